This is an optimization exercise on Yosys and OpenROAD, whose aim is small area, a short achievable clock period and few clock cycles per item, not a production implementation.
RTL that was checked went through simulation tests only; none was proved equivalent to the original.
Order is by start time. A run may have started before the one above it ended, and the first run may already hold edits.
The series may have gaps, and a smaller design here may also do less where the tests do not look.
The RTL of runs 2 and 3 was laid out without a check of its function.
No activity file was given, so power comes from the tool's default toggle rates.

==> design/flow/config.mk <==
export PLATFORM = sky130hd
export DESIGN_NAME = pixel_histogram
export DESIGN_NICKNAME = pixel_histogram
export VERILOG_FILES = /design/flow/design.v
export SDC_FILE = /design/flow/constraint.sdc
export NUM_CORES = 4
export LEC_CHECK = 0
export CAP_MARGIN = 20
export CORE_MARGIN = 2
export CORE_UTILIZATION = 40
export SLEW_MARGIN = 20
==> design/flow/constraint.sdc <==
create_clock -name core_clock -period 6.0 [get_ports {clk}]
set_input_delay 1.2000 -clock core_clock [delete_from_list [all_inputs] [get_ports {clk}]]
set_output_delay 1.2000 -clock core_clock [all_outputs]
set_load 0.01 [all_outputs]
==> design/flow/design.v <==
module pixel_histogram #(
    parameter int CNT_W = 16,
    parameter int TOT_W = 24
) (
    input  logic             clk,
    input  logic             rst_n,
    input  logic             start,
    input  logic             in_valid,
    input  logic [7:0]       inbyte,
    input  logic             frame_end,
    output logic             in_ready,
    output logic             out_valid,
    input  logic             out_ready,
    output logic [7:0]       out_bin,
    output logic [CNT_W-1:0] out_count,
    output logic [TOT_W-1:0] pixel_total,
    output logic             busy,
    output logic             done
);
    localparam logic [2:0] ST_IDLE  = 3'd0;
    localparam logic [2:0] ST_CLEAR = 3'd1;
    localparam logic [2:0] ST_ACCUM = 3'd2;
    localparam logic [2:0] ST_DRAIN = 3'd3;
    localparam logic [2:0] ST_DUMP  = 3'd4;
    localparam logic [CNT_W-1:0] CNT_ONE = {{(CNT_W-1){1'b0}}, 1'b1};
    localparam logic [TOT_W-1:0] TOT_ONE = {{(TOT_W-1){1'b0}}, 1'b1};
    logic [CNT_W-1:0] mem [0:255];
    logic [CNT_W-1:0] rd_data_q;
    logic [2:0]       state_q, state_d;
    logic [7:0]       clr_q, clr_d;
    logic [7:0]       out_bin_q, out_bin_d;
    logic [TOT_W-1:0] tot_q, tot_d;
    logic             done_q, done_d;
    logic             s1_valid_q, s1_valid_d;
    logic [7:0]       s1_addr_q, s1_addr_d;
    logic             wb_valid_q, wb_valid_d;
    logic [7:0]       wb_addr_q, wb_addr_d;
    logic [CNT_W-1:0] wb_data_q, wb_data_d;
    logic             accept;
    logic [7:0]       rd_addr;
    logic             wr_en;
    logic [7:0]       wr_addr;
    logic [CNT_W-1:0] wr_data;
    logic [CNT_W-1:0] cur_count;
    logic [CNT_W-1:0] inc_count;
    assign accept = (state_q == ST_ACCUM) && in_valid;
    always_comb begin
        state_d   = state_q;
        clr_d     = clr_q;
        out_bin_d = out_bin_q;
        tot_d     = tot_q;
        done_d    = 1'b0;
        case (state_q)
            ST_IDLE: begin
                if (start) begin
                    state_d = ST_CLEAR;
                    clr_d   = 8'd0;
                end
            end
            ST_CLEAR: begin
                tot_d = '0;
                clr_d = clr_q + 8'd1;
                if (clr_q == 8'hFF) begin
                    state_d = ST_ACCUM;
                end
            end
            ST_ACCUM: begin
                if (accept && (tot_q != {TOT_W{1'b1}})) begin
                    tot_d = tot_q + TOT_ONE;
                end
                if (frame_end) begin
                    state_d = ST_DRAIN;
                end
            end
            ST_DRAIN: begin
                out_bin_d = 8'd0;
                if (!s1_valid_q) begin
                    state_d = ST_DUMP;
                end
            end
            ST_DUMP: begin
                if (out_ready) begin
                    out_bin_d = out_bin_q + 8'd1;
                    if (out_bin_q == 8'hFF) begin
                        state_d = ST_IDLE;
                        done_d  = 1'b1;
                    end
                end
            end
            default: begin
                state_d = ST_IDLE;
            end
        endcase
    end
    always_comb begin
        s1_valid_d = accept;
        s1_addr_d  = inbyte;
        if (wb_valid_q && (wb_addr_q == s1_addr_q)) begin
            cur_count = wb_data_q;
        end else begin
            cur_count = rd_data_q;
        end
        if (cur_count == {CNT_W{1'b1}}) begin
            inc_count = cur_count;
        end else begin
            inc_count = cur_count + CNT_ONE;
        end
    end
    always_comb begin
        wr_en   = 1'b0;
        wr_addr = 8'd0;
        wr_data = '0;
        if (state_q == ST_CLEAR) begin
            wr_en   = 1'b1;
            wr_addr = clr_q;
            wr_data = '0;
        end else if (s1_valid_q) begin
            wr_en   = 1'b1;
            wr_addr = s1_addr_q;
            wr_data = inc_count;
        end
        wb_valid_d = wr_en;
        wb_addr_d  = wr_addr;
        wb_data_d  = wr_data;
        rd_addr = 8'd0;
        case (state_q)
            ST_ACCUM: rd_addr = inbyte;
            ST_DUMP:  rd_addr = out_ready ? (out_bin_q + 8'd1) : out_bin_q;
            default:  rd_addr = 8'd0;
        endcase
    end
    always_ff @(posedge clk) begin
        if (wr_en) begin
            mem[wr_addr] <= wr_data;
        end
        rd_data_q <= mem[rd_addr];
    end
    always_ff @(posedge clk or negedge rst_n) begin
        if (!rst_n) begin
            state_q    <= ST_IDLE;
            clr_q      <= 8'd0;
            out_bin_q  <= 8'd0;
            tot_q      <= '0;
            done_q     <= 1'b0;
            s1_valid_q <= 1'b0;
            s1_addr_q  <= 8'd0;
            wb_valid_q <= 1'b0;
            wb_addr_q  <= 8'd0;
            wb_data_q  <= '0;
        end else begin
            state_q    <= state_d;
            clr_q      <= clr_d;
            out_bin_q  <= out_bin_d;
            tot_q      <= tot_d;
            done_q     <= done_d;
            s1_valid_q <= s1_valid_d;
            s1_addr_q  <= s1_addr_d;
            wb_valid_q <= wb_valid_d;
            wb_addr_q  <= wb_addr_d;
            wb_data_q  <= wb_data_d;
        end
    end
    assign in_ready    = (state_q == ST_ACCUM);
    assign out_valid   = (state_q == ST_DUMP);
    assign out_bin     = out_bin_q;
    assign out_count   = out_valid ? rd_data_q : '0;
    assign pixel_total = tot_q;
    assign busy        = (state_q != ST_IDLE);
    assign done        = done_q;
endmodule
==> design/flow/run.sh <==
#!/bin/bash
# synth_recipe.tcl (not shown) runs the flow's synth.tcl, then flattens the netlist and writes it again
# the make line also repeats each setting of config.mk as NAME=value (left out here)
make -C /OpenROAD-flow-scripts/flow DESIGN_CONFIG=/design/flow/config.mk WORK_HOME=/design/flow/orfs CLKGATE_MAP_FILE= SYNTH_SCRIPT=/design/flow/synth_recipe.tcl finish
==> results of run 1 <==
sequential cells by signal (all words and copies together) (netlist names):
register	count
mem	4096
tot_q	24
rd_data_q	16
wb_data_q	16
clr_q	8
out_bin_q	8
s1_addr_q	8
wb_addr_q	8
state_q	3
done_q	1
s1_valid_q	1
wb_valid_q	1
where the power goes:
group / total [µW] / internal [µW] / switching [µW] / leakage [µW]
Clock: 25600 / 14400 / 11200 / 0.00646
Sequential: 32900 / 32600 / 294 / 0.0308
Combinational: 2820 / 671 / 2150 / 0.0295
stage by stage:
stage | worst slack [ns] | utilization
6_report | 0.5196 | 0.4618
2_1_floorplan | -1.126 | -
4_1_cts | 0.6657 | 0.4616
3_3_place_gp | -0.4833 | 0.4302
5_1_grt | 0.4186 | 0.4617
3_5_place_dp | -0.2932 | 0.4303
kinds of logic after synthesis:
group           synth area share
xor+xnor                0.001748
fa+ha+maj              0.0002938
simple gates             0.07767
flops                     0.7353
compound gates           0.09097
buf+inv                  0.02345
mux                      0.07055
area by class of cell:
cell class,count,area [µm²],share of cell area
Clock inverter,244,2082,0.01063
Timing Repair Buffer,846,8249,0.04213
Antenna cell,10,25.02,0.0001278
Tap cell,5663,7086,0.03618
Clock buffer,533,11210,0.05724
Multi-Input combinational cell,6261,41570,0.2123
Inverter,87,326.6,0.001668
Sequential cell,4190,125300,0.6397
layer usage:
| layer | GRT usage | vias to the layer above | routed length [µm] |
|---|---|---|---|
| met5 | 0 | - | 56 |
| met4 | 0.09924 | 8 | 25590 |
| met3 | 0.04439 | 973 | 47850 |
| met2 | 0.3605 | 5326 | 234500 |
| met1 | 0.3151 | 53500 | 205800 |
| li1 | - | 45110 | - |
path summary, 6_finish.rpt:
kind,start,endpoint
max reg2reg,state_q[1]$_DFFE_PN0P_,rd_data_q[14]$_DFF_P_
min in group core_clock,clr_q[7]$_DFFE_PN0P_,clr_q[7]$_DFFE_PN0P_
max,state_q[1]$_DFFE_PN0P_,rd_data_q[14]$_DFF_P_
min reg2reg,clr_q[7]$_DFFE_PN0P_,clr_q[7]$_DFFE_PN0P_
max in group asynchronous,rst_n,out_bin_q[6]$_DFFE_PN0P_
min,rst_n,tot_q[14]$_DFFE_PN0P_
critical path, cell delays in order (launching register included):
cell       delay (ns)
dfrtp_1          0.60
or3b_4           0.52
inv_2            0.58
o21ai_0          0.21
buf_4            0.22
nand2_2          0.40
or2_4            0.56
buf_12           0.28
a21oi_1          0.09
o41ai_1          0.88
buf_4            0.29
o2111ai_1        0.33
nor4_1           0.37
Yosys cell counts, drive strengths merged, types with 77 or more instances:
master	n	area share
edfxtp	4096	0.72
nand2	1818	0.040
mux2i	1161	0.068
nand3	658	0.019
a211oi	512	0.023
clkbuf	468	0.010
buf	393	0.011
nor2	333	0.0074
o211a	314	0.018
a311oi	241	0.012
a21oi	186	0.0055
o211ai	161	0.0071
a31oi	97	0.0036
and3	95	0.0035
inv	87	0.0019
dfrtp	78	0.011
o22a	77	0.0040
==> impl_metrics.env, run 1 <==
export IMPL_drt_vias_per_instance=5.883
export IMPL_die_w_um=656.6
export IMPL_syn_nets=11420
export IMPL_yosysSeqAreaShare=0.7353
export IMPL_critPathArrivalTime_ns=6.41
export IMPL_placed_cell_area_um2=182400
export IMPL_setup_viol=0
export IMPL_drt_total_wl_mm=513.8
export IMPL_grt_overflow_total=0
export IMPL_ff2ff_path_depth=12
export IMPL_postCtsSetupBuffers=0
export IMPL_syn_cell_area_um2=170400
export IMPL_die_y_um=656.6
export IMPL_grt_total_usage=0.2306
export IMPL_synthCells=11400
export IMPL_ant_nets=0
export IMPL_die_area_um2=431100
export IMPL_cts_tree="built"
export IMPL_hold_viol_final=0
export IMPL_power_total_uw=61280
export IMPL_drv_slew=0
export IMPL_htree_num_levels=5
export IMPL_worst_pin_slew_ns=1.229
export IMPL_numClockSinks=4190
export IMPL_gp_congestion=0.9090
export IMPL_grt_pass1_wl_mm=732.4
export IMPL_clockBufferDepth=4
export IMPL_hold_buffers=0
export IMPL_synth_avg_cell_area_um2=14.95
export IMPL_status="finished clean"
export IMPL_dp_cells=17050
export IMPL_min_period_ns=5.480
export IMPL_fillers=36500
export IMPL_finalNonFillerCells=17830
export IMPL_rows=239
export IMPL_path_clk_slew_ns=0.06
export IMPL_leakagePower_uw=0.06668
export IMPL_vias=104900
export IMPL_route_detailed_drc=0
export IMPL_crit_path_end_kind="flip-flop"
export IMPL_clock_skew_ns=0.1131
export IMPL_synthToLayoutAreaGrowth_pct=14.94
export IMPL_grt_max_degree=189
export IMPL_antenna_found_initial=29
export IMPL_io_buffers=65
export IMPL_start_kind="flip-flop"
export IMPL_dp_hpwl_mm=309.0
export IMPL_start_util=0.4018
export IMPL_final_area_um2=195800
export IMPL_synth_ff_latch_count=4190
export IMPL_firstDrtPassIters=8
export IMPL_r2r_setup_slack_ns=0.52
export IMPL_cts_buffers=424
export IMPL_layout_nets=11830
export IMPL_drt_initial_drc_count=13130
export IMPL_holdWs_ns=0.1003
export IMPL_root_buffer="clkbuf_16"
export IMPL_maxCapViolCount=0
export IMPL_rsz0062_at_grt="false"
export IMPL_first_global_vias=99930
export IMPL_async_flop_share=0.01862
export IMPL_drive_above_1_share=0.1282
export IMPL_crit_required_ns=6.93
export IMPL_crit_fanout=32
export IMPL_layout_common_cells="edfxtp_1 (4,096), nand2_1 (1,800), mux2i_1 (1,157), nand3_1 (653), buf_4 (641)"
export IMPL_synth_edf_count=4096
export IMPL_ios=66
export IMPL_min_path_type="in -> async"
export IMPL_fin_setup_tns_ns=0
export IMPL_ir_drop_mv=0.3024
export IMPL_fmax_mhz=182.5
export IMPL_timing_final_crit_share=0.9134
export IMPL_final_common_cell="edfxtp_1"
export IMPL_synth_cell_types=77
export IMPL_criticalPathCategory="reg -> reg"
export IMPL_core_area_um2=424000
export IMPL_post_cts_resized=0
export IMPL_power_density_nw_per_um2=312.9
export IMPL_clkLatencyLatePin_ns=1.03
export IMPL_slew_limit_headroom=0.1807
export IMPL_synth_flop_cell="edfxtp_1"
export IMPL_ys_warnings_count=1
export IMPL_drt_wirelength_per_cell_um=28.81
Testbench counts, summed over its fixed seeds: cycles 108,627, pixels 63,825.
==> run 2, diff against run 1 <==
==> design/flow/design.v (replaced) <==
module pixel_histogram #(
    parameter int CNT_W = 16,
    parameter int TOT_W = 24
) (
    input  logic             clk,
    input  logic             rst_n,
    input  logic             start,
    input  logic             in_valid,
    input  logic [7:0]       inbyte,
    input  logic             frame_end,
    output logic             in_ready,
    output logic             out_valid,
    input  logic             out_ready,
    output logic [7:0]       out_bin,
    output logic [CNT_W-1:0] out_count,
    output logic [TOT_W-1:0] pixel_total,
    output logic             busy,
    output logic             done
);
    logic             busy_q, ir_q, dmp_q, done_q, clr_q;
    logic [8:0]       dcnt_q;
    logic             ov_q;
    logic [7:0]       ob_q;
    logic [CNT_W-1:0] oc_q;
    logic [TOT_W-1:0] tot_q;
    logic start_take, take, fe_take, stall, xfer, last, issue;
    assign start_take = start && !busy_q;
    assign take       = ir_q && in_valid;
    assign fe_take    = ir_q && frame_end;
    assign stall      = ov_q && !out_ready;
    assign xfer       = ov_q && out_ready;
    assign last       = xfer && (ob_q == 8'hFF);
    assign issue      = dmp_q && !dcnt_q[8] && !stall;
    logic             a_v, a_d;
    logic [7:0]       a_addr;
    logic [15:0]      a_hi, a_lo;
    logic             b_v, b_d, f1_q, f2_q;
    logic [7:0]       b_addr;
    logic [3:0][CNT_W-1:0] part_q;
    logic             c_v;
    logic [7:0]       c_addr;
    logic [CNT_W-1:0] c_val;
    logic             d_v;
    logic [7:0]       d_addr;
    logic [CNT_W-1:0] d_val;
    logic [255:0][CNT_W-1:0] mem;
    logic [7:0] ad;
    assign ad = issue ? dcnt_q[7:0] : inbyte;
    always_ff @(posedge clk) begin
        a_addr <= ad;
        for (int i = 0; i < 16; i++) begin
            a_hi[i] <= (ad[7:4] == i[3:0]);
            a_lo[i] <= (ad[3:0] == i[3:0]);
        end
    end
    logic [3:0][CNT_W-1:0] part_d;
    always_comb begin
        for (int g = 0; g < 4; g++) begin
            part_d[g] = '0;
            for (int h = 0; h < 4; h++) begin
                logic [CNT_W-1:0] row;
                row = '0;
                for (int l = 0; l < 16; l++) begin
                    row = row | (mem[(4*g+h)*16+l] & {CNT_W{a_lo[l]}});
                end
                part_d[g] = part_d[g] | (row & {CNT_W{a_hi[4*g+h]}});
            end
        end
    end
    always_ff @(posedge clk) begin
        part_q <= part_d;
        b_addr <= a_addr;
        f1_q   <= b_v && (a_addr == b_addr);
        f2_q   <= c_v && (a_addr == c_addr);
    end
    logic [CNT_W-1:0] rd, cur, nxt;
    assign rd  = part_q[0] | part_q[1] | part_q[2] | part_q[3];
    assign cur = f1_q ? c_val : (f2_q ? d_val : rd);
    assign nxt = (&cur) ? cur : cur + 1'b1;
    always_ff @(posedge clk) begin
        c_addr <= b_addr;
        c_val  <= b_v ? nxt : '0;
        d_addr <= c_addr;
        d_val  <= c_val;
        clr_q  <= !busy_q;
    end
    logic [15:0] w_hi, w_lo;
    always_comb begin
        for (int i = 0; i < 16; i++) begin
            w_hi[i] = clr_q || (c_v && (c_addr[7:4] == i[3:0]));
            w_lo[i] = clr_q || (c_v && (c_addr[3:0] == i[3:0]));
        end
    end
    for (genvar w = 0; w < 256; w++) begin : g_word
        always_ff @(posedge clk) begin
            if (w_hi[w/16] && w_lo[w%16]) mem[w] <= c_val;
        end
    end
    always_ff @(posedge clk or negedge rst_n) begin
        if (!rst_n) begin
            busy_q <= 1'b0;
            ir_q   <= 1'b0;
            dmp_q  <= 1'b0;
            done_q <= 1'b0;
            dcnt_q <= 9'd0;
            a_v    <= 1'b0;
            a_d    <= 1'b0;
            b_v    <= 1'b0;
            b_d    <= 1'b0;
            c_v    <= 1'b0;
            d_v    <= 1'b0;
            ov_q   <= 1'b0;
            ob_q   <= 8'd0;
            oc_q   <= '0;
            tot_q  <= '0;
        end else begin
            done_q <= last;
            if (start_take) begin
                busy_q <= 1'b1;
                ir_q   <= 1'b1;
            end
            if (fe_take) begin
                ir_q   <= 1'b0;
                dmp_q  <= 1'b1;
                dcnt_q <= 9'd0;
            end else if (stall) begin
                dcnt_q <= {1'b0, ob_q} + 9'd1;
            end else if (issue) begin
                dcnt_q <= dcnt_q + 9'd1;
            end
            if (last) begin
                busy_q <= 1'b0;
                dmp_q  <= 1'b0;
            end
            a_v <= take;
            a_d <= issue;
            b_v <= a_v;
            b_d <= a_d && !stall;
            c_v <= b_v;
            d_v <= c_v;
            if (!stall) begin
                ov_q <= b_d;
                if (b_d) oc_q <= cur;
            end
            if (xfer) ob_q <= ob_q + 8'd1;
            if (start_take) tot_q <= '0;
            else if (a_v && !(&tot_q)) tot_q <= tot_q + 1'b1;
        end
    end
    assign in_ready    = ir_q;
    assign out_valid   = ov_q;
    assign out_bin     = ob_q;
    assign out_count   = oc_q;
    assign pixel_total = tot_q;
    assign busy        = busy_q;
    assign done        = done_q;
endmodule
==> impl_metrics.env, run 2 <==
export IMPL_reg_largest_list="mem: 4096 flops, part_q: 64 flops, tot_q: 24 flops"
export IMPL_min_period_ns=3.935
export IMPL_cts_tree="built"
export IMPL_power_density_nw_per_um2=377.2
export IMPL_path_clk_slew_ns=0.06
export IMPL_synthCells=8360
export IMPL_worst_pin_slew_ns=1.219
export IMPL_start_util=0.4016
export IMPL_leakagePower_uw=0.05005
export IMPL_io_buffers=65
export IMPL_synth_cell_types=64
export IMPL_cts_buffers=428
export IMPL_slew_limit_headroom=0.1874
export IMPL_dp_hpwl_mm=269.2
export IMPL_die_area_um2=392200
export IMPL_drive_above_1_share=0.1479
export IMPL_layout_nets=8735
export IMPL_ios=66
export IMPL_min_path_type="in -> async"
export IMPL_vias=90100
export IMPL_synth_top_area_share=0.7942
export IMPL_synth_area_top_cells="edfxtp_1 (79%), a221oi_1 (3.8%), a22o_1 (3.8%)"
export IMPL_power_total_uw=67440
export IMPL_drt_wirelength_per_cell_um=34.35
export IMPL_maxCapViolCount=0
export IMPL_ir_drop_mv=0.2679
export IMPL_postCtsSetupBuffers=0
export IMPL_hold_viol_final=0
export IMPL_synth_most_common_cell="edfxtp_1"
export IMPL_crit_fanout=32
export IMPL_syn_cell_area_um2=154900
export IMPL_die_w_um=626.3
export IMPL_numClockSinks=4318
export IMPL_grt_max_degree=226
export IMPL_hold_buffers=0
export IMPL_synth_flop_cell="edfxtp_1"
export IMPL_criticalPathCategory="reg -> reg"
export IMPL_clock_skew_ns=0.05579
export IMPL_yosysSeqAreaShare=0.8250
export IMPL_antenna_found_initial=17
export IMPL_layout_common_cells="edfxtp_1 (4,096), a22oi_1 (754), a22o_1 (677), a221oi_1 (677), clkbuf_16 (437)"
export IMPL_drt_total_wl_mm=489.8
export IMPL_fin_setup_tns_ns=0
export IMPL_die_y_um=626.3
export IMPL_largest_register="mem"
export IMPL_drv_slew=0
export IMPL_ant_nets=0
export IMPL_fmax_mhz=254.1
export IMPL_crit_required_ns=6.88
export IMPL_route_detailed_drc=0
export IMPL_post_cts_resized=0
export IMPL_crit_path_end_kind="flip-flop"
export IMPL_ys_warnings_count=1
export IMPL_synth_avg_cell_area_um2=18.53
export IMPL_status="finished clean"
export IMPL_synthToLayoutAreaGrowth_pct=15.45
export IMPL_grt_total_usage=0.2432
export IMPL_final_common_cell="edfxtp_1"
export IMPL_core_area_um2=385700
export IMPL_timing_final_crit_share=0.6559
export IMPL_syn_nets=8378
export IMPL_drt_vias_per_instance=6.318
export IMPL_setup_viol=0
export IMPL_gp_congestion=0.8645
export IMPL_root_buffer="clkbuf_16"
export IMPL_fillers=32050
export IMPL_clkLatencyLatePin_ns=0.98
export IMPL_firstDrtPassIters=8
export IMPL_r2r_setup_slack_ns=2.06
export IMPL_start_kind="flip-flop"
export IMPL_grt_overflow_total=0
export IMPL_synth_common_cells="edfxtp_1 (4,096), a22oi_1 (754), a221oi_1 (677), a22o_1 (677), clkbuf_1 (431)"
export IMPL_synth_edf_count=4096
export IMPL_clockBufferDepth=4
export IMPL_largest_reg_flops=4096
export IMPL_rows=228
export IMPL_synth_ff_latch_count=4318
export IMPL_first_global_vias=86230
export IMPL_htree_num_levels=5
export IMPL_drt_initial_drc_count=13120
export IMPL_async_flop_share=0.01552
export IMPL_rsz0062_at_grt="false"
export IMPL_synth_top_area_cell="edfxtp_1"
export IMPL_grt_pass1_wl_mm=678.1
export IMPL_critPathArrivalTime_ns=4.82
run 2: changes by cell type in the layout (fill, tap and decap cells not counted), moves of 298 or more:
cell	previous run	this run
a22o_1	2	677
nand3_1	653	285
a211oi_1	502	13
nand2_1	1800	63
a221oi_1	3	677
buf_4	641	343
a22oi_1	4	754
o211a_1	314	0
mux2i_1	1157	17
run 2: per-stage QoR:
stage	setup slack [ns]	instance area [µm²]	cells	util	hold slack [ns]
final	2.065	178800	14260	0.4636	0.3703
after global routing	1.786	178800	14250	0.4636	0.3788
after CTS	2.130	178500	14240	0.4628	0.3591
after detailed placement	1.613	164700	13450	0.4270	0.3586
after global placement	1.565	164300	13440	0.4259	0.3569
after floorplan	0.2254	154900	8360	-	0.3489
run 2: critical path, stage by stage, from the launching register on:
cell      delay [ns]
dfxtp_1         0.97
nor2_2          0.35
a221o_2         0.48
inv_1           0.12
ha_1            0.20
o21ai_0         0.11
nor4b_2         0.77
and2_1          0.46
a211oi_1        0.13
a211oi_1        0.23
run 2: worst paths after layout:
path,from,end,cells past startpoint
setup / recovery,f1_q$_DFF_P_,c_val[10]$_SDFF_PN0_,9
hold / removal,rst_n,tot_q[20]$_DFFE_PN0P_,1
setup reg to reg,f1_q$_DFF_P_,c_val[10]$_SDFF_PN0_,9
hold reg to reg,b_addr[6]$_DFF_P_,c_addr[6]$_DFF_P_,0
max in group asynchronous,rst_n,a_d$_DFF_PN0_,1
min in group core_clock,b_addr[6]$_DFF_P_,c_addr[6]$_DFF_P_,0
run 2: cell type report:
class / instances / area [µm²] / share of cell area
Tap cell: 5175 / 6475 / 0.03621
Clock buffer: 546 / 11530 / 0.06448
Sequential cell: 4318 / 127900 / 0.7153
Clock inverter: 242 / 2286 / 0.01278
Timing Repair Buffer: 468 / 4358 / 0.02437
Multi-Input combinational cell: 3480 / 26150 / 0.1463
Antenna cell: 11 / 27.53 / 0.0001539
Inverter: 21 / 78.83 / 0.0004408
run 2: cells by family (layout without fill, tap and decap cells):
kind of cell / Yosys count / in the layout / share of synthesized area
muxes: 25 / 25 / 0.001680
adders and majority gates: 4 / 4 / 0.0003232
xor gates and xnor gates: 54 / 54 / 0.003054
other: 0 / 11 / 0
DFF: 4318 / 4318 / 0.8250
and+or+nand+nor: 1011 / 1011 / 0.03276
buffers and inverters: 562 / 1277 / 0.01393
AOI/OAI and AO/OA: 2386 / 2386 / 0.1232
run 2: report_power, final:
part           leakage (µW)  switching [µW]  internal [µW]
clock network       0.00678           11300          15300
logic               0.00999            4660           2840
registers            0.0333             642          32700
total                0.0500           16600          50800
run 2: layer usage:
layer / share of wire / GRT usage / vias up
li1: - / - / 36090
met1: 0.38 / 0.3291 / 47270
met2: 0.46 / 0.3850 / 5801
met3: 0.11 / 0.05235 / 920
met4: 0.043 / 0.09433 / 10
met5: 0.00011 / 0 / -
==> run 3, diff against run 2 <==
--- a/design/flow/config.mk
+++ b/design/flow/config.mk
@@ -8,4 +8,5 @@
 export CAP_MARGIN = 20
 export CORE_MARGIN = 2
-export CORE_UTILIZATION = 40
+export CORE_UTILIZATION = 60
+export SETUP_SLACK_MARGIN = 3.0
 export SLEW_MARGIN = 20
==> impl_metrics.env, run 3 <==
export IMPL_synth_top_area_cell="edfxtp_1"
export IMPL_synth_avg_cell_area_um2=18.53
export IMPL_syn_cell_area_um2=154900
export IMPL_multi_input_area_um2=26470
export IMPL_firstDrtPassIters=6
export IMPL_r2r_setup_slack_ns=2.91
export IMPL_slew_limit_headroom=0.2315
export IMPL_htree_num_levels=5
export IMPL_switchingPower_uw=16700
export IMPL_drive_above_1_share=0.1500
export IMPL_ff2ff_path_depth=5
export IMPL_clockBufferDepth=4
export IMPL_worst_pin_slew_ns=1.151
export IMPL_cpMostUsedCell="buf_4"
export IMPL_dp_hpwl_mm=264.7
export IMPL_power_total_uw=67570
export IMPL_cp_slowest_cell="a21oi_4"
export IMPL_antenna_found_initial=15
export IMPL_synth_common_cells="edfxtp_1 (4,096), a22oi_1 (754), a221oi_1 (677), a22o_1 (677), clkbuf_1 (431)"
export IMPL_drt_initial_drc_count=13100
export IMPL_synth_most_common_cell="edfxtp_1"
export IMPL_p_clk_frac=0.395
export IMPL_synth_area_top_cells="edfxtp_1 (79%), a221oi_1 (3.8%), a22o_1 (3.8%)"
export IMPL_finalNonFillerCells=12430
export IMPL_route_detailed_drc=0
export IMPL_synth_edf_count=4096
export IMPL_io_buffers=65
export IMPL_grt_max_degree=194
export IMPL_ys_warnings_count=1
export IMPL_finish_utilization=0.6880
export IMPL_fin_setup_tns_ns=0
export IMPL_maxCapViolCount=0
export IMPL_async_flop_share=0.01552
export IMPL_gp_congestion=0.9050
export IMPL_slowest_delay_ns=0.87
export IMPL_p_seq_frac=0.493
export IMPL_ios=66
export IMPL_swShare=0.2472
export IMPL_clock_skew_ns=0.05928
export IMPL_drt_wirelength_per_cell_um=38.83
export IMPL_drt_vias_per_instance=7.218
export IMPL_vias=89710
export IMPL_synth_ff_latch_count=4318
export IMPL_yosysSeqAreaShare=0.8250
export IMPL_largest_reg_flops=4096
export IMPL_grt_pass1_wl_mm=673.1
export IMPL_final_common_cell="edfxtp_1"
export IMPL_setup_slack_ns=2.906
export IMPL_root_buffer="clkbuf_16"
export IMPL_power_density_nw_per_um2=382.6
export IMPL_largest_register="mem"
export IMPL_fillers=16620
export IMPL_die_w_um=512.1
export IMPL_min_to="c_addr[5]$_DFF_P_"
export IMPL_layout_nets=8706
export IMPL_synth_top_area_share=0.7942
export IMPL_dp_cells=11620
export IMPL_cts_tree="built"
export IMPL_seq_area_um2=127900
export IMPL_die_area_um2=262200
export IMPL_place_ws_ns=1.874
export IMPL_status="finished clean"
export IMPL_numClockSinks=4318
export IMPL_rsz0062_at_grt="true"
export IMPL_r2r_start="c_addr[0]$_DFF_P_"
export IMPL_die_y_um=512.1
export IMPL_p_int_uw=50870
export IMPL_rows=186
export IMPL_min_path_type="reg -> reg"
export IMPL_whs_path_depth=0
export IMPL_path_buf_inv=2
export IMPL_core_area_um2=256700
export IMPL_path_clk_slew_ns=0.06
export IMPL_reg_largest_list="mem: 4096 flops, part_q: 64 flops, tot_q: 24 flops"
export IMPL_syn_nets=8378
export IMPL_cts_buffers=426
export IMPL_ant_nets=0
export IMPL_start_util=0.6034
export IMPL_synthToLayoutAreaGrowth_pct=14.03
export IMPL_crit_fanout=13
export IMPL_hold_viol_final=0
export IMPL_crit_required_ns=6.66
export IMPL_worst_r2r_endpoint="mem[1895]$_DFFE_PP_"
export IMPL_synthCells=8360
export IMPL_worstPathCellList="nor2b_2 -> a21oi_4 -> buf_4 -> nor2_1 -> buf_4"
export IMPL_ir_drop_mv=0.2956
export IMPL_leakagePower_uw=0.05006
export IMPL_min_period_ns=3.094
export IMPL_path_delay_family="compound AO/OA/AOI/OAI gates"
export IMPL_timing_final_crit_share=0.5156
export IMPL_layout_common_cells="edfxtp_1 (4,096), a22oi_1 (741), a22o_1 (677), a221oi_1 (674), clkbuf_16 (430)"
export IMPL_crit_path_end_kind="flip-flop"
export IMPL_first_global_vias=86040
export IMPL_synth_cell_types=64
export IMPL_critPathArrivalTime_ns=3.75
export IMPL_drv_slew=0
export IMPL_min_from="b_addr[5]$_DFF_P_"
export IMPL_synth_flop_cell="edfxtp_1"
export IMPL_fmax_mhz=323.2
export IMPL_power_frac_comb=0.113
export IMPL_drt_total_wl_mm=482.6
export IMPL_criticalPathCategory="reg -> reg"
export IMPL_start_kind="flip-flop"
export IMPL_clkLatencyLatePin_ns=0.95
export IMPL_grt_overflow_total=0
export IMPL_grt_total_usage=0.3649
export IMPL_setup_viol=0
-- run 3: area by class of cell --
class | count | area share
diodes | 7 | 0.00009919
clock inverters | 236 | 0.01390
flip-flops and latches | 4318 | 0.7243
well taps | 3384 | 0.02397
repair buffers | 441 | 0.02271
inverters | 21 | 0.0004463
clock buffers | 542 | 0.06467
multi-input cells | 3480 | 0.1499
-- run 3: what timing repair did --
action | 4_1_cts | 5_1_grt
endpoints found under the setup margin | 1419 | 384
resized for setup | 130 | 28
pin swaps | 4 | 5
setup buffers | 17 | 5
hold buffers | 0 | 0
-- run 3: per-layer routing --
metal / up-vias / track usage / wire (µm) / share of wire
li1: 35980 / - / - / -
met1: 47120 / 0.5229 / 186100 / 0.39
met2: 5667 / 0.5568 / 220900 / 0.46
met3: 930 / 0.07437 / 53220 / 0.11
met4: 10 / 0.1453 / 22310 / 0.046
met5: - / 0 / 57 / 0.00012
-- run 3: worst max-delay path by stage --
stage	from	to	cells after the start
floorplan	c_val[0]$_SDFF_PN0_	c_val[5]$_SDFF_PN0_	10
global placement	out_ready	a_lo[12]$_DFF_P_	8
detailed placement	out_ready	a_lo[12]$_DFF_P_	8
CTS	c_addr[0]$_DFF_P_	mem[3611]$_DFFE_PP_	4
global route	c_addr[1]$_DFF_P_	mem[1902]$_DFFE_PP_	5
finish	c_addr[0]$_DFF_P_	mem[1895]$_DFFE_PP_	5
-- run 3: through the flow --
step	area (µm²)	hold slack, ns
2_1_floorplan	155000	0.3489
3_3_place_gp	161800	0.3619
3_5_place_dp	162100	0.3612
4_1_cts	176300	0.3727
5_1_grt	176600	0.3771
6_report	176600	0.3723
-- run 3: logic make-up after synthesis --
logic type                 Yosys count  share of synthesized area
DFF                               4318                     0.8250
AOI/OAI and AO/OA                 2386                     0.1232
and+or+nand+nor                   1011                    0.03276
buffers and inverters              562                    0.01393
xor gates and xnor gates            54                   0.003054
muxes                               25                   0.001680
adders and majority gates            4                  0.0003232
-- run 3: power by group through the flow --
stage / Combinational, µW / Sequential, µW / Clock, µW
floorplan: 4420 / 33500 / 0
global placement: 7360 / 33900 / 0
detailed placement: 7400 / 33900 / 0
CTS: 7450 / 33300 / 26800
global route: 7990 / 33300 / 27900
finish: 7620 / 33300 / 26700
==> run 4, diff against run 3 <==
--- a/design/flow/design.v
+++ b/design/flow/design.v
@@ -18,5 +18,5 @@
     output logic             done
 );
-    logic             busy_q, ir_q, dmp_q, done_q, clr_q;
+    logic             busy_q, ir_q, dmp_q, done_q;
     logic [8:0]       dcnt_q;
     logic             ov_q;
@@ -74,25 +74,29 @@
         f2_q   <= c_v && (a_addr == c_addr);
     end
+    function automatic logic [CNT_W-1:0] sat_inc(input logic [CNT_W-1:0] v);
+        sat_inc = (&v) ? v : v + 1'b1;
+    endfunction
     logic [CNT_W-1:0] rd, cur, nxt;
     assign rd  = part_q[0] | part_q[1] | part_q[2] | part_q[3];
     assign cur = f1_q ? c_val : (f2_q ? d_val : rd);
-    assign nxt = (&cur) ? cur : cur + 1'b1;
+    assign nxt = f1_q ? sat_inc(c_val) : (f2_q ? sat_inc(d_val) : sat_inc(rd));
+    logic [CNT_W-1:0] w_val;
     always_ff @(posedge clk) begin
         c_addr <= b_addr;
-        c_val  <= b_v ? nxt : '0;
+        c_val  <= nxt;
+        w_val  <= b_v ? nxt : '0;
         d_addr <= c_addr;
         d_val  <= c_val;
-        clr_q  <= !busy_q;
     end
     logic [15:0] w_hi, w_lo;
-    always_comb begin
+    always_ff @(posedge clk) begin
         for (int i = 0; i < 16; i++) begin
-            w_hi[i] = clr_q || (c_v && (c_addr[7:4] == i[3:0]));
-            w_lo[i] = clr_q || (c_v && (c_addr[3:0] == i[3:0]));
+            w_hi[i] <= !busy_q || (b_v && (b_addr[7:4] == i[3:0]));
+            w_lo[i] <= !busy_q || (b_v && (b_addr[3:0] == i[3:0]));
         end
     end
     for (genvar w = 0; w < 256; w++) begin : g_word
         always_ff @(posedge clk) begin
-            if (w_hi[w/16] && w_lo[w%16]) mem[w] <= c_val;
+            if (w_hi[w/16] && w_lo[w%16]) mem[w] <= w_val;
         end
     end
--- a/design/flow/config.mk
+++ b/design/flow/config.mk
@@ -9,4 +9,6 @@
 export CORE_MARGIN = 2
 export CORE_UTILIZATION = 60
-export SETUP_SLACK_MARGIN = 3.0
+export CTS_CLUSTER_DIAMETER = 80
+export CTS_CLUSTER_SIZE = 25
+export SETUP_SLACK_MARGIN = 3.5
 export SLEW_MARGIN = 20
==> impl_metrics.env, run 4 <==
export IMPL_leakagePower_uw=0.05830
export IMPL_place_ws_ns=1.587
export IMPL_setup_slack_ns=3.307
export IMPL_synthCells=8548
export IMPL_criticalPathCategory="reg -> reg"
export IMPL_clkLatencyLatePin_ns=0.89
export IMPL_critPathArrivalTime_ns=3.37
export IMPL_start_util=0.6016
export IMPL_drt_wirelength_per_cell_um=40.51
export IMPL_worst_pin_slew_ns=1.356
export IMPL_cts_buffers=197
export IMPL_route_detailed_drc=0
export IMPL_dp_cells=11830
export IMPL_rsz0062_at_grt="true"
export IMPL_yosysSeqAreaShare=0.8179
export IMPL_syn_cell_area_um2=157400
export IMPL_r2r_start="a_lo[14]$_DFF_P_"
export IMPL_crit_path_end_kind="flip-flop"
export IMPL_power_density_nw_per_um2=341.2
export IMPL_swShare=0.2729
export IMPL_largest_register="mem"
export IMPL_ff2ff_path_depth=8
export IMPL_root_buffer="clkbuf_16"
export IMPL_synth_edf_count=4096
export IMPL_setup_viol=0
export IMPL_largest_reg_flops=4096
export IMPL_final_common_cell="edfxtp_1"
export IMPL_vias=91900
export IMPL_status="finished clean"
export IMPL_io_buffers=65
export IMPL_crit_fanout=21
export IMPL_fin_setup_tns_ns=0
export IMPL_drt_vias_per_instance=7.346
export IMPL_start_kind="flip-flop"
export IMPL_worst_r2r_endpoint="part_q[30]$_DFF_P_"
export IMPL_synth_flop_cell="edfxtp_1"
export IMPL_grt_total_usage=0.3713
export IMPL_synth_common_cells="edfxtp_1 (4,096), a22o_1 (707), a22oi_1 (706)"
export IMPL_dp_hpwl_mm=255.6
export IMPL_layout_common_cells="edfxtp_1 (4,096), a22o_1 (707), a221oi_1 (654), a22oi_1 (653), nand3_1 (284)"
export IMPL_die_w_um=516.1
export IMPL_drv_slew=0
export IMPL_fmax_mhz=371.3
export IMPL_p_seq_frac=0.578
export IMPL_syn_nets=8568
export IMPL_ir_drop_mv=0.3565
export IMPL_synth_top_area_share=0.7816
export IMPL_synth_ff_latch_count=4365
export IMPL_holdWs_ns=0.2016
export IMPL_grt_pass1_wl_mm=680.4
export IMPL_die_y_um=516.1
export IMPL_r2r_setup_slack_ns=3.31
export IMPL_core_area_um2=261600
export IMPL_rows=188
export IMPL_timing_final_crit_share=0.4489
export IMPL_drt_total_wl_mm=506.8
export IMPL_drive_above_1_share=0.1223
export IMPL_layout_nets=8736
export IMPL_firstDrtPassIters=6
export IMPL_first_global_vias=84430
export IMPL_maxCapViolCount=0
export IMPL_antenna_found_initial=41
export IMPL_slew_limit_headroom=0.09626
export IMPL_htree_num_levels=4
export IMPL_synth_cell_types=63
export IMPL_gp_congestion=0.8387
export IMPL_p_clk_frac=0.270
export IMPL_numClockSinks=4365
export IMPL_p_int_uw=43040
export IMPL_grt_max_degree=225
export IMPL_ys_warnings_count=1
export IMPL_crit_required_ns=6.68
export IMPL_path_clk_slew_ns=0.10
export IMPL_clock_skew_ns=0.03543
export IMPL_synth_top_area_cell="edfxtp_1"
export IMPL_power_frac_comb=0.152
export IMPL_die_area_um2=266400
export IMPL_reg_largest_list="mem: 4096 flops, part_q: 64 flops, tot_q: 24 flops"
export IMPL_clockBufferDepth=3
export IMPL_ant_nets=0
export IMPL_grt_overflow_total=0
export IMPL_min_path_type="in -> async"
export IMPL_cts_tree="built"
export IMPL_async_flop_share=0.01535
export IMPL_synth_avg_cell_area_um2=18.41
export IMPL_min_period_ns=2.693
export IMPL_seq_area_um2=128900
export IMPL_drt_initial_drc_count=15460
export IMPL_ios=66
export IMPL_synth_area_top_cells="edfxtp_1 (78%), a22o_1 (3.9%), a221oi_1 (3.9%)"
export IMPL_switchingPower_uw=16150
export IMPL_synthToLayoutAreaGrowth_pct=10.25
export IMPL_multi_input_area_um2=27640
export IMPL_hold_viol_final=0
export IMPL_fillers=17710
export IMPL_synth_most_common_cell="edfxtp_1"
export IMPL_finalNonFillerCells=12510
[run 4: cell count changes after synthesis, moves of 15 or more]
cell | previous run | this run
and2_1 | 6 | 270
nor2_1 | 329 | 110
a22oi_1 | 754 | 706
dfxtp_1 | 155 | 202
a22o_1 | 677 | 707
clkbuf_1 | 431 | 460
a221oi_1 | 677 | 704
o21ai_0 | 172 | 191
a21oi_1 | 43 | 25
o211ai_1 | 1 | 17
buf_1 | 98 | 83
[run 4: metrics by stage]
| stage | util | instance area [µm²] | total power (µW) |
|---|---|---|---|
| after floorplan | - | 157400 | 38340 |
| after global placement | 0.6229 | 162900 | 42110 |
| after global routing | 0.6623 | 173200 | 60420 |
| after CTS | 0.6561 | 171600 | 58460 |
| after detailed placement | 0.6240 | 163200 | 42170 |
| final | 0.6633 | 173500 | 59200 |
[run 4: cell type report]
| class | instances | area share |
|---|---|---|
| well taps | 3515 | 0.02535 |
| inverters | 14 | 0.0003534 |
| clock inverters | 30 | 0.002055 |
| multi-input cells | 3622 | 0.1593 |
| repair buffers | 515 | 0.03568 |
| repair inverters | 1 | 0.00002885 |
| clock buffers | 327 | 0.03256 |
| flip-flops and latches | 4365 | 0.7429 |
| diodes | 121 | 0.001745 |
[run 4: power groups by stage]
stage | Combinational [µW] | Clock [µW] | Sequential, µW
final | 9000 | 16000 | 34200
after global routing | 9250 | 16900 | 34200
after CTS | 8290 | 16000 | 34200
after global placement | 7110 | 0 | 35000
after detailed placement | 7150 | 0 | 35000
after floorplan | 4090 | 0 | 34200
[run 4: per-layer routing]
layer | routed length, µm | global-route usage
met5 | 68 | 0
met4 | 15900 | 0.1201
met3 | 63530 | 0.08540
met2 | 232800 | 0.5579
met1 | 194500 | 0.5451
[run 4: worst max path at each step]
stage / slack [ns] / startpoint / endpoint
2_1_floorplan: 3.50 / out_ready / dcnt_q[4]$_DFFE_PN0P_
3_3_place_gp: 1.64 / out_ready / dcnt_q[8]$_DFFE_PN0P_
3_5_place_dp: 1.59 / out_ready / a_lo[7]$_DFF_P_
4_1_cts: 3.27 / tot_q[21]$_DFFE_PN0P_ / pixel_total[21]
5_1_grt: 3.29 / tot_q[15]$_DFFE_PN0P_ / pixel_total[15]
6_report: 3.31 / a_lo[14]$_DFF_P_ / part_q[30]$_DFF_P_
[run 4: cells by family (layout without fill, tap and decap cells)]
kind of cell / after synthesis / in the layout / share of synthesized area
xor gates and xnor gates: 76 / 76 / 0.004230
and+or+nand+nor: 1099 / 1100 / 0.03923
DFF: 4365 / 4365 / 0.8179
AOI/OAI and AO/OA: 2418 / 2418 / 0.1231
buffers and inverters: 562 / 887 / 0.01359
other: 0 / 121 / 0
muxes: 22 / 22 / 0.001423
adders and majority gates: 6 / 6 / 0.0004770
[run 4: what timing repair did]
action / in CTS / in global routing
pin swaps: 34 / 66
hold buffers: 0 / 0
cloned: 17 / 14
setup endpoints to repair: 474 / 191
gates resized for setup: 444 / 142
setup buffers: 113 / 56
[run 4: critical path, cell delays in order (launching register included)]
cell and delay [ns]:
dfxtp_4 0.46, buf_12 0.18, buf_16 0.16, buf_8 0.21, a22o_1 0.23, a221oi_1 0.28, nand4_1 0.24, a22oi_2 0.40
nand3_4 0.30
Testbench counts for the RTL of run 4, summed over its fixed seeds: cycles 84,147, pixels 63,825.
==> run 5, diff against run 4 <==
==> design/flow/flow/run.sh (new file) <==
#!/bin/bash
set -euo pipefail
export BUFFER_PORTS_ARGS="-buffer_cell sky130_fd_sc_hd__buf_4"
bash standard.sh > standard_flow.log 2>&1
==> design/flow/standard.sh (new file) <==
#!/bin/bash
# synth_recipe.tcl (not shown) runs the flow's synth.tcl, then flattens the netlist and writes it again
# the make line also repeats each setting of config.mk as NAME=value (left out here)
make -C /OpenROAD-flow-scripts/flow DESIGN_CONFIG=/design/flow/config.mk WORK_HOME=/design/flow/orfs CLKGATE_MAP_FILE= SYNTH_SCRIPT=/design/flow/synth_recipe.tcl "${@:-finish}"
removed: design/flow/run.sh
==> impl_metrics.env, run 5 <==
export IMPL_largest_register="mem"
export IMPL_synth_area_top_cells="edfxtp_1 (78%), a22o_1 (3.9%), a221oi_1 (3.9%)"
export IMPL_final_common_cell="edfxtp_1"
export IMPL_path_buf_inv=2
export IMPL_p_int_uw=43190
export IMPL_synthToLayoutAreaGrowth_pct=10.80
export IMPL_maxCapViolCount=0
export IMPL_drt_vias_per_instance=7.378
export IMPL_switchingPower_uw=16380
export IMPL_ys_warnings_count=1
export IMPL_die_w_um=516.1
export IMPL_critPathArrivalTime_ns=1.60
export IMPL_power_frac_comb=0.158
export IMPL_crit_required_ns=4.80
export IMPL_start_kind="flip-flop"
export IMPL_synth_ff_latch_count=4365
export IMPL_min_period_ns=2.804
export IMPL_core_area_um2=261600
export IMPL_io_buffers=65
export IMPL_syn_nets=8568
export IMPL_largest_reg_flops=4096
export IMPL_synth_top_area_cell="edfxtp_1"
export IMPL_rsz0062_at_grt="true"
export IMPL_slowest_delay_ns=0.45
export IMPL_dp_hpwl_mm=255.2
export IMPL_power_total_uw=59570
export IMPL_ant_nets=0
export IMPL_htree_num_levels=4
export IMPL_route_detailed_drc=0
export IMPL_worstPathCellList="buf_12 -> buf_6"
export IMPL_cp_slowest_cell="dfrtp_2"
export IMPL_grt_overflow_total=0
export IMPL_root_buffer="clkbuf_16"
export IMPL_rows=188
export IMPL_hold_viol_final=0
export IMPL_synthCells=8548
export IMPL_synth_cell_types=63
export IMPL_slew_limit_headroom=0.1754
export IMPL_status="finished clean"
export IMPL_reg_largest_list="mem: 4096 flops, part_q: 64 flops, tot_q: 24 flops"
export IMPL_synth_edf_count=4096
export IMPL_syn_cell_area_um2=157400
export IMPL_p_clk_frac=0.269
export IMPL_clock_skew_ns=0.03226
export IMPL_cts_buffers=198
export IMPL_worst_pin_slew_ns=1.237
export IMPL_setup_viol=0
export IMPL_vias=92470
export IMPL_criticalPathCategory="reg -> out"
export IMPL_final_area_um2=174400
export IMPL_drt_initial_drc_count=16530
export IMPL_leakagePower_uw=0.05881
export IMPL_numClockSinks=4365
export IMPL_synth_common_cells="edfxtp_1 (4,096), a22o_1 (707), a22oi_1 (706)"
export IMPL_layout_common_cells="edfxtp_1 (4,096), a22o_1 (707), a22oi_1 (654), a221oi_1 (645), buf_4 (331)"
export IMPL_crit_fanout=2
export IMPL_cts_tree="built"
export IMPL_path_delay_family="flip-flops"
export IMPL_fin_setup_tns_ns=0
export IMPL_clkLatencyLatePin_ns=0.92
export IMPL_drive_above_1_share=0.1293
export IMPL_synth_avg_cell_area_um2=18.41
export IMPL_drt_wirelength_per_cell_um=41.41
export IMPL_min_path_type="in -> async"
export IMPL_gp_congestion=0.8463
export IMPL_finish_utilization=0.6666
export IMPL_grt_pass1_wl_mm=683.1
export IMPL_layout_nets=8805
export IMPL_place_ws_ns=1.985
export IMPL_placed_cell_area_um2=163100
export IMPL_fmax_mhz=356.6
export IMPL_die_y_um=516.1
export IMPL_firstDrtPassIters=6
export IMPL_ir_drop_mv=0.3834
export IMPL_start_util=0.6016
export IMPL_power_density_nw_per_um2=341.7
export IMPL_setup_slack_ns=3.196
export IMPL_die_area_um2=266400
export IMPL_synth_flop_cell="edfxtp_1"
export IMPL_first_global_vias=84830
export IMPL_path_clk_slew_ns=0.10
export IMPL_p_seq_frac=0.574
export IMPL_crit_path_end_kind="primary output"
export IMPL_swShare=0.2749
export IMPL_drv_slew=0
export IMPL_clockBufferDepth=3
export IMPL_timing_final_crit_share=0.4673
export IMPL_ios=66
export IMPL_drt_total_wl_mm=519.0
export IMPL_synth_most_common_cell="edfxtp_1"
export IMPL_grt_total_usage=0.3731
export IMPL_grt_max_degree=209
export IMPL_async_flop_share=0.01535
export IMPL_synth_top_area_share=0.7816
export IMPL_yosysSeqAreaShare=0.8179
export IMPL_antenna_found_initial=43
-- run 5: cell type report --
class	instances	area, µm²
sequential	4365	128900
fill	17550	87210
multi-input combinational	3624	27580
timing repair buffer	582	7207
clock buffer	322	5567
tap	3515	4398
clock inverter	32	451.7
antenna	79	197.7
inverter	14	60.06
-- run 5: cells by family after synthesis --
| family | share of synthesized area |
|---|---|
| compound gates | 0.1231 |
| flops | 0.8179 |
| buf+inv | 0.01359 |
| simple gates | 0.03923 |
| fa+ha+maj | 0.0004770 |
| mux | 0.001423 |
| xor+xnor | 0.004230 |
-- run 5: per-stage QoR --
step	std cells	hold WS, ns
3_5_place_dp	11840	0.4132
2_1_floorplan	8548	0.3290
6_report	12530	0.1778
3_3_place_gp	11840	0.4101
5_1_grt	12480	0.1668
4_1_cts	12340	0.1236
-- run 5: worst paths after layout --
| check | cells after the start | end | slack (ns) | from |
|---|---|---|---|---|
| hold / removal | 1 | oc_q[6]$_DFFE_PN0P_ | 0.18 | rst_n |
| setup reg to reg | 8 | part_q[33]$_DFF_P_ | 3.33 | a_lo[13]$_DFF_P_ |
| min in group core_clock | 0 | d_val[9]$_DFF_P_ | 0.43 | c_val[9]$_DFF_P_ |
| setup / recovery | 2 | busy | 3.20 | busy_q$_DFFE_PN0P_ |
| hold reg to reg | 0 | d_val[9]$_DFF_P_ | 0.43 | c_val[9]$_DFF_P_ |
| max in group asynchronous | 2 | ob_q[0]$_DFFE_PN0P_ | 4.53 | rst_n |
-- run 5: repair_timing --
action                                  in CTS  in global routing
gates resized for setup                    253                142
hold endpoints to repair                     0                  0
endpoints found under the setup margin     488                191
pin swaps                                   37                 75
cloned                                      14                 32
setup buffers                              130                 78
hold buffers                                 0                  0
-- run 5: power by group through the flow --
stage	combinational, µW	clock, µW	sequential, µW
floorplan	4090	0	34200
global placement	7120	0	35000
detailed placement	7160	0	35000
CTS	8330	16000	34200
global route	9610	17000	34200
finish	9380	16000	34200
-- run 5: per-layer routing --
| layer | wire length [µm] | global-route usage | up-vias |
|---|---|---|---|
| li1 | - | - | 36400 |
| met1 | 195400 | 0.5521 | 48270 |
| met2 | 232800 | 0.5549 | 6941 |
| met3 | 72300 | 0.09065 | 826 |
| met4 | 18120 | 0.1149 | 28 |
| met5 | 379 | 0 | - |
==> run 6, diff against run 5 <==
--- a/design/flow/design.v
+++ b/design/flow/design.v
@@ -18,5 +18,5 @@
     output logic             done
 );
-    logic             busy_q, ir_q, dmp_q, done_q;
+    logic             busy_q, idle_q, ir_q, dmp_q, done_q;
     logic [8:0]       dcnt_q;
     logic             ov_q;
@@ -25,5 +25,5 @@
     logic [TOT_W-1:0] tot_q;
     logic start_take, take, fe_take, stall, xfer, last, issue;
-    assign start_take = start && !busy_q;
+    assign start_take = start && idle_q;
     assign take       = ir_q && in_valid;
     assign fe_take    = ir_q && frame_end;
@@ -34,5 +34,5 @@
     logic             a_v, a_d;
     logic [7:0]       a_addr;
-    logic [15:0]      a_hi, a_lo;
+    logic [15:0]      a_hi, a_lo, a_lon;
     logic             b_v, b_d, f1_q, f2_q;
     logic [7:0]       b_addr;
@@ -51,5 +51,6 @@
         for (int i = 0; i < 16; i++) begin
             a_hi[i] <= (ad[7:4] == i[3:0]);
-            a_lo[i] <= (ad[3:0] == i[3:0]);
+            a_lo[i]  <= (ad[3:0] == i[3:0]);
+            a_lon[i] <= (ad[3:0] != i[3:0]);
         end
     end
@@ -62,5 +63,6 @@
                 row = '0;
                 for (int l = 0; l < 16; l++) begin
-                    row = row | (mem[(4*g+h)*16+l] & {CNT_W{a_lo[l]}});
+                    if (g < 2) row = row | (mem[(4*g+h)*16+l] & {CNT_W{a_lo[l]}});
+                    else       row = row | (mem[(4*g+h)*16+l] & {CNT_W{!a_lon[l]}});
                 end
                 part_d[g] = part_d[g] | (row & {CNT_W{a_hi[4*g+h]}});
@@ -92,6 +94,6 @@
     always_ff @(posedge clk) begin
         for (int i = 0; i < 16; i++) begin
-            w_hi[i] <= !busy_q || (b_v && (b_addr[7:4] == i[3:0]));
-            w_lo[i] <= !busy_q || (b_v && (b_addr[3:0] == i[3:0]));
+            w_hi[i] <= idle_q || (b_v && (b_addr[7:4] == i[3:0]));
+            w_lo[i] <= idle_q || (b_v && (b_addr[3:0] == i[3:0]));
         end
     end
@@ -104,4 +106,5 @@
         if (!rst_n) begin
             busy_q <= 1'b0;
+            idle_q <= 1'b1;
             ir_q   <= 1'b0;
             dmp_q  <= 1'b0;
@@ -122,4 +125,5 @@
             if (start_take) begin
                 busy_q <= 1'b1;
+                idle_q <= 1'b0;
                 ir_q   <= 1'b1;
             end
@@ -135,4 +139,5 @@
             if (last) begin
                 busy_q <= 1'b0;
+                idle_q <= 1'b1;
                 dmp_q  <= 1'b0;
             end
==> design/flow/run.sh (new file) <==
#!/bin/bash
# synth_recipe.tcl (not shown) runs the flow's synth.tcl, then flattens the netlist and writes it again
# the make line also repeats each setting of config.mk as NAME=value (left out here)
make -C /OpenROAD-flow-scripts/flow DESIGN_CONFIG=/design/flow/config.mk WORK_HOME=/design/flow/orfs CLKGATE_MAP_FILE= SYNTH_SCRIPT=/design/flow/synth_recipe.tcl finish
--- a/design/flow/config.mk
+++ b/design/flow/config.mk
@@ -8,5 +8,5 @@
 export CAP_MARGIN = 20
 export CORE_MARGIN = 2
-export CORE_UTILIZATION = 60
+export CORE_UTILIZATION = 75
 export CTS_CLUSTER_DIAMETER = 80
 export CTS_CLUSTER_SIZE = 25
removed: design/flow/flow/run.sh
removed: design/flow/standard.sh
==> impl_metrics.env, run 6 <==
export IMPL_timing_final_crit_share=0.4595
export IMPL_hold_buffers=0
export IMPL_finish_utilization=0.8179
export IMPL_slew_limit_headroom=0.1353
export IMPL_layout_nets=8594
export IMPL_antenna_found_initial=64
export IMPL_grt_total_usage=0.4368
export IMPL_async_flop_share=0.01552
export IMPL_multi_input_area_um2=27420
export IMPL_path_delay_family="flip-flops"
export IMPL_vias=94040
export IMPL_crit_fanout=2
export IMPL_start_kind="flip-flop"
export IMPL_crit_required_ns=4.80
export IMPL_setup_slack_ns=3.243
export IMPL_placed_cell_area_um2=162100
export IMPL_io_buffers=65
export IMPL_layout_common_cells="edfxtp_1 (4,096), a22o_1 (870), a221oi_1 (845), a22oi_1 (351), nand4_1 (243)"
export IMPL_ant_nets=0
export IMPL_synth_area_top_cells="edfxtp_1 (78%), a22o_1 (4.8%), a221oi_1 (4.8%)"
export IMPL_route_detailed_drc=0
export IMPL_die_y_um=463.1
export IMPL_fmax_mhz=362.7
export IMPL_drt_vias_per_instance=8.063
export IMPL_synth_ff_latch_count=4382
export IMPL_hold_viol_final=0
export IMPL_htree_num_levels=4
export IMPL_grt_pass1_wl_mm=653.1
export IMPL_synthToLayoutAreaGrowth_pct=8.448
export IMPL_synthCells=8535
export IMPL_maxCapViolCount=0
export IMPL_yosysSeqAreaShare=0.8166
export IMPL_syn_nets=8555
export IMPL_synth_cell_types=73
export IMPL_gp_congestion=0.9398
export IMPL_synth_top_area_share=0.7782
export IMPL_clockBufferDepth=3
export IMPL_rows=168
export IMPL_power_density_nw_per_um2=328.3
export IMPL_synth_avg_cell_area_um2=18.52
export IMPL_numClockSinks=4382
export IMPL_cp_slowest_cell="dfrtp_2"
export IMPL_drt_wirelength_per_cell_um=41.47
export IMPL_seq_area_um2=129300
export IMPL_ir_drop_mv=0.3898
export IMPL_synth_edf_count=4096
export IMPL_rsz0062_at_grt="true"
export IMPL_drive_above_1_share=0.1075
export IMPL_path_clk_slew_ns=0.10
export IMPL_synth_flop_cell="edfxtp_1"
export IMPL_cts_buffers=193
export IMPL_clock_skew_ns=0.04187
export IMPL_largest_register="mem"
export IMPL_min_path_type="in -> async"
export IMPL_dp_hpwl_mm=246.8
export IMPL_worst_pin_slew_ns=1.295
export IMPL_largest_reg_flops=4096
export IMPL_synth_most_common_cell="edfxtp_1"
export IMPL_drt_total_wl_mm=483.6
export IMPL_reg_largest_list="mem: 4096 flops, part_q: 64 flops, tot_q: 24 flops"
export IMPL_criticalPathCategory="reg -> out"
export IMPL_setup_viol=0
export IMPL_worstPathCellList="buf_6"
export IMPL_start_util=0.7542
export IMPL_die_area_um2=214400
export IMPL_min_period_ns=2.757
export IMPL_cts_tree="built"
export IMPL_synth_common_cells="edfxtp_1 (4,096), a22o_1 (870), a221oi_1 (864)"
export IMPL_grt_max_degree=257
export IMPL_path_buf_inv=1
export IMPL_ios=66
export IMPL_ys_warnings_count=1
export IMPL_drv_slew=0
export IMPL_synth_top_area_cell="edfxtp_1"
export IMPL_firstDrtPassIters=7
export IMPL_slowest_delay_ns=0.51
export IMPL_grt_overflow_total=0
export IMPL_fillers=9986
export IMPL_status="finished clean"
export IMPL_syn_cell_area_um2=158100
export IMPL_critPathArrivalTime_ns=1.56
export IMPL_first_global_vias=86960
export IMPL_core_area_um2=209600
export IMPL_clkLatencyLatePin_ns=0.92
export IMPL_root_buffer="clkbuf_16"
export IMPL_leakagePower_uw=0.05825
export IMPL_crit_path_end_kind="primary output"
export IMPL_place_ws_ns=1.680
export IMPL_drt_initial_drc_count=18630
export IMPL_die_w_um=463.1
export IMPL_final_common_cell="edfxtp_1"
export IMPL_final_area_um2=171400
export IMPL_fin_setup_tns_ns=0
==> run 6: kinds of logic (layout without fill, tap and decap cells) <==
group / count (synthesis) / in the layout / synth area share
other: 0 / 123 / 0
xor gates and xnor gates: 69 / 69 / 0.003824
and+or+nand+nor: 1038 / 1038 / 0.03730
AOI/OAI and AO/OA: 2385 / 2385 / 0.1248
muxes: 29 / 29 / 0.001884
buffers and inverters: 626 / 825 / 0.01517
adders and majority gates: 6 / 6 / 0.0004750
DFF: 4382 / 4382 / 0.8166
==> run 6: layer usage <==
metal  GRT usage  share of wire  vias to the layer above
met1      0.6112           0.33                    47130
li1            -              -                    36060
met4      0.2226          0.057                       34
met5    0.005348        0.00060                        -
met3      0.1365           0.17                     1539
met2      0.6326           0.45                     9278
==> run 6: metrics by stage <==
| stage | std cells | hold slack [ns] | power (µW) |
|---|---|---|---|
| 4_1_cts | 11450 | 0.2462 | 55270 |
| 2_1_floorplan | 8535 | 0.3258 | 37570 |
| 3_5_place_dp | 11020 | 0.3909 | 40350 |
| 6_report | 11660 | 0.2759 | 56270 |
| 3_3_place_gp | 11020 | 0.3963 | 40270 |
| 5_1_grt | 11600 | 0.3008 | 57160 |
==> run 6: timing repair <==
item / in CTS / in global routing
pin swaps: 38 / 53
endpoints found under the setup margin: 379 / 346
resized for setup: 444 / 168
gates cloned: 7 / 21
setup buffers: 60 / 63
hold endpoints to repair: 0 / 0
==> run 6: area by class of cell <==
type | instances | share of cell area
Antenna cell | 123 | 0.001796
Clock buffer | 349 | 0.03283
Multi-Input combinational cell | 3527 | 0.1600
Clock inverter | 6 | 0.0004161
Sequential cell | 4382 | 0.7541
Timing Repair inverter | 6 | 0.0002628
Timing Repair Buffer | 406 | 0.02742
Inverter | 58 | 0.002774
Tap cell | 2805 | 0.02048
==> run 6: report_power, final <==
| group | total (µW) | internal (µW) | switching [µW] |
|---|---|---|---|
| combinational | 6880 | 2320 | 4560 |
| sequential | 34000 | 33300 | 768 |
| clock | 15400 | 6450 | 8910 |
| total | 56300 | 42000 | 14200 |
==> run 6: worst reg2reg max path, delay by kind of cell (launching register included) <==
kind	cells	cell delay (ns)
flops	1	0.68
simple gates	1	1.08
buf+inv	1	0.54
==> run 6: worst paths after layout <==
kind | slack (ns) | from | end | cells past startpoint
max | 3.24 | ir_q$_DFFE_PN0P_ | in_ready | 1
min | 0.28 | rst_n | oc_q[10]$_DFFE_PN0P_ | 1
max reg2reg | 3.32 | w_lo[0]$_DFF_P_ | mem[2310]$_DFFE_PP_ | 2
min reg2reg | 0.42 | a_addr[7]$_DFF_P_ | b_addr[7]$_DFF_P_ | 0
max in group asynchronous | 4.61 | rst_n | tot_q[16]$_DFFE_PN0P_ | 2
min in group core_clock | 0.42 | a_addr[7]$_DFF_P_ | b_addr[7]$_DFF_P_ | 0
Testbench counts for the RTL of run 6, summed over its fixed seeds: cycles 84,147, pixels 63,825.
==> run 7, diff against run 6 <==
--- a/design/flow/design.v
+++ b/design/flow/design.v
@@ -21,5 +21,5 @@
     logic [8:0]       dcnt_q;
     logic             ov_q;
-    logic [7:0]       ob_q;
+    logic [7:0]       ob_q, obn_q;    
     logic [CNT_W-1:0] oc_q;
     logic [TOT_W-1:0] tot_q;
@@ -30,5 +30,5 @@
     assign stall      = ov_q && !out_ready;
     assign xfer       = ov_q && out_ready;
-    assign last       = xfer && (ob_q == 8'hFF);
+    assign last       = xfer && (obn_q == 8'h00);
     assign issue      = dmp_q && !dcnt_q[8] && !stall;
     logic             a_v, a_d;
@@ -119,4 +119,5 @@
             ov_q   <= 1'b0;
             ob_q   <= 8'd0;
+            obn_q  <= 8'd1;
             oc_q   <= '0;
             tot_q  <= '0;
@@ -133,5 +134,5 @@
                 dcnt_q <= 9'd0;
             end else if (stall) begin
-                dcnt_q <= {1'b0, ob_q} + 9'd1;
+                dcnt_q <= {(obn_q == 8'h00), obn_q};
             end else if (issue) begin
                 dcnt_q <= dcnt_q + 9'd1;
@@ -152,5 +153,8 @@
                 if (b_d) oc_q <= cur;
             end
-            if (xfer) ob_q <= ob_q + 8'd1;
+            if (xfer) begin
+                ob_q  <= obn_q;
+                obn_q <= obn_q + 8'd1;
+            end
             if (start_take) tot_q <= '0;
             else if (a_v && !(&tot_q)) tot_q <= tot_q + 1'b1;
--- a/design/flow/config.mk
+++ b/design/flow/config.mk
@@ -8,5 +8,5 @@
 export CAP_MARGIN = 20
 export CORE_MARGIN = 2
-export CORE_UTILIZATION = 75
+export CORE_UTILIZATION = 60
 export CTS_CLUSTER_DIAMETER = 80
 export CTS_CLUSTER_SIZE = 25
==> impl_metrics.env, run 7 <==
export IMPL_min_path_type="reg -> reg"
export IMPL_synth_most_common_cell="edfxtp_1"
export IMPL_io_buffers=65
export IMPL_firstDrtPassIters=6
export IMPL_path_delay_family="flip-flops"
export IMPL_worst_pin_slew_ns=1.229
export IMPL_drt_vias_per_instance=7.388
export IMPL_crit_path_end_kind="primary output"
export IMPL_syn_cell_area_um2=158200
export IMPL_layout_common_cells="edfxtp_1 (4,096), a22o_1 (866), a221oi_1 (856), a22oi_1 (372), buf_4 (268)"
export IMPL_die_w_um=517.4
export IMPL_criticalPathCategory="reg -> out"
export IMPL_cts_tree="built"
export IMPL_min_period_ns=2.757
export IMPL_timing_final_crit_share=0.4595
export IMPL_ios=66
export IMPL_holdWs_ns=0.3981
export IMPL_largest_reg_flops=4096
export IMPL_synthToLayoutAreaGrowth_pct=8.894
export IMPL_path_clk_slew_ns=0.10
export IMPL_clockBufferDepth=3
export IMPL_hold_buffers=0
export IMPL_final_common_cell="edfxtp_1"
export IMPL_htree_num_levels=4
export IMPL_slew_limit_headroom=0.1806
export IMPL_ys_warnings_count=1
export IMPL_r2r_setup_slack_ns=3.44
export IMPL_ir_drop_mv=0.3717
export IMPL_grt_total_usage=0.3637
export IMPL_place_ws_ns=1.751
export IMPL_start_kind="flip-flop"
export IMPL_clock_skew_ns=0.04385
export IMPL_yosysSeqAreaShare=0.8173
export IMPL_die_area_um2=267700
export IMPL_maxCapViolCount=0
export IMPL_setup_slack_ns=3.243
export IMPL_vias=90980
export IMPL_setup_viol=0
export IMPL_synth_top_area_share=0.7777
export IMPL_largest_register="mem"
export IMPL_drv_slew=0
export IMPL_synth_common_cells="edfxtp_1 (4,096), a22o_1 (866), a221oi_1 (864)"
export IMPL_drt_initial_drc_count=15120
export IMPL_clkLatencyLatePin_ns=0.90
export IMPL_antenna_found_initial=43
export IMPL_synth_flop_cell="edfxtp_1"
export IMPL_fin_setup_tns_ns=0
export IMPL_rows=188
export IMPL_critPathArrivalTime_ns=1.56
export IMPL_gp_congestion=0.9028
export IMPL_numClockSinks=4390
export IMPL_first_global_vias=84200
export IMPL_dp_hpwl_mm=265.2
export IMPL_grt_overflow_total=0
export IMPL_power_density_nw_per_um2=374.1
export IMPL_reg_largest_list="mem: 4096 flops, part_q: 64 flops, tot_q: 24 flops"
export IMPL_root_buffer="clkbuf_16"
export IMPL_drt_total_wl_mm=503.0
export IMPL_crit_fanout=2
export IMPL_slowest_delay_ns=0.51
export IMPL_so_faults="antenna violations"
export IMPL_cp_slowest_cell="dfrtp_2"
export IMPL_synth_cell_types=75
export IMPL_crit_required_ns=4.80
export IMPL_async_flop_share=0.01731
export IMPL_start_util=0.6030
export IMPL_syn_nets=8552
export IMPL_route_detailed_drc=0
export IMPL_fmax_mhz=362.7
export IMPL_worstPathCellList="buf_6"
export IMPL_hold_viol_final=0
export IMPL_die_y_um=517.4
export IMPL_core_area_um2=262300
export IMPL_layout_nets=8645
export IMPL_grt_pass1_wl_mm=673.7
export IMPL_grt_max_degree=193
export IMPL_ant_nets=1
export IMPL_cts_buffers=198
export IMPL_synth_edf_count=4096
export IMPL_synth_area_top_cells="edfxtp_1 (78%), a22o_1 (4.8%), a221oi_1 (4.8%)"
export IMPL_leakagePower_uw=0.05704
export IMPL_synth_avg_cell_area_um2=18.54
export IMPL_path_buf_inv=1
export IMPL_status="complete, but fails checks"
export IMPL_drive_above_1_share=0.1086
export IMPL_synth_ff_latch_count=4390
export IMPL_synth_top_area_cell="edfxtp_1"
export IMPL_rsz0062_at_grt="true"
export IMPL_drt_wirelength_per_cell_um=40.84
export IMPL_synthCells=8531
run 7: cell types whose count changed after synthesis, sizes merged, moves of 7 or more:
cell and delta:
and3 -9, buf -14, dfrtp +7, inv -7, mux2i -10, nand2 +10, nand2b +7, o211ai +14
o21a +11, xnor2 -9
run 7: report_power, final:
part	internal (µW)	leakage, µW	switching, µW
combinational	3940	0.0113	8390
clock	6640	0.00284	9300
sequential	34400	0.0429	1820
total	44900	0.0570	19500
run 7: logic make-up after synthesis:
| family | after synthesis | share of synthesized area |
|---|---|---|
| adder cells (fa/ha/maj) | 7 | 0.0005537 |
| AO/OA/AOI/OAI | 2399 | 0.1254 |
| XOR/XNOR | 61 | 0.003378 |
| buffers and inverters | 609 | 0.01470 |
| flip-flops | 4390 | 0.8173 |
| multiplexers | 22 | 0.001487 |
| AND/OR/NAND/NOR | 1043 | 0.03717 |
run 7: what timing repair did:
item	CTS	global route
gates cloned	4	17
resized for setup	393	136
setup endpoints to repair	200	171
pin swaps	15	40
setup buffers	27	23
run 7: routing by layer:
metal / up-vias / track usage / wire length [µm]
li1: 36040 / - / -
met1: 47870 / 0.5314 / 191900
met2: 6271 / 0.5579 / 233700
met3: 778 / 0.07157 / 59730
met4: 20 / 0.1177 / 17500
met5: - / 0 / 128
run 7: path summary, 6_finish.rpt:
kind	startpoint	cells after the start	endpoint
max in group asynchronous	rst_n	2	tot_q[20]$_DFFE_PN0P_
worst min register to register	a_addr[4]$_DFF_P_	0	b_addr[4]$_DFF_P_
worst max-delay path	oc_q[0]$_DFFE_PN0P_	1	out_count[0]
min in group asynchronous	rst_n	1	oc_q[0]$_DFFE_PN0P_
worst max register to register	w_lo[15]$_DFF_P_	3	mem[3066]$_DFFE_PP_
worst min-delay path	a_addr[4]$_DFF_P_	0	b_addr[4]$_DFF_P_
run 7: stage by stage:
step,util,total power (µW),cells,area (µm²)
after floorplan,-,41780,8531,158200
after global routing,0.6563,65830,12280,172100
after CTS,0.6507,63450,12220,170700
after detailed placement,0.6253,47760,11860,164000
after global placement,0.6246,47640,11850,163800
final,0.6567,64440,12310,172200
run 7: layout make-up:
type	instances	area, µm²
antenna	43	107.6
clock buffer	306	5559
clock inverter	26	352.8
fill	17840	90050
inverter	51	387.9
multi-input combinational	3532	27020
sequential	4390	129500
tap	3515	4398
timing repair buffer	449	4917
timing repair inverter	2	17.52
Testbench counts for the RTL of run 7, summed over its fixed seeds: cycles 84,147, pixels 63,825.
==> run 8, diff against run 7 <==
--- a/design/flow/config.mk
+++ b/design/flow/config.mk
@@ -8,7 +8,7 @@
 export CAP_MARGIN = 20
 export CORE_MARGIN = 2
-export CORE_UTILIZATION = 60
+export CORE_UTILIZATION = 65
 export CTS_CLUSTER_DIAMETER = 80
 export CTS_CLUSTER_SIZE = 25
-export SETUP_SLACK_MARGIN = 3.5
+export SETUP_SLACK_MARGIN = 3.4
 export SLEW_MARGIN = 20
==> impl_metrics.env, run 8 <==
export IMPL_status="complete, but fails checks"
export IMPL_so_faults="antenna violations"
export IMPL_vias=90480
export IMPL_htree_num_levels=4
export IMPL_ff2ff_path_depth=1
export IMPL_cp_slowest_cell="dfrtp_2"
export IMPL_synth_top_area_cell="edfxtp_1"
export IMPL_synth_most_common_cell="edfxtp_1"
export IMPL_power_density_nw_per_um2=373.7
export IMPL_clkLatencyLatePin_ns=0.92
export IMPL_crit_fanout=2
export IMPL_synth_area_top_cells="edfxtp_1 (78%), a22o_1 (4.8%), a221oi_1 (4.8%)"
export IMPL_ir_drop_mv=0.3455
export IMPL_fin_setup_tns_ns=0
export IMPL_synth_common_cells="edfxtp_1 (4,096), a22o_1 (866), a221oi_1 (864)"
export IMPL_largest_reg_flops=4096
export IMPL_slowest_delay_ns=0.51
export IMPL_synthCells=8531
export IMPL_crit_path_end_kind="primary output"
export IMPL_timing_final_crit_share=0.4627
export IMPL_synth_flop_cell="edfxtp_1"
export IMPL_ios=66
export IMPL_worst_r2r_endpoint="mem[3180]$_DFFE_PP_"
export IMPL_path_buf_inv=1
export IMPL_synth_cell_types=75
export IMPL_ys_warnings_count=1
export IMPL_rows=181
export IMPL_drt_wirelength_per_cell_um=40.08
export IMPL_root_buffer="clkbuf_16"
export IMPL_die_y_um=497.3
export IMPL_hold_viol_final=0
export IMPL_grt_pass1_wl_mm=655.9
export IMPL_finalNonFillerCells=11980
export IMPL_dp_cells=11470
export IMPL_cp_endpoint="out_count[13]"
export IMPL_grt_total_usage=0.3781
export IMPL_clock_skew_ns=0.03088
export IMPL_synth_ff_latch_count=4390
export IMPL_grt_max_degree=193
export IMPL_cts_buffers=197
export IMPL_power_total_uw=63780
export IMPL_min_period_ns=2.776
export IMPL_drt_total_wl_mm=480.1
export IMPL_synth_avg_cell_area_um2=18.54
export IMPL_criticalPathCategory="reg -> out"
export IMPL_firstDrtPassIters=6
export IMPL_drive_above_1_share=0.09605
export IMPL_syn_cell_area_um2=158200
export IMPL_worstPathCellList="buf_6"
export IMPL_syn_nets=8552
export IMPL_die_w_um=497.3
export IMPL_maxCapViolCount=0
export IMPL_setup_viol=0
export IMPL_numClockSinks=4390
export IMPL_die_area_um2=247300
export IMPL_seq_area_um2=129500
export IMPL_drt_initial_drc_count=15510
export IMPL_drv_slew=0
export IMPL_gp_congestion=0.9015
export IMPL_ant_nets=1
export IMPL_crit_cells=1
export IMPL_grt_overflow_total=0
export IMPL_dp_hpwl_mm=247.8
export IMPL_io_buffers=65
export IMPL_reg_largest_list="mem: 4096 flops, part_q: 64 flops, tot_q: 24 flops"
export IMPL_yosysSeqAreaShare=0.8173
export IMPL_first_global_vias=85040
export IMPL_synth_edf_count=4096
export IMPL_r2r_setup_slack_ns=3.29
export IMPL_leakagePower_uw=0.05638
export IMPL_path_delay_family="flip-flops"
export IMPL_antenna_found_initial=33
export IMPL_fmax_mhz=360.2
export IMPL_async_flop_share=0.01731
export IMPL_worst_pin_slew_ns=1.333
export IMPL_slew_limit_headroom=0.1114
export IMPL_layout_nets=8543
export IMPL_drt_vias_per_instance=7.554
export IMPL_crit_required_ns=4.80
export IMPL_fillers=15130
export IMPL_synthToLayoutAreaGrowth_pct=7.909
export IMPL_startpoint="oc_q[13]$_DFFE_PN0P_"
export IMPL_cts_tree="built"
export IMPL_layout_common_cells="edfxtp_1 (4,096), a22o_1 (866), a221oi_1 (861), a22oi_1 (379), nand4_1 (245)"
export IMPL_clockBufferDepth=3
export IMPL_route_detailed_drc=0
export IMPL_final_common_cell="edfxtp_1"
export IMPL_synth_top_area_share=0.7777
export IMPL_min_path_type="in -> async"
export IMPL_core_area_um2=242500
export IMPL_largest_register="mem"
export IMPL_multi_input_area_um2=26900
export IMPL_critPathArrivalTime_ns=1.58
export IMPL_rsz0062_at_grt="true"
export IMPL_start_kind="flip-flop"
export IMPL_start_util=0.6521
export IMPL_path_clk_slew_ns=0.10
export IMPL_hold_buffers=0
export IMPL_r2r_start="w_lo[6]$_DFF_P_"
run 8: cell counts after synthesis:
Identical to the previous run, type by type.
run 8: cells by family (layout without fill, tap and decap cells):
kind of cell               Yosys count  after routing  synth area share
muxes                               22             22          0.001487
DFF                               4390           4390            0.8173
xor gates and xnor gates            61             61          0.003378
and+or+nand+nor                   1043           1043           0.03717
AOI/OAI and AO/OA                 2399           2399            0.1254
other                                0             82                 0
buffers and inverters              609            771           0.01470
adders and majority gates            7              7         0.0005537
run 8: final cells by class:
class | count | area share
sequential | 4390 | 0.7585
multi-input combinational | 3532 | 0.1576
clock buffer | 348 | 0.03357
tap | 3202 | 0.02347
timing repair buffer | 350 | 0.02215
inverter | 51 | 0.001803
clock inverter | 22 | 0.001664
antenna | 82 | 0.001202
run 8: repair_timing:
item,4_1_cts,5_1_grt
pin swaps,5,18
resized for setup,327,55
cloned,2,6
endpoints found under the setup margin,203,143
setup buffers,27,17
run 8: per-layer routing:
layer | wire [µm] | vias up | share of wire | global-route usage
met5 | 120 | - | 0.00025 | 0
li1 | - | 35910 | - | -
met2 | 222300 | 6780 | 0.46 | 0.5805
met1 | 174500 | 46850 | 0.36 | 0.5398
met4 | 19260 | 18 | 0.040 | 0.1421
met3 | 63960 | 918 | 0.13 | 0.08436
run 8: report_power, final:
part           switching [µW]  internal, µW  total, µW
clock network            9210          6710      15900
logic                    7900          3720      11600
registers                1890         34400      36200
run 8: how the worst min path moves through the flow:
| stage | from | endpoint | cells after the start |
|---|---|---|---|
| finish | rst_n | tot_q[20]$_DFFE_PN0P_ | 1 |
| detailed placement | a_addr[5]$_DFF_P_ | b_addr[5]$_DFF_P_ | 0 |
| floorplan | b_addr[1]$_DFF_P_ | c_addr[1]$_DFF_P_ | 0 |
| global placement | a_addr[3]$_DFF_P_ | b_addr[3]$_DFF_P_ | 0 |
| CTS | rst_n | tot_q[20]$_DFFE_PN0P_ | 1 |
| global route | a_addr[2]$_DFF_P_ | b_addr[2]$_DFF_P_ | 0 |
run 8: metrics by stage:
| step | utilization | setup slack, ns | hold WS [ns] | instance area [µm²] |
|---|---|---|---|---|
| after CTS | 0.6994 | 3.186 | 0.3715 | 169600 |
| final | 0.7037 | 3.224 | 0.3906 | 170700 |
| after global placement | 0.6718 | 2.078 | 0.3853 | 162900 |
| after global routing | 0.7029 | 3.190 | 0.4047 | 170500 |
| after detailed placement | 0.6727 | 2.039 | 0.3870 | 163200 |
| after floorplan | - | 3.518 | 0.3290 | 158200 |
==> run 9, diff against run 8 <==
--- a/design/flow/design.v
+++ b/design/flow/design.v
@@ -91,14 +91,17 @@
         d_val  <= c_val;
     end
-    logic [15:0] w_hi, w_lo;
+    logic [15:0] w_hi, w_lo, w_hin, w_lon;
     always_ff @(posedge clk) begin
         for (int i = 0; i < 16; i++) begin
-            w_hi[i] <= idle_q || (b_v && (b_addr[7:4] == i[3:0]));
-            w_lo[i] <= idle_q || (b_v && (b_addr[3:0] == i[3:0]));
+            w_hi[i]  <= idle_q || (b_v && (b_addr[7:4] == i[3:0]));
+            w_lo[i]  <= idle_q || (b_v && (b_addr[3:0] == i[3:0]));
+            w_hin[i] <= !idle_q && !(b_v && (b_addr[7:4] == i[3:0]));
+            w_lon[i] <= !idle_q && !(b_v && (b_addr[3:0] == i[3:0]));
         end
     end
     for (genvar w = 0; w < 256; w++) begin : g_word
         always_ff @(posedge clk) begin
-            if (w_hi[w/16] && w_lo[w%16]) mem[w] <= w_val;
+            if ((w % 16 < 8 ? w_hi[w/16] : !w_hin[w/16]) &&
+                (w / 16 < 8 ? w_lo[w%16] : !w_lon[w%16])) mem[w] <= w_val;
         end
     end
--- a/design/flow/config.mk
+++ b/design/flow/config.mk
@@ -8,7 +8,7 @@
 export CAP_MARGIN = 20
 export CORE_MARGIN = 2
-export CORE_UTILIZATION = 65
+export CORE_UTILIZATION = 60
 export CTS_CLUSTER_DIAMETER = 80
 export CTS_CLUSTER_SIZE = 25
-export SETUP_SLACK_MARGIN = 3.4
+export SETUP_SLACK_MARGIN = 3.5
 export SLEW_MARGIN = 20
==> impl_metrics.env, run 9 <==
export IMPL_start_util=0.6037
export IMPL_fmax_mhz=361.3
export IMPL_r2r_setup_slack_ns=3.37
export IMPL_setup_viol=0
export IMPL_min_period_ns=2.768
export IMPL_syn_nets=8632
export IMPL_min_path_type="in -> async"
export IMPL_ir_drop_mv=0.4213
export IMPL_synth_flop_cell="edfxtp_1"
export IMPL_drv_slew=0
export IMPL_worst_pin_slew_ns=1.181
export IMPL_fillers=17480
export IMPL_finalNonFillerCells=12580
export IMPL_slew_limit_headroom=0.2126
export IMPL_ios=66
export IMPL_path_clk_slew_ns=0.10
export IMPL_worstPathCellList="buf_6"
export IMPL_drt_wirelength_per_cell_um=41.85
export IMPL_io_buffers=65
export IMPL_p_int_uw=45690
export IMPL_first_global_vias=85790
export IMPL_ff2ff_path_depth=8
export IMPL_antenna_found_initial=37
export IMPL_reg_largest_list="mem: 4096 flops, part_q: 64 flops, tot_q: 24 flops"
export IMPL_critPathArrivalTime_ns=1.57
export IMPL_maxCapViolCount=0
export IMPL_p_seq_frac=0.548
export IMPL_synth_common_cells="edfxtp_1 (4,096), a22o_1 (860), a221oi_1 (859)"
export IMPL_power_density_nw_per_um2=376.3
export IMPL_root_buffer="clkbuf_16"
export IMPL_synth_most_common_cell="edfxtp_1"
export IMPL_hold_viol_final=0
export IMPL_layout_common_cells="edfxtp_1 (4,096), a22o_1 (860), a221oi_1 (828), buf_4 (394), a22oi_1 (382)"
export IMPL_clkLatencyLatePin_ns=0.94
export IMPL_synthToLayoutAreaGrowth_pct=10.85
export IMPL_layout_nets=8901
export IMPL_drt_vias_per_instance=7.399
export IMPL_firstDrtPassIters=6
export IMPL_timing_final_crit_share=0.4614
export IMPL_core_area_um2=262700
export IMPL_cts_tree="built"
export IMPL_synthCells=8611
export IMPL_clock_skew_ns=0.03502
export IMPL_synth_cell_types=67
export IMPL_drt_initial_drc_count=16000
export IMPL_swShare=0.3094
export IMPL_synth_edf_count=4096
export IMPL_numClockSinks=4422
export IMPL_crit_fanout=2
export IMPL_criticalPathCategory="reg -> out"
export IMPL_grt_max_degree=193
export IMPL_slowest_delay_ns=0.49
export IMPL_die_y_um=518.2
export IMPL_crit_required_ns=4.80
export IMPL_start_kind="flip-flop"
export IMPL_async_flop_share=0.01719
export IMPL_p_clk_frac=0.241
export IMPL_synth_area_top_cells="edfxtp_1 (78%), a22o_1 (4.7%), a221oi_1 (4.7%)"
export IMPL_synth_avg_cell_area_um2=18.42
export IMPL_clockBufferDepth=3
export IMPL_rsz0062_at_grt="true"
export IMPL_route_detailed_drc=0
export IMPL_cts_buffers=199
export IMPL_switchingPower_uw=20470
export IMPL_die_area_um2=268500
export IMPL_cp_slowest_cell="dfrtp_2"
export IMPL_power_frac_comb=0.210
export IMPL_status="finished clean"
export IMPL_crit_path_end_kind="primary output"
export IMPL_gp_congestion=0.8969
export IMPL_final_common_cell="edfxtp_1"
export IMPL_grt_total_usage=0.3812
export IMPL_grt_overflow_total=0
export IMPL_drt_total_wl_mm=526.6
export IMPL_drive_above_1_share=0.1433
export IMPL_crit_cells=1
export IMPL_ys_warnings_count=1
export IMPL_synth_top_area_cell="edfxtp_1"
export IMPL_largest_register="mem"
export IMPL_ant_nets=0
export IMPL_vias=93100
export IMPL_synth_ff_latch_count=4422
export IMPL_syn_cell_area_um2=158600
export IMPL_die_w_um=518.2
export IMPL_fin_setup_tns_ns=0
export IMPL_largest_reg_flops=4096
export IMPL_synth_top_area_share=0.7754
export IMPL_leakagePower_uw=0.05829
export IMPL_path_buf_inv=1
export IMPL_dp_cells=11990
export IMPL_grt_pass1_wl_mm=705.8
export IMPL_htree_num_levels=4
export IMPL_dp_hpwl_mm=260.4
export IMPL_path_delay_family="flip-flops"
export IMPL_rows=188
export IMPL_yosysSeqAreaShare=0.8190
[run 9: logic make-up (layout without fill, tap and decap cells)]
group	count (synthesis)	after routing	share of synthesized area
AOI/OAI and AO/OA	2377	2377	0.1241
xor gates and xnor gates	58	58	0.003203
adders and majority gates	7	7	0.0005521
buffers and inverters	630	1054	0.01492
DFF	4422	4422	0.8190
muxes	19	19	0.001270
other	0	33	0
and+or+nand+nor	1098	1098	0.03700
[run 9: worst paths after layout]
kind                                           start                   end
worst max-delay path            oc_q[15]$_DFFE_PN0P_         out_count[15]
worst min-delay path                           rst_n   oc_q[7]$_DFFE_PN0P_
worst max register to register     a_lon[15]$_DFF_P_    part_q[34]$_DFF_P_
worst min register to register      c_val[6]$_DFF_P_      d_val[6]$_DFF_P_
max in group asynchronous                      rst_n  tot_q[4]$_DFFE_PN0P_
min in group core_clock             c_val[6]$_DFF_P_      d_val[6]$_DFF_P_
[run 9: area by class of cell]
cell class              count  area (µm²)  share of cell area
well taps                3515        4398             0.02501
repair inverters           10       90.09           0.0005123
clock inverters            27       357.8            0.002035
multi-input cells        3559       27700              0.1575
repair buffers            600        6885             0.03916
clock buffers             329        5592             0.03180
diodes                     33       82.58           0.0004696
flip-flops and latches   4422      130100              0.7401
inverters                  88       599.3            0.003408
[run 9: timing repair]
action / 4_1_cts / 5_1_grt
resized for setup: 512 / 80
setup endpoints to repair: 210 / 201
pin swaps: 33 / 53
setup buffers: 73 / 65
gates cloned: 43 / 16
hold buffers: 0 / 0
[run 9: routing by layer]
layer,GRT usage,part of all wire
met4,0.1462,0.044
met2,0.5764,0.45
met1,0.5532,0.37
met5,0,0.00022
met3,0.07861,0.13
[run 9: per-stage QoR]
stage	hold slack [ns]	setup slack, ns	util	area, µm²	total power, µW
after global routing	0.2902	3.216	0.6691	175800	67430
after CTS	0.2582	3.195	0.6637	174400	65180
after detailed placement	0.3644	1.975	0.6296	165400	48360
after floorplan	0.3290	3.518	-	158600	42100
after global placement	0.3631	1.992	0.6292	165300	48260
final	0.2789	3.232	0.6692	175800	66170
[run 9: power groups by stage]
stage	clock [µW]	sequential, µW	combinational (µW)
3_3_place_gp	0	37000	11200
3_5_place_dp	0	37100	11300
6_report	16000	36300	13900
2_1_floorplan	0	36100	6010
4_1_cts	16000	36300	13000
5_1_grt	17000	36300	14200
Testbench counts for the RTL of run 9, summed over its fixed seeds: cycles 84,147, pixels 63,825.
==> run 10, diff against run 9 <==
==> design/flow/design.v: back to that of run 4 <==
--- a/design/flow/config.mk
+++ b/design/flow/config.mk
@@ -11,4 +11,4 @@
 export CTS_CLUSTER_DIAMETER = 80
 export CTS_CLUSTER_SIZE = 25
-export SETUP_SLACK_MARGIN = 3.5
+export SETUP_SLACK_MARGIN = 3.4
 export SLEW_MARGIN = 20
==> impl_metrics.env, run 10 <==
export IMPL_dp_hpwl_mm=257.2
export IMPL_final_area_um2=172100
export IMPL_synth_edf_count=4096
export IMPL_gp_congestion=0.8421
export IMPL_maxCapViolCount=0
export IMPL_synth_compound_area_frac=0.1231
export IMPL_drt_wirelength_per_cell_um=39.97
export IMPL_power_density_nw_per_um2=340.2
export IMPL_status="finished clean"
export IMPL_syn_nets=8568
export IMPL_hold_viol_final=0
export IMPL_placed_cell_area_um2=163300
export IMPL_timing_final_crit_share=0.4537
export IMPL_synth_fa_ha_area_frac=0.0004770
export IMPL_setup_viol=0
export IMPL_grt_pass1_wl_mm=673.9
export IMPL_syn_cell_area_um2=157400
export IMPL_largest_reg_flops=4096
export IMPL_grt_overflow_total=0
export IMPL_drt_vias_per_instance=7.309
export IMPL_start_kind="flip-flop"
export IMPL_slew_limit_headroom=0.1905
export IMPL_synth_top_area_cell="edfxtp_1"
export IMPL_synth_common_cells="edfxtp_1 (4,096), a22o_1 (707), a22oi_1 (706)"
export IMPL_ios=66
export IMPL_reg_largest_list="mem: 4096 flops, part_q: 64 flops, tot_q: 24 flops"
export IMPL_async_flop_share=0.01535
export IMPL_synth_cell_types=63
export IMPL_synth_comb_area_leader="compound AO/OA/AOI/OAI gates"
export IMPL_finish_utilization=0.6578
export IMPL_root_buffer="clkbuf_16"
export IMPL_firstDrtPassIters=6
export IMPL_drv_slew=0
export IMPL_antenna_found_initial=31
export IMPL_power_total_uw=58540
export IMPL_cts_tree="built"
export IMPL_route_detailed_drc=0
export IMPL_first_global_vias=84630
export IMPL_core_area_um2=261600
export IMPL_fin_setup_tns_ns=0
export IMPL_rsz0062_at_grt="true"
export IMPL_synth_area_top_cells="edfxtp_1 (78%), a22o_1 (3.9%), a221oi_1 (3.9%)"
export IMPL_ff2ff_path_depth=7
export IMPL_crit_path_end_kind="flip-flop"
export IMPL_grt_total_usage=0.3665
export IMPL_fmax_mhz=367.4
export IMPL_cts_buffers=197
export IMPL_clock_skew_ns=0.04136
export IMPL_critPathArrivalTime_ns=3.50
export IMPL_fillers=17780
export IMPL_hold_buffers=0
export IMPL_grt_max_degree=193
export IMPL_synth_xor_area_frac=0.004230
export IMPL_layout_common_cells="edfxtp_1 (4,096), a22o_1 (707), a221oi_1 (696), a22oi_1 (655), buf_4 (312)"
export IMPL_die_area_um2=266400
export IMPL_synth_most_common_cell="edfxtp_1"
export IMPL_worst_pin_slew_ns=1.214
export IMPL_leakagePower_uw=0.05775
export IMPL_synth_ff_latch_count=4365
export IMPL_drive_above_1_share=0.1129
export IMPL_synth_top_area_share=0.7816
export IMPL_ys_warnings_count=1
export IMPL_min_path_type="in -> async"
export IMPL_min_period_ns=2.722
export IMPL_ant_nets=0
export IMPL_crit_required_ns=6.78
export IMPL_final_common_cell="edfxtp_1"
export IMPL_drt_total_wl_mm=498.7
export IMPL_synthMuxAreaShare=0.001423
export IMPL_die_w_um=516.1
export IMPL_die_y_um=516.1
export IMPL_synth_avg_cell_area_um2=18.41
export IMPL_synthToLayoutAreaGrowth_pct=9.339
export IMPL_ir_drop_mv=0.4000
export IMPL_path_clk_slew_ns=0.10
export IMPL_drt_initial_drc_count=15120
export IMPL_numClockSinks=4365
export IMPL_rows=188
export IMPL_synth_flop_cell="edfxtp_1"
export IMPL_criticalPathCategory="reg -> reg"
export IMPL_yosysSeqAreaShare=0.8179
export IMPL_start_util=0.6016
export IMPL_yosys_area_share_simple=0.03923
export IMPL_layout_nets=8727
export IMPL_holdWs_ns=0.1320
export IMPL_crit_fanout=68
export IMPL_htree_num_levels=4
export IMPL_clockBufferDepth=3
export IMPL_vias=91190
export IMPL_synthCells=8548
export IMPL_io_buffers=65
export IMPL_clkLatencyLatePin_ns=0.93
export IMPL_largest_register="mem"
run 10: stage by stage:
step,std cells,setup WS [ns]
3_3_place_gp,11860,1.580
6_report,12480,3.278
5_1_grt,12390,3.241
2_1_floorplan,8548,3.433
3_5_place_dp,11870,1.523
4_1_cts,12320,3.215
run 10: metal layers:
| metal | GRT usage | vias up | wire length, µm |
|---|---|---|---|
| met3 | 0.08163 | 720 | 63760 |
| met2 | 0.5547 | 6275 | 228500 |
| met4 | 0.1178 | 6 | 15750 |
| met5 | 0 | - | 41 |
| met1 | 0.5364 | 47940 | 190600 |
| li1 | - | 36260 | - |
run 10: timing repair:
action | CTS | global route
setup buffers | 98 | 38
gates resized for setup | 390 | 71
pin swaps | 22 | 33
gates cloned | 5 | 7
endpoints found under the setup margin | 316 | 147
run 10: worst paths after layout:
kind | from | endpoint | slack, ns
setup reg to reg | a_lo[14]$_DFF_P_ | part_q[49]$_DFF_P_ | 3.28
hold / removal | rst_n | oc_q[9]$_DFFE_PN0P_ | 0.13
hold reg to reg | a_addr[6]$_DFF_P_ | b_addr[6]$_DFF_P_ | 0.42
max in group asynchronous | rst_n | tot_q[4]$_DFFE_PN0P_ | 4.58
setup / recovery | a_lo[14]$_DFF_P_ | part_q[49]$_DFF_P_ | 3.28
min in group core_clock | a_addr[6]$_DFF_P_ | b_addr[6]$_DFF_P_ | 0.42
run 10: logic make-up after synthesis:
group / Yosys count
buf+inv: 562
mux: 22
simple gates: 1099
fa+ha+maj: 6
xor+xnor: 76
flops: 4365
compound gates: 2418
run 10: power breakdown:
group | switching [µW] | internal, µW | leakage, µW
registers | 1060 | 33200 | 0.0437
logic | 5630 | 2920 | 0.0112
clock network | 9240 | 6470 | 0.00280
run 10: final cells by class:
| cell class | instances | area, µm² | area share |
|---|---|---|---|
| Timing Repair inverter | 1 | 5.005 | 0.00002909 |
| Timing Repair Buffer | 507 | 5413 | 0.03146 |
| Multi-Input combinational cell | 3621 | 27190 | 0.1580 |
| Tap cell | 3515 | 4398 | 0.02556 |
| Clock buffer | 319 | 5564 | 0.03234 |
| Antenna cell | 106 | 265.3 | 0.001542 |
| Clock inverter | 29 | 276.5 | 0.001607 |
| Sequential cell | 4365 | 128900 | 0.7491 |
| Inverter | 14 | 61.31 | 0.0003563 |
run 10: critical path, stage by stage, from the launching register on:
cell and delay (ns):
dfxtp_4 0.47, buf_4 0.19, buf_12 0.17, a22o_1 0.37
a221oi_1 0.23, nand4_1 0.25, a22oi_2 0.53, nand3_1 0.14
Testbench counts for the RTL of run 10, summed over its fixed seeds: cycles 84,147, pixels 63,825.
==> run 11, diff against run 10 <==
--- a/design/flow/design.v
+++ b/design/flow/design.v
@@ -18,5 +18,5 @@
     output logic             done
 );
-    logic             busy_q, ir_q, dmp_q, done_q;
+    logic             busy_q, idle_q, ir_q, dmp_q, done_q;
     logic [8:0]       dcnt_q;
     logic             ov_q;
@@ -25,5 +25,5 @@
     logic [TOT_W-1:0] tot_q;
     logic start_take, take, fe_take, stall, xfer, last, issue;
-    assign start_take = start && !busy_q;
+    assign start_take = start && idle_q;
     assign take       = ir_q && in_valid;
     assign fe_take    = ir_q && frame_end;
@@ -34,5 +34,5 @@
     logic             a_v, a_d;
     logic [7:0]       a_addr;
-    logic [15:0]      a_hi, a_lo;
+    logic [15:0]      a_hi, a_lo, a_lon;
     logic             b_v, b_d, f1_q, f2_q;
     logic [7:0]       b_addr;
@@ -51,5 +51,6 @@
         for (int i = 0; i < 16; i++) begin
             a_hi[i] <= (ad[7:4] == i[3:0]);
-            a_lo[i] <= (ad[3:0] == i[3:0]);
+            a_lo[i]  <= (ad[3:0] == i[3:0]);
+            a_lon[i] <= (ad[3:0] != i[3:0]);
         end
     end
@@ -62,5 +63,6 @@
                 row = '0;
                 for (int l = 0; l < 16; l++) begin
-                    row = row | (mem[(4*g+h)*16+l] & {CNT_W{a_lo[l]}});
+                    if (g < 2) row = row | (mem[(4*g+h)*16+l] & {CNT_W{a_lo[l]}});
+                    else       row = row | (mem[(4*g+h)*16+l] & {CNT_W{!a_lon[l]}});
                 end
                 part_d[g] = part_d[g] | (row & {CNT_W{a_hi[4*g+h]}});
@@ -92,6 +94,6 @@
     always_ff @(posedge clk) begin
         for (int i = 0; i < 16; i++) begin
-            w_hi[i] <= !busy_q || (b_v && (b_addr[7:4] == i[3:0]));
-            w_lo[i] <= !busy_q || (b_v && (b_addr[3:0] == i[3:0]));
+            w_hi[i] <= idle_q || (b_v && (b_addr[7:4] == i[3:0]));
+            w_lo[i] <= idle_q || (b_v && (b_addr[3:0] == i[3:0]));
         end
     end
@@ -104,4 +106,5 @@
         if (!rst_n) begin
             busy_q <= 1'b0;
+            idle_q <= 1'b1;
             ir_q   <= 1'b0;
             dmp_q  <= 1'b0;
@@ -122,4 +125,5 @@
             if (start_take) begin
                 busy_q <= 1'b1;
+                idle_q <= 1'b0;
                 ir_q   <= 1'b1;
             end
@@ -135,4 +139,5 @@
             if (last) begin
                 busy_q <= 1'b0;
+                idle_q <= 1'b1;
                 dmp_q  <= 1'b0;
             end
--- a/design/flow/config.mk
+++ b/design/flow/config.mk
@@ -11,4 +11,4 @@
 export CTS_CLUSTER_DIAMETER = 80
 export CTS_CLUSTER_SIZE = 25
-export SETUP_SLACK_MARGIN = 3.4
+export SETUP_SLACK_MARGIN = 3.5
 export SLEW_MARGIN = 20
==> impl_metrics.env, run 11 <==
export IMPL_min_path_type="in -> async"
export IMPL_start_util=0.6026
export IMPL_vias=92020
export IMPL_layout_common_cells="edfxtp_1 (4,096), a22o_1 (870), a221oi_1 (847), a22oi_1 (378), buf_4 (273)"
export IMPL_route_detailed_drc=0
export IMPL_path_buf_inv=1
export IMPL_clkLatencyLatePin_ns=0.93
export IMPL_timing_final_crit_share=0.4728
export IMPL_clock_skew_ns=0.06128
export IMPL_root_buffer="clkbuf_16"
export IMPL_htree_num_levels=4
export IMPL_fmax_mhz=352.5
export IMPL_slowest_delay_ns=0.53
export IMPL_largest_reg_flops=4096
export IMPL_synth_edf_count=4096
export IMPL_async_flop_share=0.01552
export IMPL_cts_tree="built"
export IMPL_drv_slew=0
export IMPL_ir_drop_mv=0.3265
export IMPL_use_met2=0.5980
export IMPL_crit_required_ns=4.80
export IMPL_rsz0062_at_grt="true"
export IMPL_hold_viol_final=0
export IMPL_numClockSinks=4382
export IMPL_fin_setup_tns_ns=0
export IMPL_r2r_setup_slack_ns=3.35
export IMPL_synth_cell_types=73
export IMPL_die_area_um2=267500
export IMPL_setup_slack_ns=3.163
export IMPL_die_y_um=517.2
export IMPL_fillers=17760
export IMPL_gr_max_usage_layer="met2"
export IMPL_leakagePower_uw=0.05884
export IMPL_finish_utilization=0.6605
export IMPL_synth_flop_cell="edfxtp_1"
export IMPL_synth_area_top_cells="edfxtp_1 (78%), a22o_1 (4.8%), a221oi_1 (4.8%)"
export IMPL_reg_largest_list="mem: 4096 flops, part_q: 64 flops, tot_q: 24 flops"
export IMPL_synth_top_area_cell="edfxtp_1"
export IMPL_slew_limit_headroom=0.1484
export IMPL_cts_buffers=199
export IMPL_drt_vias_per_instance=7.427
export IMPL_dp_hpwl_mm=258.8
export IMPL_synthCells=8535
export IMPL_clockBufferDepth=3
export IMPL_syn_cell_area_um2=158100
export IMPL_synthToLayoutAreaGrowth_pct=9.601
export IMPL_first_global_vias=85010
export IMPL_ys_warnings_count=1
export IMPL_min_period_ns=2.837
export IMPL_drt_wirelength_per_cell_um=41.78
export IMPL_use_met3=0.07025
export IMPL_largest_register="mem"
export IMPL_ff2ff_path_depth=5
export IMPL_die_w_um=517.2
export IMPL_grt_total_usage=0.3832
export IMPL_worst_pin_slew_ns=1.277
export IMPL_r2r_start="a_lo[7]$_DFF_P_"
export IMPL_start_kind="flip-flop"
export IMPL_maxCapViolCount=0
export IMPL_path_delay_family="flip-flops"
export IMPL_grt_overflow_total=0
export IMPL_critPathArrivalTime_ns=1.64
export IMPL_layout_nets=8654
export IMPL_ant_nets=0
export IMPL_antenna_found_initial=46
export IMPL_rows=188
export IMPL_firstDrtPassIters=8
export IMPL_cp_slowest_cell="dfrtp_2"
export IMPL_synth_ff_latch_count=4382
export IMPL_final_common_cell="edfxtp_1"
export IMPL_drt_total_wl_mm=517.7
export IMPL_yosysSeqAreaShare=0.8166
export IMPL_synth_common_cells="edfxtp_1 (4,096), a22o_1 (870), a221oi_1 (864)"
export IMPL_ios=66
export IMPL_grt_pass1_wl_mm=703.0
export IMPL_syn_nets=8555
export IMPL_status="finished clean"
export IMPL_synth_avg_cell_area_um2=18.52
export IMPL_crit_fanout=2
export IMPL_criticalPathCategory="reg -> out"
export IMPL_power_density_nw_per_um2=329.6
export IMPL_worst_r2r_endpoint="part_q[7]$_DFF_P_"
export IMPL_hold_buffers=0
export IMPL_worstPathCellList="buf_6"
export IMPL_place_ws_ns=2.092
export IMPL_drive_above_1_share=0.1159
export IMPL_crit_path_end_kind="primary output"
export IMPL_grt_max_degree=209
export IMPL_grtUsageMet1=0.5438
export IMPL_gp_congestion=0.9149
export IMPL_core_area_um2=262300
export IMPL_synth_top_area_share=0.7782
export IMPL_drt_initial_drc_count=16110
export IMPL_io_buffers=65
export IMPL_synth_most_common_cell="edfxtp_1"
export IMPL_path_clk_slew_ns=0.10
export IMPL_setup_viol=0
export IMPL_holdWs_ns=0.2664
run 11: timing repair:
item / in CTS / in global routing
endpoints found under the setup margin: 561 / 232
setup buffers: 71 / 33
gates resized for setup: 501 / 70
gates cloned: 29 / 3
pin swaps: 31 / 32
run 11: worst max path at each step:
stage / startpoint / to / slack [ns] / cells past startpoint
3_5_place_dp: out_ready / a_hi[11]$_DFF_P_ / 2.09 / 8
6_report: oc_q[8]$_DFFE_PN0P_ / out_count[8] / 3.16 / 1
4_1_cts: oc_q[8]$_DFFE_PN0P_ / out_count[8] / 3.13 / 1
3_3_place_gp: out_ready / a_lo[7]$_DFF_P_ / 2.06 / 9
2_1_floorplan: out_ready / dcnt_q[7]$_DFFE_PN0P_ / 3.44 / 7
5_1_grt: oc_q[6]$_DFFE_PN0P_ / out_count[6] / 3.13 / 1
run 11: final cells by class:
| cell class | count | area (µm²) | share of cell area |
|---|---|---|---|
| antenna | 87 | 217.7 | 0.001257 |
| sequential | 4382 | 129300 | 0.7463 |
| multi-input combinational | 3527 | 27310 | 0.1576 |
| inverter | 58 | 394.1 | 0.002275 |
| timing repair buffer | 464 | 5570 | 0.03216 |
| timing repair inverter | 2 | 13.76 | 0.00007945 |
| tap | 3515 | 4398 | 0.02539 |
| clock inverter | 38 | 510.5 | 0.002947 |
| clock buffer | 318 | 5530 | 0.03192 |
run 11: logic make-up after synthesis:
group,after synthesis,synth area share
DFF,4382,0.8166
AOI/OAI and AO/OA,2385,0.1248
and+or+nand+nor,1038,0.03730
buffers and inverters,626,0.01517
xor gates and xnor gates,69,0.003824
muxes,29,0.001884
adders and majority gates,6,0.0004750
run 11: routing by layer:
metal,up-vias,wire length [µm],part of all wire
met1,48280,193000,0.37
met4,16,21100,0.041
met3,946,59370,0.11
li1,36170,-,-
met2,6611,244100,0.47
met5,-,114,0.00022
run 11: stage by stage:
stage / cells / cell area, µm² / total power, µW
after global routing: 12340 / 173100 / 58240
after floorplan: 8535 / 158100 / 37570
after CTS: 12260 / 172200 / 56750
after global placement: 11790 / 163500 / 40570
after detailed placement: 11800 / 163700 / 40580
final: 12390 / 173200 / 57090
run 11: report_power, final:
group | switching, µW | leakage [µW] | internal (µW)
Sequential | 988 | 0.0442 | 33300
Combinational | 4420 | 0.0118 | 2310
Clock | 9440 | 0.00288 | 6660
Testbench counts for the RTL of run 11, summed over its fixed seeds: cycles 84,147, pixels 63,825.

[port drivers added, routing unchanged]
The results above use ideal ports. As a check the final layouts listed here were re-extracted and re-timed, cells and wires unchanged. Step 1 assumes that a clkbuf_16 drives the clock port and a buf_2 every other input. Step 2 adds t to the input delays and takes it off the output delays; t is the mean of the earliest and latest rising clock arrival at the registers after step 1. Input paths then give back, and output paths get back, about the clock's delay inside the block. a / b / c = no drivers / after step 1 / after step 2; a / b = the first two.
| run | shift t [ns] | slack for setup (ns) | worst data-port slew with drivers (ns) |
|---|---|---|---|
| run 1 | 1.087 | 0.520 / 0.483 / -0.604 | 0.16 |
| run 2 | 1.064 | 2.065 / 2.065 / 1.489 | 0.12 |
| run 3 | 1.009 | 2.906 / 2.906 / 2.362 | 0.04 |
| run 4 | 0.978 | 3.307 / 3.239 / 2.631 | 0.05 |
| run 5 | 0.998 | 3.196 / 3.098 / 2.619 | 0.12 |
| run 6 | 0.998 | 3.243 / 3.140 / 2.465 | 0.22 |
| run 7 | 0.985 | 3.243 / 3.137 / 2.561 | 0.20 |
| run 8 | 0.998 | 3.224 / 3.127 / 2.556 | 0.18 |
| run 9 | 1.019 | 3.232 / 3.136 / 2.674 | 0.22 |
| run 10 | 1.022 | 3.278 / 3.181 / 2.547 | 0.05 |
| run 11 | 1.000 | 3.163 / 3.065 / 2.887 | 0.27 |
With both steps, setup timing fails in run 1, where it was met with ideal ports. For run 1, which loses most, drivers alone change the setup slack by -0.037 ns; drivers and shift together by -1.124 ns.
